This is an optimization exercise on Yosys and OpenROAD, whose aim is small area, a short achievable clock period and few clock cycles per item, not a production implementation. Only simulation tests tie the RTL to the original design; equivalence was not proved. The runs stand in the order in which they began. Some may have run side by side, so a run need not build on the results above it, and the first need not be the original design. Not every run is shown, and edits may drop behaviour that the tests do not exercise.

## design/flow/constraint.sdc

```tcl
create_clock -name core_clock -period 8.0 [get_ports {clk}]
set_input_delay 1.6000 -clock core_clock [delete_from_list [all_inputs] [get_ports {clk}]]
set_output_delay 1.6000 -clock core_clock [all_outputs]
set_load 0.01 [all_outputs]
```

## design/flow/config.mk

```make
export PLATFORM = sky130hd
export DESIGN_NAME = fir_filter_pcm16
export DESIGN_NICKNAME = fir_filter_pcm16
export VERILOG_FILES = /design/flow/design.v
export SDC_FILE = /design/flow/constraint.sdc
export NUM_CORES = 4
export LEC_CHECK = 0
export CAP_MARGIN = 20
export CORE_MARGIN = 2
export CORE_UTILIZATION = 40
export PLACE_DENSITY = 0.6
export SLEW_MARGIN = 20
```

## design/flow/design.v

```verilog
`default_nettype none
module fir_pcm_mac #(
  parameter int ACC_W = 40
) (
  input  wire logic               clk,
  input  wire logic               rst_n,
  input  wire logic               ctrl_clr,   
  input  wire logic               ctrl_vld,   
  input  wire logic signed [17:0] coef,
  input  wire logic signed [15:0] samp,
  output logic                    busy,
  output logic [ACC_W-1:0]        acc
);
  localparam int PROD_W = 34;
  logic signed [PROD_W-1:0] prod_r;
  logic                     mul_v_r;
  logic [ACC_W-1:0]         acc_r;
  always_ff @(posedge clk) begin
    prod_r <= coef * samp;
  end
  always_ff @(posedge clk) begin
    if (!rst_n) begin
      mul_v_r <= 1'b0;
    end else begin
      mul_v_r <= ctrl_vld;
    end
  end
  always_ff @(posedge clk) begin
    if (ctrl_clr) begin
      acc_r <= '0;
    end else if (mul_v_r) begin
      acc_r <= acc_r + {{(ACC_W-PROD_W){prod_r[PROD_W-1]}}, prod_r};
    end
  end
  assign busy = mul_v_r;
  assign acc  = acc_r;
endmodule
`default_nettype wire
`default_nettype none
module fir_filter_pcm16 #(
  parameter int TAPS = 32
) (
  input  wire logic               clk,
  input  wire logic               rst_n,
  input  wire logic               in_valid,
  output logic                    in_ready,
  input  wire logic               in_command,
  input  wire logic [4:0]         in_tap_index,
  input  wire logic signed [17:0] in_coefficient,
  input  wire logic signed [15:0] in_sample,
  input  wire logic               in_start_of_stream,
  output logic                    out_valid,
  input  wire logic               out_ready,
  output logic signed [15:0]      out_sample,
  output logic                    out_saturated,
  input  wire logic               cfg_wr_en,
  input  wire logic [5:0]         cfg_wr_data
);
  localparam int SAMPLE_W  = 16;
  localparam int COEF_W    = 18;
  localparam int PROD_W    = SAMPLE_W + COEF_W;
  localparam int FRAC_BITS = 15;
  localparam int TCNT_W    = 6;
  localparam logic CMD_WRITE_COEF = 1'b0;
  localparam logic CMD_FILTER     = 1'b1;
  localparam int AW    = (TAPS > 1) ? $clog2(TAPS) : 1;
  localparam int CW    = ($clog2(TAPS + 1) > TCNT_W) ? $clog2(TAPS + 1) : TCNT_W;
  localparam int ACC_W = PROD_W + $clog2(TAPS) + 1;
  localparam int QW    = ACC_W - FRAC_BITS;
  localparam logic [CW-1:0]        TAPS_C = CW'(TAPS);
  localparam logic [AW-1:0]        LAST_A = AW'(TAPS - 1);
  localparam logic signed [QW-1:0] Q_MAX  = QW'(32767);
  localparam logic signed [QW-1:0] Q_MIN  = QW'(-32768);
  localparam logic [ACC_W-1:0]     RND    = ACC_W'((1 << FRAC_BITS) - 1);
  localparam logic [1:0] ST_IDLE  = 2'd0;
  localparam logic [1:0] ST_RUN   = 2'd1;
  localparam logic [1:0] ST_ROUND = 2'd2;
  localparam logic [1:0] ST_OUT   = 2'd3;
  logic [1:0]        state_r, state_nxt;
  logic [TCNT_W-1:0] tap_count_r;
  logic [CW-1:0]     cnt_r;       
  logic [CW-1:0]     k_r;         
  logic [CW-1:0]     fill_r;      
  logic [AW-1:0]     wr_ptr_r;    
  logic [AW-1:0]     rd_ptr_r;    
  logic [TAPS-1:0]   cvalid_r;    
  logic signed [SAMPLE_W-1:0] hist_mem [0:TAPS-1];
  logic signed [COEF_W-1:0]   coef_mem [0:TAPS-1];
  logic signed [SAMPLE_W-1:0] hist_q_r;
  logic signed [COEF_W-1:0]   coef_q_r;
  logic              hist_ok_r, coef_ok_r, rd_v_r;
  logic signed [QW-1:0]       q_r;
  logic                       out_valid_r;
  logic signed [SAMPLE_W-1:0] out_sample_r;
  logic                       out_sat_r;
  logic              in_acc, do_filt, do_coef, issue, out_free;
  logic [CW-1:0]     tc_ext, cnt_nxt;
  logic [AW-1:0]     wr_ptr_inc;
  logic              mac_clr, mac_vld;
  logic              mac_busy;
  logic [ACC_W-1:0]  acc, rnd_sum;
  logic signed [COEF_W-1:0]   mac_coef;
  logic signed [SAMPLE_W-1:0] mac_samp;
  assign in_ready = (state_r == ST_IDLE);
  assign in_acc   = in_valid && in_ready;
  assign do_filt  = in_acc && (in_command == CMD_FILTER);
  assign do_coef  = in_acc && (in_command == CMD_WRITE_COEF)
                    && (CW'(in_tap_index) < TAPS_C);
  assign issue    = (state_r == ST_RUN) && (k_r < cnt_r);
  assign out_free = !out_valid_r || out_ready;
  assign tc_ext     = CW'(tap_count_r);
  assign cnt_nxt    = (tc_ext > TAPS_C) ? TAPS_C : tc_ext;
  assign wr_ptr_inc = (wr_ptr_r == LAST_A) ? '0 : wr_ptr_r + AW'(1);
  always_ff @(posedge clk) begin
    if (!rst_n) begin
      tap_count_r <= TCNT_W'(1);
    end else if (cfg_wr_en) begin
      tap_count_r <= cfg_wr_data;
    end
  end
  always_comb begin
    state_nxt = state_r;
    case (state_r)
      ST_IDLE:  if (do_filt) state_nxt = ST_RUN;
      ST_RUN:   if (!issue && !rd_v_r && !mac_busy) state_nxt = ST_ROUND;
      ST_ROUND: state_nxt = ST_OUT;
      ST_OUT:   if (out_free) state_nxt = ST_IDLE;
      default:  state_nxt = ST_IDLE;
    endcase
  end
  always_ff @(posedge clk) begin
    if (!rst_n) begin
      state_r  <= ST_IDLE;
      fill_r   <= '0;
      wr_ptr_r <= '0;
      cvalid_r <= '0;
      rd_v_r   <= 1'b0;
      k_r      <= '0;
      cnt_r    <= '0;
      rd_ptr_r <= '0;
    end else begin
      state_r <= state_nxt;
      rd_v_r  <= issue;
      if (do_coef) begin
        cvalid_r[AW'(in_tap_index)] <= 1'b1;
      end
      if (do_filt) begin
        wr_ptr_r <= wr_ptr_inc;
        rd_ptr_r <= wr_ptr_inc;
        k_r      <= '0;
        cnt_r    <= cnt_nxt;
        if (in_start_of_stream) begin
          fill_r <= CW'(1);
        end else if (fill_r != TAPS_C) begin
          fill_r <= fill_r + CW'(1);
        end
      end else if (issue) begin
        k_r      <= k_r + CW'(1);
        rd_ptr_r <= (rd_ptr_r == '0) ? LAST_A : rd_ptr_r - AW'(1);
      end
    end
  end
  always_ff @(posedge clk) begin
    if (do_filt) begin
      hist_mem[wr_ptr_inc] <= in_sample;
    end
    hist_q_r <= hist_mem[rd_ptr_r];
  end
  always_ff @(posedge clk) begin
    if (do_coef) begin
      coef_mem[AW'(in_tap_index)] <= in_coefficient;
    end
    coef_q_r <= coef_mem[k_r[AW-1:0]];
  end
  always_ff @(posedge clk) begin
    hist_ok_r <= (k_r < fill_r);
    coef_ok_r <= cvalid_r[k_r[AW-1:0]];
  end
  assign mac_coef = coef_ok_r ? coef_q_r : '0;
  assign mac_samp = hist_ok_r ? hist_q_r : '0;
  assign mac_clr  = do_filt;
  assign mac_vld  = rd_v_r;
  fir_pcm_mac #(
    .ACC_W (ACC_W)
  ) u_mac (
    .clk      (clk),
    .rst_n    (rst_n),
    .ctrl_clr (mac_clr),
    .ctrl_vld (mac_vld),
    .coef     (mac_coef),
    .samp     (mac_samp),
    .busy     (mac_busy),
    .acc      (acc)
  );
  assign rnd_sum = acc + (acc[ACC_W-1] ? RND : '0);
  always_ff @(posedge clk) begin
    if (state_r == ST_ROUND) begin
      q_r <= rnd_sum[ACC_W-1:FRAC_BITS];
    end
  end
  always_ff @(posedge clk) begin
    if (!rst_n) begin
      out_valid_r <= 1'b0;
    end else if ((state_r == ST_OUT) && out_free) begin
      out_valid_r <= 1'b1;
    end else if (out_ready) begin
      out_valid_r <= 1'b0;
    end
  end
  always_ff @(posedge clk) begin
    if ((state_r == ST_OUT) && out_free) begin
      if (q_r > Q_MAX) begin
        out_sample_r <= SAMPLE_W'(32767);
        out_sat_r    <= 1'b1;
      end else if (q_r < Q_MIN) begin
        out_sample_r <= Q_MIN[SAMPLE_W-1:0];
        out_sat_r    <= 1'b1;
      end else begin
        out_sample_r <= q_r[SAMPLE_W-1:0];
        out_sat_r    <= 1'b0;
      end
    end
  end
  assign out_valid     = out_valid_r;
  assign out_sample    = out_sample_r;
  assign out_saturated = out_sat_r;
endmodule
`default_nettype wire
```

## design/flow/run.sh

```bash
#!/bin/bash
# synth_recipe.tcl (not shown) runs the flow's synth.tcl, then flattens the netlist and writes it again
# the make line also repeats each setting of config.mk as NAME=value (left out here)
make -C /OpenROAD-flow-scripts/flow DESIGN_CONFIG=/design/flow/config.mk WORK_HOME=/design/flow/orfs CLKGATE_MAP_FILE= SYNTH_SCRIPT=/design/flow/synth_recipe.tcl finish
```

==> results of run 1 <==
synthesized netlist by cell type (all sizes together), types with 9 or more instances:
master	instances
nand4	17
xnor2	67
clkbuf	123
nand2	291
nor2	357
nor3	21
edfxtp	1130
fa	291
inv	363
dfxtp	181
a211oi	11
nand3	48
a21o	57
xor2	42
mux2i	43
mux4	350
a21boi	16
nor2b	14
and2	33
a21oi	98
nand2b	19
o31ai	9
o21ai	45
mux2	19
nand3b	11
o211ai	10
ha	163
a31oi	11
buf	44
flip-flops by register name, indices dropped and copies added, names as in the netlist, 16 cells and up:
signal,flops
coef_mem,576
coef_q_r,18
cvalid_r,32
hist_mem,512
hist_q_r,16
out_sample_r,16
q_r,25
u_mac.acc_r,40
u_mac.prod_r,34
final timing paths:
kind | end | from
min | cvalid_r[22] | cvalid_r[22]
max reg2reg | u_mac.prod_r[30] | hist_ok_r
max | u_mac.prod_r[30] | hist_ok_r
min reg2reg | cvalid_r[22] | cvalid_r[22]
routing by layer:
layer / global-route usage / vias up
met2: 0.293 / 925
met5: 0 / -
li1: - / 14800
met4: 0.0438 / 8
met1: 0.254 / 17100
met3: 0.0358 / 172
cell families (layout without fill, tap and decap cells):
group	Yosys count	after routing	synth area share
AO/OA/AOI/OAI	295	295	0.0304
XOR/XNOR	109	109	0.0153
adder cells (fa/ha/maj)	454	454	0.126
buffers and inverters	531	773	0.0320
flip-flops	1311	1311	0.601
multiplexers	412	412	0.136
other	0	1	0
AND/OR/NAND/NOR	851	851	0.0590
per-stage QoR:
step	setup slack (ps)	hold WS [ps]	area [sq um]	utilization	std cells
global route	149	482	70700	0.454	6263
finish	645	463	70700	0.454	6264
global placement	821	443	66000	0.424	6007
detailed placement	728	452	66100	0.424	6008
floorplan	1650	431	62500	-	3963
CTS	743	466	70800	0.455	6261
cell type report:
class / count / area, sq um
tap: 2058 / 2570
multi-input combinational: 2121 / 23200
fill: 13500 / 84900
timing repair buffer: 156 / 1280
clock buffer: 179 / 3720
clock inverter: 74 / 1000
antenna: 1 / 2.50
sequential: 1311 / 37600
inverter: 364 / 1370
tightest hold or removal path, cell delays in order, from the launching register on:
cell and delay, ps:
dfxtp_1 320, a21oi_1 40, nor2_1 70
==> metrics.md, run 1 <==
| Metric | Value |
|---|---|
| CTS tree | done |
| Delay-heaviest family, CP | adder cells |
| Root buffer cell | clkbuf_16 |
| First DRT Iteration DRCs | 2424 |
| Initial antenna violation count | 6 |
| Synth cell types | 73 |
| Reg2reg setup slack | 640 ps |
| I/O pins | 71 |
| Final HPWL DP | 92500 um |
| Die area | 159000 sq um |
| Seq/Total Area, Yosys | 0.601 |
| Worst-margin pin slew | 1140 ps |
| Final wirelength | 142000 um |
| Share of layout cells above drive strength 1 | 0.180 |
| Post-route clock period utilization | 0.919 |
| CP max stage cell | dfxtp_1 |
| All-Layer GR Usage | 0.182 |
| Max-Cap Viols | 0 |
| HP Class | flop to flop |
| Setup Skew | 58.2 ps |
| Critical Path End Type | flop |
| Routed wire length on met2 | 68000 um |
| Core ar. | 156000 sq um |
| Ys flop type | edfxtp_1 |
| Clk sink count | 1311 |
| Largest fanout on the critical path | 23 |
| Postcts setup bufs | 0 |
| Reg clk slew, reported paths | 60 ps |
| Setup tns final | 0 ps |
| Total global routing overflow | 0 |
| Leading area contributor after synthesis | edfxtp_1 |
| Pre-antenna DRT Iters | 5 |
| Metal3 WL | 8480 um |
| H-tree depth reported by CTS | 4 |
| Post-layout nets | 4601 |
| Share of the synthesized area in the top cell type | 0.543 |
| Clock tree buffer depth | 3 |
| Met1 wire length | 63200 um |
| Worst path cell trace | buf_4 > nand2_1 > nor2_1 > fa_1 > inv_1 > fa_1 > fa_1 > inv_1 > fa_1 > fa_1 > inv_1 > fa_1 > inv_1 > ha_1 > nand3_1 > or3_1 > nor3_1 > nor4b_1 > or2_2 > o2111a_1 > a21oi_1 > a31oi_1 > o31ai_1 |
| Cts bufs inserted | 141 |
| Via density per instance | 5.27 |
| Drt wl/cell | 22.7 um |
| CTS Hold Buffers Added | 0 |
| Fin. max-slew vios | 0 |
| Worst Path Arrival | 8060 ps |
| Post-Synthesis Cells | 3963 |
| Yosys reg bits | 1311 |
| CP required | 8700 ps |
| Post-synth EDFFs | 1130 |
| Pin count of the biggest net entering global routing | 81 |
| Ys Warns | 2 |
| Status | finished clean |
| Tmin final | 7360 ps |
| Clock insertion delay at the later pin of the skew report | 830 ps |
| Via count | 33000 |
| Synthesis-to-finish area growth | 13.2% |
| DRT antenna net count | 0 |
| PortBufs | 70 |
| Highest routed layer | met5 |
| Drc violations | 0 |
| Starting density of the core | 0.401 |
| Die Ht | 399 um |
| GP Congestion | 0.921 |
| Mean Syn Cell Area | 15.8 sq um |
| Async S/R FF share, synth | 0 |
| Commonest non-fill, non-tap cell in the layout | edfxtp_1 |
| Crit-path max cell delay | 800 ps |
| First-pass GRT wire length | 216000 um |
| Synthesized cell area | 62500 sq um |
| Cell depth of the worst setup path | 23 |
| Final hold violation count | 0 |
| RSZ-0062 raised after global routing | no |
| Site Rows | 145 |
| DIE WIDTH | 399 um |
| Setup crit start kind | flop |
| Synthesized Nets | 4469 |
| Depth of the worst register-to-register path | 23 |
| Most used cell, CP | fa_1 |
| WS Path Type | flop to flop |
| Vias in the first global route | 34300 |
| Max Clock Freq | 136 MHz |
| Buffers plus inverters on the worst setup path | 5 |
| Final setup fails | 0 |
| Post-CTS Resized | 0 |
| Commonest cells after routing, fill and taps aside | edfxtp_1 (1130), inv_1 (363), mux4_2 (350), nor2_1 (295) |
| Relative slew slack | 0.241 |
| Top post-synthesis cells by area | edfxtp_1 (54%), mux4_2 (13%), fa_1 (9.3%) |
| Cells on Worst Hold Path | 2 |
Testbench counts, summed over its fixed seeds: cycles 69,428, items 2,263.
Power of run 1 is not shown: the default activity estimate is doubtful for this run.
==> run 2: too many edits to list; what changed since run 1 <==
design/flow/design.v: 228 -> 5812 lines; modules unchanged: 0
  fir_pcm_mac: edited, 36 -> 5645 lines, shown in part
  fir_filter_pcm16: edited, 188 -> 163 lines
==> module fir_pcm_mac, changes in run 2, first 50 of 5674 lines <==
@@ -1,36 +1,5645 @@
 module fir_pcm_mac #(
-  parameter int ACC_W = 40
+  parameter int NT = 16
 ) (
-  input  wire logic               clk,
-  input  wire logic               rst_n,
-  input  wire logic               ctrl_clr,   
-  input  wire logic               ctrl_vld,   
-  input  wire logic signed [17:0] coef,
-  input  wire logic signed [15:0] samp,
-  output logic                    busy,
-  output logic [ACC_W-1:0]        acc
+  input  wire logic                 clk,
+  input  wire logic [NT*16-1:0]     samp,    
+  input  wire logic [NT*18-1:0]     coef,    
+  input  wire logic [38:0]          acc_s,   
+  input  wire logic [38:0]          acc_c,
+  output logic      [38:0]          sum_s,   
+  output logic      [38:0]          sum_c,
+  output logic      [38:0]          sum
 );
-  localparam int PROD_W = 34;
-  logic signed [PROD_W-1:0] prod_r;
-  logic                     mul_v_r;
-  logic [ACC_W-1:0]         acc_r;
-  always_ff @(posedge clk) begin
-    prod_r <= coef * samp;
-  end
-  always_ff @(posedge clk) begin
-    if (!rst_n) begin
-      mul_v_r <= 1'b0;
-    end else begin
-      mul_v_r <= ctrl_vld;
+  logic [NT*8*20-1:0] pp;
+  for (genvar n = 0; n < NT; n++) begin : g_tap
+    logic [16:0] x;
+    logic [18:0] cx;
+    assign x  = {samp[16*n +: 16], 1'b0};
+    assign cx = {coef[18*n + 17], coef[18*n +: 18]};
+    for (genvar j = 0; j < 8; j++) begin : g_row
+      logic one, two, neg;
+      logic [18:0] v;
+      assign one = x[2*j+1] ^ x[2*j];
+      assign two = (x[2*j+2] & ~x[2*j+1] & ~x[2*j]) | (~x[2*j+2] & x[2*j+1] & x[2*j]);
+      assign neg = x[2*j+2];
+      assign v   = ({19{one}} & cx) | ({19{two}} & {cx[17:0], 1'b0});
+      assign pp[(n*8+j)*20 +: 20] = {neg, ~(v[18] ^ neg), v[17:0] ^ {18{neg}}};
     end
   end
==> module fir_filter_pcm16 as of run 2 <==
module fir_filter_pcm16 #(
  parameter int TAPS = 32
) (
  input  wire logic               clk,
  input  wire logic               rst_n,
  input  wire logic               in_valid,
  output logic                    in_ready,
  input  wire logic               in_command,
  input  wire logic [4:0]         in_tap_index,
  input  wire logic signed [17:0] in_coefficient,
  input  wire logic signed [15:0] in_sample,
  input  wire logic               in_start_of_stream,
  output logic                    out_valid,
  input  wire logic               out_ready,
  output logic signed [15:0]      out_sample,
  output logic                    out_saturated,
  input  wire logic               cfg_wr_en,
  input  wire logic [5:0]         cfg_wr_data
);
  localparam int QD = 5;    
  logic              in_ready_r;
  logic [5:0]        taps_r;      
  logic [5:0]        fill_r;      
  logic [TAPS-1:0]   cvalid_r;    
  logic [TAPS-1:0]   mask_r;      
  logic [15:0]       hist_r [TAPS];
  logic [17:0]       coef_r [TAPS];
  logic              in_acc, do_filt, do_coef, take;
  logic [5:0]        taps_nxt, fill_nxt, lim_nxt;
  logic [TAPS-1:0]   cvalid_nxt;
  assign in_acc  = in_valid && in_ready_r;
  assign do_filt = in_acc && in_command;
  assign do_coef = in_acc && !in_command;
  always_comb begin
    taps_nxt = taps_r;
    if (!rst_n)         taps_nxt = 6'd1;
    else if (cfg_wr_en) taps_nxt = (cfg_wr_data > 6'd32) ? 6'd32 : cfg_wr_data;
    fill_nxt = fill_r;
    if (!rst_n) fill_nxt = '0;
    else if (do_filt) begin
      if (in_start_of_stream)   fill_nxt = 6'd1;
      else if (fill_r != 6'd32) fill_nxt = fill_r + 6'd1;
    end
    cvalid_nxt = cvalid_r;
    if (!rst_n) cvalid_nxt = '0;
    else if (do_coef) cvalid_nxt[in_tap_index] = 1'b1;
    lim_nxt = (fill_nxt < taps_nxt) ? fill_nxt : taps_nxt;
  end
  always_ff @(posedge clk) begin
    taps_r   <= taps_nxt;
    fill_r   <= fill_nxt;
    cvalid_r <= cvalid_nxt;
    for (int n = 0; n < TAPS; n++) begin
      mask_r[n] <= cvalid_nxt[n] && (6'(n) < lim_nxt);
    end
  end
  always_ff @(posedge clk) begin
    if (do_filt) begin
      hist_r[0] <= in_sample;
      for (int n = 1; n < TAPS; n++) hist_r[n] <= hist_r[n-1];
    end
    if (do_coef) coef_r[in_tap_index] <= in_coefficient;
  end
  logic op_v_r, op_first_r, op_last_r, op_sel_r;
  logic r1_v_r, r1_first_r, r1_last_r, v2_r;
  logic need_b;
  assign need_b = lim_nxt > 6'd16;
  always_ff @(posedge clk) begin
    if (!rst_n) begin
      op_v_r <= 1'b0;
      r1_v_r <= 1'b0;
      v2_r   <= 1'b0;
    end else begin
      op_v_r <= do_filt || (op_v_r && !op_last_r);
      r1_v_r <= op_v_r;
      v2_r   <= r1_v_r && r1_last_r;
    end
  end
  always_ff @(posedge clk) begin
    op_first_r <= do_filt;
    op_last_r  <= do_filt ? !need_b : 1'b1;
    op_sel_r   <= !do_filt;
    r1_first_r <= op_first_r;
    r1_last_r  <= op_last_r;
  end
  logic [16*16-1:0] samp_v;
  logic [16*18-1:0] coef_v;
  always_comb begin
    for (int n = 0; n < 16; n++) begin
      if (op_sel_r) begin
        samp_v[16*n +: 16] = mask_r[n+16] ? hist_r[n+16] : 16'd0;
        coef_v[18*n +: 18] = coef_r[n+16];
      end else begin
        samp_v[16*n +: 16] = mask_r[n] ? hist_r[n] : 16'd0;
        coef_v[18*n +: 18] = coef_r[n];
      end
    end
  end
  logic [38:0] sum, sum_s, sum_c, acc_s_r, acc_c_r, acc_s, acc_c;
  assign acc_s = r1_first_r ? 39'd0 : acc_s_r;
  assign acc_c = r1_first_r ? 39'd0 : acc_c_r;
  fir_pcm_mac u_mac (
    .clk   (clk),
    .samp  (samp_v),
    .coef  (coef_v),
    .acc_s (acc_s),
    .acc_c (acc_c),
    .sum_s (sum_s),
    .sum_c (sum_c),
    .sum   (sum)
  );
  logic [23:0] hi_r;      
  logic        lonz_r;    
  always_ff @(posedge clk) begin
    acc_s_r <= sum_s;
    acc_c_r <= sum_c;
    hi_r    <= sum[38:15];
    lonz_r  <= |sum[14:0];
  end
  logic        neg, inrange, edge_c, sat;
  logic [15:0] res;
  always_comb begin
    neg     = hi_r[23];
    inrange = &hi_r[23:15];
    edge_c  = (&hi_r[23:16]) && !hi_r[15] && (&hi_r[14:0]) && lonz_r;
    if (!neg) begin
      sat = |hi_r[23:15];
      res = sat ? 16'h7fff : hi_r[15:0];
    end else begin
      sat     = !inrange && !edge_c;
      res     = sat ? 16'h8000 : (hi_r[15:0] + {15'd0, lonz_r});
    end
  end
  logic [16:0] q_r [QD];
  logic [2:0]  qn_r;      
  logic [2:0]  out_r;     
  logic [2:0]  out_nxt, wpos;
  assign take = out_valid && out_ready;
  assign wpos = qn_r - {2'd0, take};
  always_ff @(posedge clk) begin
    for (int i = 0; i < QD; i++) begin
      if (v2_r && wpos == 3'(i))  q_r[i] <= {sat, res};
      else if (take && i < QD-1)  q_r[i] <= q_r[i+1];
    end
  end
  assign out_nxt = out_r + {2'd0, do_filt} - {2'd0, take};
  always_ff @(posedge clk) begin
    if (!rst_n) begin
      qn_r       <= '0;
      out_r      <= '0;
      out_valid  <= 1'b0;
      in_ready_r <= 1'b1;
    end else begin
      qn_r       <= wpos + {2'd0, v2_r};
      out_r      <= out_nxt;
      out_valid  <= (wpos + {2'd0, v2_r}) != 3'd0;
      in_ready_r <= (out_nxt < 3'(QD)) && !(do_filt && need_b);
    end
  end
  assign in_ready      = in_ready_r;
  assign out_sample    = q_r[0][15:0];
  assign out_saturated = q_r[0][16];
endmodule
--- a/design/flow/config.mk
+++ b/design/flow/config.mk
@@ -7,2 +7,3 @@
 export LEC_CHECK = 0
+export ABC_AREA = 1
 export CAP_MARGIN = 20
==> metrics.md, run 2 <==
| Metric | Value |
|---|---|
| First-pass GRT wire length | 1200000 um (+460%) |
| Via density per instance | 6.16 (+17%) |
| Commonest non-fill, non-tap cell in the layout | fa_1 |
| Final setup fails | 0 (unchanged) |
| DRT antenna net count | 0 (unchanged) |
| HP Class | flop to flop |
| CP required | 8880 ps (+180 ps) |
| Postcts setup bufs | 0 (unchanged) |
| All-Layer GR Usage | 0.461 (+0.279) |
| Worst-margin pin slew | 1250 ps (+111 ps) |
| Die area | 401000 sq um (+150%) |
| Die Ht | 634 um (+59%) |
| Core ar. | 395000 sq um (+150%) |
| Total global routing overflow | 0 (unchanged) |
| Fin. max-slew vios | 0 (unchanged) |
| Final Worst Setup Slack | 241 ps (-404 ps) |
| Max-Cap Viols | 0 (unchanged) |
| Yosys reg bits | 1677 (+28%) |
| Most frequent cell after synthesis | fa_1 |
| Most used cell, CP | fa_1 |
| Largest fanout on the critical path | 24 (+4.3%) |
| Critical R2R Launch | op_sel_r |
| Cts bufs inserted | 195 (+38%) |
| Share of the synthesized area in the top cell type | 0.313 (-0.230) |
| RSZ-0062 raised after global routing | no |
| Largest registers | coef_r x576, hist_r x512, u_mac.r1 x309 |
| Most instantiated cells after synthesis | fa_1 (2476), xor2_1 (2313), o22ai_1 (2155) |
| Mean Syn Cell Area | 10.5 sq um (-33%) |
| Tmin final | 7760 ps (+404 ps) |
| Pin count of the biggest net entering global routing | 130 (+60%) |
| Area of the multi-input gates | 101000 sq um (+340%) |
| Filler Cells Inserted | 37700 (+180%) |
| Post-layout nets | 17900 (+290%) |
| H-tree depth reported by CTS | 4 (unchanged) |
| Setup crit start kind | flop |
| Final hold violation count | 0 (unchanged) |
| Hold worst-path end | r1_first_r |
| Reg2reg setup slack | 240 ps (-400 ps) |
| First DRT Iteration DRCs | 23300 (+860%) |
| Register area | 45300 sq um (+21%) |
| Async S/R FF share, synth | 0 (unchanged) |
| Initial antenna violation count | 118 (+112) |
| Most flops, register | coef_r |
| Via count | 128000 (+290%) |
| Reg clk slew, reported paths | 60 ps (about the same) |
| Leading area contributor after synthesis | fa_1 |
| FF-to-FF End | u_mac.r1[188] |
| Vias in the first global route | 121000 (+250%) |
| Drc violations | 0 (unchanged) |
| Drt wl/cell | 45.1 um (+99%) |
| Synthesis-to-finish area growth | 11.0% |
| Pre-antenna DRT Iters | 8 (+3) |
| Post-Synthesis Cells | 15100 (+280%) |
| Clock insertion delay at the later pin of the skew report | 1000 ps (+170 ps) |
| Critical Path End Type | flop |
| Cells on Worst Hold Path | 0 (-2) |
| Pre-CTS setup slack | 536 ps (-192 ps) |
| Commonest cells after routing, fill and taps aside | fa_1 (2476), xor2_1 (2311), o22ai_1 (2155), inv_1 (2042), nand2_1 (1578) |
| Ys flop type | edfxtp_1 |
| Final HPWL DP | 792000 um (+760%) |
| Setup Skew | 95.3 ps (+37.1 ps) |
| Status | finished clean |
| Starting density of the core | 0.401 (-0.000424) |
| Post-CTS Resized | 0 (unchanged) |
| Crit-path max cell delay | 850 ps (+50 ps) |
| DIE WIDTH | 634 um (+59%) |
| Post-route clock period utilization | 0.970 (+0.0506) |
| CP max stage cell | dfxtp_4 |
| Largest register FFs | 576 (unchanged) |
| Synthesized cell area | 159000 sq um (+150%) |
| Synth cell types | 56 (-23%) |
| Worst hold start | op_first_r |
| Final wirelength | 938000 um (+560%) |
| Site Rows | 231 (+59%) |
| Clk sink count | 1677 (+28%) |
| Worst Path Arrival | 8640 ps (+580 ps) |
| Synthesized Nets | 17700 (+300%) |
| CTS tree | done |
| Root buffer cell | clkbuf_16 |
| Clock tree buffer depth | 4 (+1) |
| Seq/Total Area, Yosys | 0.286 (-0.315) |
| Relative slew slack | 0.159 (-0.0820) |
| WS Path Type | flop to flop |
| Ys Warns | 4 (+2) |
| Worst path cell trace | nand2_1 > buf_4 > inv_2 > a22oi_1 > or2_2 > nand2_1 > buf_4 > o22ai_1 > xor2_1 > fa_1 > fa_1 > buf_4 > fa_1 > fa_1 > fa_1 > inv_1 > fa_1 > inv_1 > fa_1 > inv_1 |
| Share of layout cells above drive strength 1 | 0.109 (-0.0706) |
| Max Clock Freq | 129 MHz (-5.2%) |
| Post-synth EDFFs | 1173 (+3.8%) |
| GP Congestion | 1.15 (+24%) |
| Top post-synthesis cells by area | fa_1 (31%), edfxtp_1 (22%), xor2_1 (13%) |
| PortBufs | 70 (unchanged) |
| CTS Hold Buffers Added | 0 (unchanged) |
| Depth of the worst register-to-register path | 20 (-13%) |
| I/O pins | 71 (unchanged) |
==> run 2: cell count changes in the layout (fill, tap and decap cells not counted), sizes merged, moves of 808 or more <==
cell | previous run | this run
buf | 107 | 915
fa | 291 | 2476
inv | 367 | 2146
nand2 | 291 | 1653
o22ai | 2 | 2169
xor2 | 42 | 2313
==> run 2: worst max-delay path, delay by kind of cell (launching register included) <==
kind / cells / cell delay [ps]
AOI/OAI and AO/OA: 2 / 290
xor gates and xnor gates: 1 / 230
DFF: 1 / 850
buffers and inverters: 7 / 1230
adders and majority gates: 7 / 3680
and+or+nand+nor: 3 / 1290
==> run 2: kinds of logic (layout without fill, tap and decap cells) <==
group	count (synthesis)	count (layout)	share of synthesized area
flops	1677	1677	0.286
buf+inv	3071	3470	0.0786
fa+ha+maj	2582	2582	0.321
compound gates	3031	3031	0.123
simple gates	2300	2300	0.0584
other cells	0	74	0
xor+xnor	2378	2378	0.131
mux	38	38	0.00240
==> run 2: cell type report <==
type / count / area share
inverters: 2141 / 0.0458
clock inverters: 113 / 0.00792
flip-flops and latches: 1677 / 0.258
well taps: 5242 / 0.0373
multi-input cells: 10300 / 0.576
repair buffers: 968 / 0.0450
clock buffers: 248 / 0.0297
diodes: 74 / 0.00105
==> run 2: worst max-delay path by stage <==
| stage | cells after the start | endpoint | from | slack, ps |
|---|---|---|---|---|
| after CTS | 20 | u_mac.r1[188] | op_sel_r | 550 |
| after global routing | 20 | u_mac.r1[188] | op_sel_r | 340 |
| final | 20 | u_mac.r1[188] | op_sel_r | 240 |
| after floorplan | 15 | op_last_r | in_valid | -4170 |
| after detailed placement | 19 | u_mac.r1[197] | op_sel_r | 540 |
| after global placement | 19 | u_mac.r1[197] | op_sel_r | 520 |
==> run 2: routing by layer <==
metal / vias to the layer above / share of wire / track usage
li1: 50200 / - / -
met1: 66500 / 0.38 / 0.603
met2: 9584 / 0.40 / 0.632
met3: 1658 / 0.13 / 0.173
met4: 54 / 0.084 / 0.310
met5: - / 0.00050 / 0
==> run 2: stage by stage <==
step | util | setup TNS, ps | instances | area, sq um | hold slack (ps)
3_5_place_dp | 0.428 | 0 | 20400 | 169000 | 319
5_1_grt | 0.445 | 0 | 20700 | 176000 | 352
6_report | 0.445 | 0 | 20800 | 176000 | 331
3_3_place_gp | 0.428 | 0 | 20400 | 169000 | 314
2_1_floorplan | - | -1045150 | 15100 | 159000 | 310
4_1_cts | 0.445 | 0 | 20700 | 176000 | 333
Testbench counts for the RTL of run 2, summed over its fixed seeds: cycles 5,175, items 2,263.
Power of run 2 is not shown: the default activity estimate is doubtful for this run.
--- run 3: outline of the changes from run 2 ---
design/flow/design.v: 5812 -> 6141 lines; modules unchanged: 0
  fir_pcm_mac: edited, 5645 -> 5954 lines, shown in part
  fir_filter_pcm16: edited, 163 -> 183 lines
==> module fir_pcm_mac, changes in run 3, first 42 of 11569 lines <==
@@ -4,3 +4,3 @@
   input  wire logic                 clk,
-  input  wire logic [NT*16-1:0]     samp,    
+  input  wire logic [NT*24-1:0]     dig,     
   input  wire logic [NT*18-1:0]     coef,    
@@ -9,4 +9,3 @@
   output logic      [38:0]          sum_s,   
-  output logic      [38:0]          sum_c,
-  output logic      [38:0]          sum
+  output logic      [38:0]          sum_c
 );
@@ -14,5 +13,3 @@
   for (genvar n = 0; n < NT; n++) begin : g_tap
-    logic [16:0] x;
     logic [18:0] cx;
-    assign x  = {samp[16*n +: 16], 1'b0};
     assign cx = {coef[18*n + 17], coef[18*n +: 18]};
@@ -21,6 +18,4 @@
       logic [18:0] v;
-      assign one = x[2*j+1] ^ x[2*j];
-      assign two = (x[2*j+2] & ~x[2*j+1] & ~x[2*j]) | (~x[2*j+2] & x[2*j+1] & x[2*j]);
-      assign neg = x[2*j+2];
-      assign v   = ({19{one}} & cx) | ({19{two}} & {cx[17:0], 1'b0});
+      assign {neg, two, one} = dig[24*n + 3*j +: 3];
+      assign v = ({19{one}} & cx) | ({19{two}} & {cx[17:0], 1'b0});
       assign pp[(n*8+j)*20 +: 20] = {neg, ~(v[18] ^ neg), v[17:0] ^ {18{neg}}};
@@ -28,5618 +23,5932 @@
   end
-  logic [5219:0] t;
-  logic [308:0] r1_d, r1;
-  assign t[0] = pp[14] ^ pp[32] ^ pp[50];
-  assign t[1] = (pp[14] & pp[32]) | (pp[50] & (pp[14] ^ pp[32]));
-  assign t[2] = pp[68] ^ pp[86];
-  assign t[3] = pp[68] & pp[86];
-  assign t[4] = pp[8] ^ pp[26] ^ pp[44];
-  assign t[5] = (pp[8] & pp[26]) | (pp[44] & (pp[8] ^ pp[26]));
-  assign t[6] = pp[10] ^ pp[28] ^ pp[46];
-  assign t[7] = (pp[10] & pp[28]) | (pp[46] & (pp[10] ^ pp[28]));
-  assign t[8] = pp[64] ^ pp[82] ^ pp[100];
-  assign t[9] = (pp[64] & pp[82]) | (pp[100] & (pp[64] ^ pp[82]));
-  assign t[10] = pp[119] ^ pp[170] ^ pp[188];
-  assign t[11] = (pp[119] & pp[170]) | (pp[188] & (pp[119] ^ pp[170]));
==> module fir_filter_pcm16 as of run 3 <==
module fir_filter_pcm16 #(
  parameter int TAPS = 32
) (
  input  wire logic               clk,
  input  wire logic               rst_n,
  input  wire logic               in_valid,
  output logic                    in_ready,
  input  wire logic               in_command,
  input  wire logic [4:0]         in_tap_index,
  input  wire logic signed [17:0] in_coefficient,
  input  wire logic signed [15:0] in_sample,
  input  wire logic               in_start_of_stream,
  output logic                    out_valid,
  input  wire logic               out_ready,
  output logic signed [15:0]      out_sample,
  output logic                    out_saturated,
  input  wire logic               cfg_wr_en,
  input  wire logic [5:0]         cfg_wr_data
);
  localparam int NS = 3;    
  localparam int QD = 4 + NS;      
  logic              in_ready_r;
  logic [5:0]        taps_r;      
  logic [TAPS-1:0]   fill_r;      
  logic [TAPS-1:0]   cvalid_r;    
  logic [TAPS-1:0]   mask_r;      
  logic [15:0]       hist_r [TAPS];
  logic [17:0]       coef_r [TAPS];
  logic              in_acc, do_filt, do_coef, take;
  logic [TAPS-1:0]   tap_on, fill_nxt, cvalid_nxt;
  assign in_acc  = in_valid && in_ready_r;
  assign do_filt = in_acc && in_command;
  assign do_coef = in_acc && !in_command;
  always_comb begin
    for (int n = 0; n < TAPS; n++) tap_on[n] = 6'(n) < taps_r;
  end
  always_comb begin
    fill_nxt = fill_r;
    if (!rst_n) fill_nxt = '0;
    else if (do_filt) fill_nxt = in_start_of_stream ? TAPS'(1) : {fill_r[TAPS-2:0], 1'b1};
    cvalid_nxt = cvalid_r;
    if (!rst_n) cvalid_nxt = '0;
    else if (do_coef) cvalid_nxt[in_tap_index] = 1'b1;
  end
  always_ff @(posedge clk) begin
    if (!rst_n)         taps_r <= 6'd1;
    else if (cfg_wr_en) taps_r <= (cfg_wr_data > 6'd32) ? 6'd32 : cfg_wr_data;
    fill_r   <= fill_nxt;
    cvalid_r <= cvalid_nxt;
    mask_r   <= cvalid_nxt & fill_nxt & tap_on;
  end
  always_ff @(posedge clk) begin
    if (do_filt) begin
      hist_r[0] <= in_sample;
      for (int n = 1; n < TAPS; n++) hist_r[n] <= hist_r[n-1];
    end
    if (do_coef) coef_r[in_tap_index] <= in_coefficient;
  end
  logic op_v_r, op_first_r, op_last_r, op_sel_r;
  logic [NS-1:0] st_v_r, st_first_r, st_last_r;
  logic v2_r;
  logic need_b;
  assign need_b = !in_start_of_stream && fill_r[15] && tap_on[16];
  always_ff @(posedge clk) begin
    if (!rst_n) begin
      op_v_r <= 1'b0;
      st_v_r <= '0;
      v2_r   <= 1'b0;
    end else begin
      op_v_r <= do_filt || (op_v_r && !op_last_r);
      st_v_r <= {st_v_r[NS-2:0], op_v_r};
      v2_r   <= st_v_r[NS-1] && st_last_r[NS-1];
    end
  end
  always_ff @(posedge clk) begin
    op_first_r <= do_filt;
    op_last_r  <= do_filt ? !need_b : 1'b1;
    op_sel_r   <= !do_filt;
    st_first_r <= {st_first_r[NS-2:0], op_first_r};
    st_last_r  <= {st_last_r[NS-2:0], op_last_r};
  end
  logic [16*24-1:0] dig_r;
  logic [16*18-1:0] opc_r;
  always_ff @(posedge clk) begin
    for (int n = 0; n < 16; n++) begin
      logic [15:0] x;
      logic [16:0] xe;
      if (op_sel_r) begin
        x = mask_r[n+16] ? hist_r[n+16] : 16'd0;
        opc_r[18*n +: 18] <= coef_r[n+16];
      end else begin
        x = mask_r[n] ? hist_r[n] : 16'd0;
        opc_r[18*n +: 18] <= coef_r[n];
      end
      xe = {x, 1'b0};
      for (int j = 0; j < 8; j++) begin
        dig_r[24*n + 3*j]     <= xe[2*j+1] ^ xe[2*j];
        dig_r[24*n + 3*j + 1] <= (xe[2*j+2] & ~xe[2*j+1] & ~xe[2*j]) |
                                 (~xe[2*j+2] & xe[2*j+1] & xe[2*j]);
        dig_r[24*n + 3*j + 2] <= xe[2*j+2];
      end
    end
  end
  logic [38:0] sum_s, sum_c, acc_s_r, acc_c_r, acc_s, acc_c;
  assign acc_s = st_first_r[NS-1] ? 39'd0 : acc_s_r;
  assign acc_c = st_first_r[NS-1] ? 39'd0 : acc_c_r;
  fir_pcm_mac u_mac (
    .clk   (clk),
    .dig   (dig_r),
    .coef  (opc_r),
    .acc_s (acc_s),
    .acc_c (acc_c),
    .sum_s (sum_s),
    .sum_c (sum_c)
  );
  always_ff @(posedge clk) begin
    acc_s_r <= sum_s;
    acc_c_r <= sum_c;
  end
  logic [38:0] sum;
  logic [23:0] hi;        
  logic        lonz;      
  assign sum    = acc_s_r + acc_c_r;
  assign hi     = sum[38:15];
  assign lonz   = |sum[14:0];
  logic        neg, inrange, edge_c, sat;
  logic [15:0] res;
  always_comb begin
    neg     = hi[23];
    inrange = &hi[23:15];
    edge_c  = (&hi[23:16]) && !hi[15] && (&hi[14:0]) && lonz;
    if (!neg) begin
      sat = |hi[23:15];
      res = sat ? 16'h7fff : hi[15:0];
    end else begin
      sat     = !inrange && !edge_c;
      res     = sat ? 16'h8000 : (hi[15:0] + {15'd0, lonz});
    end
  end
  logic [16:0]   q_r [QD];
  logic [QD-1:0] occ_r;
  logic [QD-1:0] wr_keep, wr_take;    
  logic [3:0]    out_r;               
  logic          cap_keep, cap_inc, cap_dec;
  assign take = occ_r[0] && out_ready;
  always_comb begin
    for (int i = 0; i < QD; i++) begin
      wr_keep[i] = !occ_r[i] && (i == 0 || occ_r[(i > 0) ? i-1 : 0]);
      wr_take[i] = occ_r[i] && (i == QD-1 || !occ_r[(i < QD-1) ? i+1 : i]);
    end
  end
  always_ff @(posedge clk) begin
    for (int i = 0; i < QD; i++) begin
      if (take) begin
        if (v2_r && wr_take[i])  q_r[i] <= {sat, res};
        else if (i < QD-1)       q_r[i] <= q_r[(i < QD-1) ? i+1 : i];
      end else if (v2_r && wr_keep[i]) begin
        q_r[i] <= {sat, res};
      end
    end
  end
  assign cap_keep = out_r < 4'(QD);
  assign cap_inc  = out_r < 4'(QD - 1);
  assign cap_dec  = out_r < 4'(QD + 1);
  always_ff @(posedge clk) begin
    if (!rst_n) begin
      occ_r      <= '0;
      out_r      <= '0;
      in_ready_r <= 1'b1;
    end else begin
      if (take) occ_r <= v2_r ? occ_r : {1'b0, occ_r[QD-1:1]};
      else      occ_r <= v2_r ? {occ_r[QD-2:0], 1'b1} : occ_r;
      out_r <= out_r + {3'd0, do_filt} - {3'd0, take};
      if (do_filt && !take)      in_ready_r <= cap_inc && !need_b;
      else if (!do_filt && take) in_ready_r <= cap_dec;
      else                       in_ready_r <= cap_keep && !(do_filt && need_b);
    end
  end
  assign out_valid     = occ_r[0];
  assign in_ready      = in_ready_r;
  assign out_sample    = q_r[0][15:0];
  assign out_saturated = q_r[0][16];
endmodule
--- a/design/flow/config.mk
+++ b/design/flow/config.mk
@@ -12,2 +12,3 @@
 export PLACE_DENSITY = 0.6
+export SETUP_SLACK_MARGIN = 3.8
 export SLEW_MARGIN = 20
==> metrics.md, run 3 <==
| Metric | Value |
|---|---|
| Status | finished clean |
| Critical Path End Type | flop |
| First DRT Iteration DRCs | 21100 (-9.3%) |
| Tmin final | 4360 ps (-3400 ps) |
| WS Path Type | flop to flop |
| Pin count of the biggest net entering global routing | 202 (+55%) |
| DIE WIDTH | 683 um (+7.8%) |
| Commonest non-fill, non-tap cell in the layout | inv_1 |
| Clock insertion delay at the later pin of the skew report | 1040 ps (+40 ps) |
| Metal3 WL | 117000 um (-6.7%) |
| Site Rows | 249 (+7.8%) |
| CTS tree | done |
| Leading area contributor after synthesis | fa_1 |
| CP required | 8830 ps (-50 ps) |
| Post-Synthesis Cells | 17600 (+17%) |
| CTS Hold Buffers Added | 0 (unchanged) |
| First-pass GRT wire length | 1280000 um (+6.7%) |
| All-Layer GR Usage | 0.419 (-0.0428) |
| Post-synth EDFFs | 1122 (-4.3%) |
| Clk sink count | 2727 (+63%) |
| Most frequent cell after synthesis | inv_1 |
| Fin area | 204000 sq um (+16%) |
| PortBufs | 70 (unchanged) |
| Mean Syn Cell Area | 10.5 sq um (-0.23%) |
| Share of the synthesized area in the top cell type | 0.267 (-0.0456) |
| Max-Cap Viols | 0 (unchanged) |
| Via count | 140000 (+9.3%) |
| DRT antenna net count | 0 (unchanged) |
| Filler Cells Inserted | 44000 (+17%) |
| Cells on Worst Hold Path | 0 (unchanged) |
| Clock tree buffer depth | 4 (unchanged) |
| Fin. max-slew vios | 0 (unchanged) |
| Highest routed layer | met5 |
| I/O pins | 71 (unchanged) |
| Depth of the worst register-to-register path | 8 (-60%) |
| Area of the multi-input gates | 104000 sq um (+2.6%) |
| Cts bufs inserted | 318 (+63%) |
| Most flops, register | coef_r |
| Initial antenna violation count | 89 (-25%) |
| Root buffer cell | clkbuf_16 |
| Final HPWL DP | 813000 um (+2.7%) |
| Pre-antenna DRT Iters | 8 (unchanged) |
| Final hold violation count | 0 (unchanged) |
| Setup tns final | 0 ps (unchanged) |
| GP Congestion | 1.12 (-2.4%) |
| Synthesized cell area | 184000 sq um (+16%) |
| Drc violations | 0 (unchanged) |
| Synthesis-to-finish area growth | 10.6% |
| Drt wl/cell | 41.6 um (-7.9%) |
| Commonest cells after routing, fill and taps aside | inv_1 (2607), xor2_1 (2494), fa_1 (2439), o22ai_1 (2176), nand2_1 (1810) |
| Setup Skew | 71.4 ps (-23.8 ps) |
| Async S/R FF share, synth | 0 (unchanged) |
| Worst hold start | st_first_r[1] |
| HP Class | flop to flop |
| Hold worst-path end | st_first_r[2] |
| Top post-synthesis cells by area | fa_1 (27%), edfxtp_1 (18%), dfxtp_1 (17%) |
| Largest registers | coef_r x576, u_mac.r1 x537, hist_r x512 |
| Total global routing overflow | 0 (unchanged) |
| Synth cell types | 59 (+5.4%) |
| Core ar. | 460000 sq um (+16%) |
| Die Ht | 683 um (+7.8%) |
| FF-to-FF End | u_mac.r1[232] |
| Post-DP Area | 191000 sq um (+13%) |
| Via density per instance | 5.86 (-4.8%) |
| Ys Warns | 4 (unchanged) |
| Reg2reg setup slack | 3640 ps (+3400 ps) |
| Vias in the first global route | 134000 (+11%) |
| Post-layout nets | 20000 (+11%) |
| Routed wire length on met2 | 410000 um (+9.2%) |
| Largest fanout on the critical path | 16 (-33%) |
| Most instantiated cells after synthesis | inv_1 (2688), xor2_1 (2496), fa_1 (2460) |
| Ys flop type | dfxtp_1 |
| Largest register FFs | 576 (unchanged) |
| Final Worst Setup Slack | 3640 ps (+3400 ps) |
| Worst-margin pin slew | 1280 ps (+33.7 ps) |
| Worst Path Arrival | 5190 ps (-3450 ps) |
| Setup crit start kind | flop |
| Synthesized Nets | 20200 (+14%) |
| Post-route clock period utilization | 0.545 (-0.425) |
| Share of layout cells above drive strength 1 | 0.0869 (-0.0226) |
| Pre-CTS setup slack | 2960 ps (+2420 ps) |
| Yosys reg bits | 2727 (+63%) |
| Register area | 65800 sq um (+45%) |
| Seq/Total Area, Yosys | 0.357 (+0.0711) |
| Final wirelength | 992000 um (+5.8%) |
| Reg clk slew, reported paths | 60 ps (about the same) |
| Starting density of the core | 0.401 (about the same) |
| Final setup fails | 0 (unchanged) |
| Max Clock Freq | 229 MHz (+78%) |
| Relative slew slack | 0.145 (-0.0136) |
| Met1 wire length | 378000 um (+5.7%) |
| H-tree depth reported by CTS | 5 (+1) |
| Die area | 467000 sq um (+16%) |
| RSZ-0062 raised after global routing | yes |
| Final hold slack | 306 ps (-24.7 ps) |
| Critical R2R Launch | opc_r[276] |
[run 3: final cells by class]
| class | instances | share of cell area |
|---|---|---|
| antenna | 71 | 0.000871 |
| clock buffer | 442 | 0.0437 |
| clock inverter | 145 | 0.00951 |
| inverter | 3099 | 0.0608 |
| multi-input combinational | 10900 | 0.509 |
| sequential | 2727 | 0.323 |
| tap | 6149 | 0.0377 |
| timing repair buffer | 362 | 0.0155 |
[run 3: logic make-up (layout without fill, tap and decap cells)]
kind of cell	after synthesis	in the layout	synth area share
AOI/OAI and AO/OA	2989	2989	0.102
other	0	71	0
muxes	37	37	0.00226
xor gates and xnor gates	2550	2550	0.121
adders and majority gates	2547	2547	0.273
buffers and inverters	3963	4048	0.0809
and+or+nand+nor	2765	2765	0.0641
DFF	2727	2727	0.357
[run 3: layer usage]
metal	GRT usage	up-vias
li1	-	56500
met1	0.538	72300
met2	0.594	9229
met3	0.137	1848
met4	0.294	52
met5	0	-
[run 3: critical path, cell delays in order (launching register included)]
cell and delay, ps:
dfxtp_1 300, inv_1 660, o22ai_1 220, xor2_1 210, fa_1 590, inv_1 70
fa_1 490, fa_1 630, fa_1 980
[run 3: how the worst max path moves through the flow]
stage / startpoint / endpoint / slack (ps) / depth (start not counted)
after floorplan: in_valid / out_r[1] / -2360 / 6
after global placement: in_valid / coef_r[26][12] / 3000 / 5
after detailed placement: in_valid / coef_r[10][2] / 2960 / 5
after CTS: opc_r[87] / u_mac.r1[526] / 3800 / 9
after global routing: opc_r[67] / u_mac.r1[293] / 3780 / 8
final: opc_r[276] / u_mac.r1[232] / 3640 / 8
[run 3: per-stage QoR]
step | instances | utilization
6_report | 23900 | 0.444
5_1_grt | 23800 | 0.444
4_1_cts | 23700 | 0.441
3_5_place_dp | 23100 | 0.416
3_3_place_gp | 23100 | 0.416
2_1_floorplan | 17600 | -
[run 3: repair_timing]
item,in CTS,in global routing
resized for setup,171,166
setup endpoints to repair,199,231
setup buffers,34,74
cloned,0,0
endpoints found under the hold margin,0,0
pin swaps,1,4
Testbench counts for the RTL of run 3, summed over its fixed seeds: cycles 5,271, items 2,263.
Power of run 3 is not shown: the default activity estimate is doubtful for this run.
==> run 4, diff against run 3 <==
--- a/design/flow/config.mk
+++ b/design/flow/config.mk
@@ -11,4 +11,5 @@
 export CORE_UTILIZATION = 40
-export PLACE_DENSITY = 0.6
-export SETUP_SLACK_MARGIN = 3.8
+export CTS_BUF_LIST = sky130_fd_sc_hd__clkbuf_4 sky130_fd_sc_hd__clkbuf_8
+export PLACE_DENSITY = 0.55
+export SETUP_SLACK_MARGIN = 4.3
 export SLEW_MARGIN = 20
==> metrics.md, run 4 <==
| Metric | Value |
|---|---|
| Status | failed layout checks |
| SO Viols | antenna rules |
| Async S/R FF share, synth | 0 (unchanged) |
| Post-synth EDFFs | 1122 (unchanged) |
| CP required | 9020 ps (+190 ps) |
| Final hold violation count | 0 (unchanged) |
| Reg clk slew, reported paths | 60 ps (about the same) |
| Post-Synthesis Cells | 17600 (unchanged) |
| Synthesis-to-finish area growth | 19.6% |
| Seq/Total Area, Yosys | 0.357 (unchanged) |
| Starting density of the core | 0.401 (unchanged) |
| Pin count of the biggest net entering global routing | 139 (-31%) |
| Max-Cap Viols | 0 (unchanged) |
| Fin area | 221000 sq um (+8.1%) |
| Leading area contributor after synthesis | fa_1 |
| Relative slew slack | 0.0378 (-0.107) |
| Largest fanout on the critical path | 54 (+38) |
| Post-DP Area | 191000 sq um (about the same) |
| Final setup fails | 0 (unchanged) |
| All-Layer GR Usage | 0.434 (+0.0151) |
| Commonest cells after routing, fill and taps aside | xor2_1 (2383), inv_1 (2256), o22ai_1 (1997), fa_1 (1987), nand2_1 (1777) |
| Clk sink count | 2727 (unchanged) |
| Final wirelength | 1030000 um (+4.1%) |
| Clock tree buffer depth | 4 (unchanged) |
| Yosys reg bits | 2727 (unchanged) |
| Fin. max-slew vios | 0 (unchanged) |
| Largest register FFs | 576 (unchanged) |
| Ys Warns | 4 (unchanged) |
| Final HPWL DP | 822000 um (+1.2%) |
| Mean Syn Cell Area | 10.5 sq um (unchanged) |
| Cts bufs inserted | 475 (+49%) |
| I/O pins | 71 (unchanged) |
| Ys flop type | dfxtp_1 |
| Post-route clock period utilization | 0.503 (-0.0415) |
| Area of the multi-input gates | 108000 sq um (+3.8%) |
| Most frequent cell after synthesis | inv_1 |
| Core ar. | 460000 sq um (unchanged) |
| DRT antenna net count | 1 (+1) |
| PortBufs | 70 (unchanged) |
| RSZ-0062 raised after global routing | yes |
| Total global routing overflow | 0 (unchanged) |
| Drt wl/cell | 40.5 um (-2.5%) |
| Drc violations | 0 (unchanged) |
| Tmin final | 4030 ps (-332 ps) |
| Post-layout nets | 21100 (+5.7%) |
| Worst Path Arrival | 5050 ps (-140 ps) |
| Critical Path End Type | flop |
| Largest registers | coef_r x576, u_mac.r1 x537, hist_r x512 |
| Die area | 467000 sq um (unchanged) |
| Worst path cell trace | buf_4 > buf_12 > buf_4 > nand2_1 > nand2_1 |
| Crit-path max cell delay | 1060 ps (+80 ps) |
| Synth cell types | 59 (unchanged) |
| Register area | 66200 sq um (+0.55%) |
| Pre-antenna DRT Iters | 6 (-2) |
| HP Class | flop to flop |
| Worst-margin pin slew | 1440 ps (+158 ps) |
| First DRT Iteration DRCs | 21800 (+3.2%) |
| Clock insertion delay at the later pin of the skew report | 1330 ps (+290 ps) |
| GP Congestion | 1.12 (about the same) |
| CP max stage cell | nand2_1 |
| First-pass GRT wire length | 1330000 um (+3.5%) |
| Synthesized cell area | 184000 sq um (unchanged) |
| Share of the synthesized area in the top cell type | 0.267 (unchanged) |
| Root buffer cell | clkbuf_8 |
| Filler Cells Inserted | 42900 (-2.3%) |
| Most flops, register | coef_r |
| Cells on Worst Hold Path | 0 (unchanged) |
| Die Ht | 683 um (unchanged) |
| Vias in the first global route | 139000 (+3.7%) |
| CTS tree | done |
| Site Rows | 249 (unchanged) |
| Initial antenna violation count | 130 (+46%) |
| CTS Hold Buffers Added | 0 (unchanged) |
| DIE WIDTH | 683 um (unchanged) |
| Synthesized Nets | 20200 (unchanged) |
| Max Clock Freq | 248 MHz (+8.2%) |
| Via count | 146000 (+4.7%) |
| Depth of the worst register-to-register path | 5 (-3) |
| Top post-synthesis cells by area | fa_1 (27%), edfxtp_1 (18%), dfxtp_1 (17%) |
| WS Path Type | flop to flop |
| Most instantiated cells after synthesis | inv_1 (2688), xor2_1 (2496), fa_1 (2460) |
| Via density per instance | 5.74 (-1.9%) |
| Setup Skew | 158 ps (+86.5 ps) |
| Commonest non-fill, non-tap cell in the layout | xor2_1 |
| Share of layout cells above drive strength 1 | 0.229 (+0.142) |
| Setup crit start kind | flop |
| H-tree depth reported by CTS | 5 (unchanged) |
## run 4: per-layer routing
layer / track usage / part of all wire
met1: 0.542 / 0.37
met5: 0 / 0.00037
met3: 0.130 / 0.11
met2: 0.634 / 0.42
met4: 0.321 / 0.095
## run 4: cell type report
cell class / count / share of cell area
sequential: 2727 / 0.300
timing repair buffer: 1331 / 0.0592
clock buffer: 752 / 0.0416
inverter: 3099 / 0.0637
tap: 6149 / 0.0349
multi-input combinational: 10900 / 0.489
clock inverter: 138 / 0.00682
timing repair inverter: 5 / 0.000125
antenna: 407 / 0.00462
## run 4: kinds of logic after synthesis
family / after synthesis / synth area share
flops: 2727 / 0.357
compound gates: 2989 / 0.102
buf+inv: 3963 / 0.0809
simple gates: 2765 / 0.0641
mux: 37 / 0.00226
xor+xnor: 2550 / 0.121
fa+ha+maj: 2547 / 0.273
## run 4: stage by stage
step           TNS (ps)  cells  setup slack [ps]  hold slack [ps]   util
2_1_floorplan   -948380  17600             -2360              310      -
3_3_place_gp          0  23100              3010              311  0.415
3_5_place_dp          0  23100              3000              313  0.415
4_1_cts               0  24800              4050              292  0.465
5_1_grt               0  25400              3980              307  0.480
6_report              0  25500              3970              294  0.480
## run 4: critical path, delay by kind of cell, from the launching register on
kind | cells | cell delay, ps
DFF | 1 | 730
buffers and inverters | 3 | 1640
and+or+nand+nor | 2 | 1160
## run 4: what timing repair did
item / CTS / global route
endpoints found under the setup margin: 725 / 422
pin swaps: 191 / 360
cloned: 3 / 4
resized for setup: 1492 / 847
setup buffers: 795 / 312
## run 4: worst paths after layout
kind          startpoint           to  slack [ps]
max             op_sel_r   opc_r[195]        3970
min          u_mac.r1[1]  u_mac.r2[1]         290
max reg2reg     op_sel_r   opc_r[195]        3970
min reg2reg  u_mac.r1[1]  u_mac.r2[1]         290
Power of run 4 is not shown: the default activity estimate is doubtful for this run.
==> run 5, diff against run 4 <==
--- a/design/flow/design.v
+++ b/design/flow/design.v
@@ -6046,6 +6046,6 @@
         x = mask_r[n+16] ? hist_r[n+16] : 16'd0;
-        opc_r[18*n +: 18] <= coef_r[n+16];
+        opc_r[18*n +: 18] <= ~coef_r[n+16];
       end else begin
         x = mask_r[n] ? hist_r[n] : 16'd0;
-        opc_r[18*n +: 18] <= coef_r[n];
+        opc_r[18*n +: 18] <= ~coef_r[n];
       end
@@ -6066,3 +6066,3 @@
     .dig   (dig_r),
-    .coef  (opc_r),
+    .coef  (~opc_r),
     .acc_s (acc_s),
--- a/design/flow/config.mk
+++ b/design/flow/config.mk
@@ -12,4 +12,6 @@
 export CTS_BUF_LIST = sky130_fd_sc_hd__clkbuf_4 sky130_fd_sc_hd__clkbuf_8
-export PLACE_DENSITY = 0.55
-export SETUP_SLACK_MARGIN = 4.3
+export CTS_CLUSTER_DIAMETER = 80
+export CTS_CLUSTER_SIZE = 12
+export PLACE_DENSITY = 0.5
+export SETUP_SLACK_MARGIN = 4.0
 export SLEW_MARGIN = 20
==> metrics.md, run 5 <==
| Metric | Value |
|---|---|
| Status | finished clean |
| Most frequent cell after synthesis | xor2_1 |
| Share of layout cells above drive strength 1 | 0.0963 (-0.132) |
| CP required | 8990 ps (-30 ps) |
| Most flops, register | coef_r |
| Post-DP Area | 189000 sq um (-0.76%) |
| Site Rows | 249 (unchanged) |
| Worst-margin pin slew | 1310 ps (-133 ps) |
| Initial antenna violation count | 86 (-34%) |
| DIE WIDTH | 682 um (-0.15%) |
| Largest registers | coef_r x576, u_mac.r1 x537, hist_r x512 |
| Via count | 134000 (-8.5%) |
| Commonest non-fill, non-tap cell in the layout | xor2_1 |
| Post-Synthesis Cells | 17000 (-3.3%) |
| DRT antenna net count | 0 (-1) |
| Drc violations | 0 (unchanged) |
| Final hold violation count | 0 (unchanged) |
| Tmin final | 4100 ps (+72.3 ps) |
| Relative slew slack | 0.119 (+0.0815) |
| HP Class | flop to flop |
| Pre-CTS setup slack | 2660 ps (-336 ps) |
| Synth cell types | 58 (-1.7%) |
| Top post-synthesis cells by area | fa_1 (27%), edfxtp_1 (18%), dfxtp_1 (17%) |
| Synthesis-to-finish area growth | 6.96% |
| Largest fanout on the critical path | 16 (-70%) |
| Max-Cap Viols | 0 (unchanged) |
| Async S/R FF share, synth | 0 (unchanged) |
| Leading area contributor after synthesis | fa_1 |
| CTS tree | done |
| Max Clock Freq | 244 MHz (-1.8%) |
| Worst Path Arrival | 5090 ps (+40 ps) |
| Depth of the worst register-to-register path | 7 (+2) |
| Pin count of the biggest net entering global routing | 133 (-4.3%) |
| Post-route clock period utilization | 0.512 (+0.00904) |
| Clock tree buffer depth | 4 (unchanged) |
| CTS Hold Buffers Added | 0 (unchanged) |
| Drt wl/cell | 40.2 um (-0.74%) |
| Vias in the first global route | 129000 (-7.0%) |
| Setup Skew | 129 ps (-28.8 ps) |
| Buffers plus inverters on the worst setup path | 1 (-2) |
| Final Worst Setup Slack | 3900 ps (-72.3 ps) |
| Commonest cells after routing, fill and taps aside | xor2_1 (2462), fa_1 (2413), inv_1 (2377), o22ai_1 (2175), dfxtp_1 (1395) |
| WS Path Type | flop to flop |
| GP Congestion | 1.12 (+0.46%) |
| Final wirelength | 919000 um (-11%) |
| Post-layout nets | 19000 (-9.9%) |
| # placed instances | 22300 (-3.5%) |
| Core ar. | 459000 sq um (-0.14%) |
| Seq/Total Area, Yosys | 0.358 (+0.00107) |
| Final setup fails | 0 (unchanged) |
| Clk sink count | 2727 (unchanged) |
| Largest register FFs | 576 (unchanged) |
| RSZ-0062 raised after global routing | no |
| H-tree depth reported by CTS | 5 (unchanged) |
| Die area | 465000 sq um (-0.30%) |
| Cts bufs inserted | 284 (-40%) |
| Starting density of the core | 0.401 (-0.000657) |
| Crit-path max cell delay | 1040 ps (-20 ps) |
| Most used cell, CP | fa_1 |
| Fin area | 197000 sq um (-11%) |
| Most instantiated cells after synthesis | xor2_1 (2469), fa_1 (2460), inv_1 (2398) |
| Worst path cell trace | o22ai_1 > xor2_1 > fa_1 > fa_1 > fa_1 > inv_1 > fa_1 |
| Critical Path End Type | flop |
| Synthesized Nets | 19600 (-2.9%) |
| Pre-antenna DRT Iters | 9 (+3) |
| Die Ht | 682 um (-0.15%) |
| Cell depth of the worst setup path | 7 (+2) |
| I/O pins | 71 (unchanged) |
| Filler Cells Inserted | 44100 (+2.8%) |
| CP max stage cell | dfxtp_1 |
| Final HPWL DP | 745000 um (-9.5%) |
| Fin. max-slew vios | 0 (unchanged) |
| Via density per instance | 5.86 (+2.1%) |
| Share of the synthesized area in the top cell type | 0.268 (+0.000801) |
| PortBufs | 70 (unchanged) |
| Yosys reg bits | 2727 (unchanged) |
| First-pass GRT wire length | 1200000 um (-9.6%) |
| Reg clk slew, reported paths | 90 ps (+30 ps) |
| Total global routing overflow | 0 (unchanged) |
| Mean Syn Cell Area | 10.8 sq um (+3.1%) |
| Cells on Worst Hold Path | 0 (unchanged) |
| First DRT Iteration DRCs | 20700 (-5.0%) |
| All-Layer GR Usage | 0.389 (-0.0449) |
| Setup crit start kind | flop |
| Synthesized cell area | 184000 sq um (-0.30%) |
| Non-Filler Instances | 22900 (-10%) |
| Post-synth EDFFs | 1122 (unchanged) |
| Clock insertion delay at the later pin of the skew report | 1260 ps (-70 ps) |
| Ys flop type | dfxtp_1 |
| Delay-heaviest family, CP | adder cells |
| Root buffer cell | clkbuf_8 |
| Ys Warns | 4 (unchanged) |
run 5: changes by cell type after synthesis, sizes merged, moves of 10 or more:
cell    change
mux2i     +288
nor3       -10
mux2       -37
nor2      +104
xor2       -27
clkbuf    +237
xnor2      +39
o21ai      +42
nand3      +19
inv       -300
nand2     -918
run 5: path summary, 6_finish.rpt:
check / from / end / slack [ps]
max: opc_r[258] / u_mac.r1[228] / 3900
min: st_first_r[1] / st_first_r[2] / 330
max reg2reg: opc_r[258] / u_mac.r1[228] / 3900
min reg2reg: st_first_r[1] / st_first_r[2] / 330
run 5: cells by family (layout without fill, tap and decap cells):
family / Yosys count / count (layout) / synth area share
AO/OA/AOI/OAI: 3020 / 3020 / 0.103
XOR/XNOR: 2562 / 2562 / 0.122
adder cells (fa/ha/maj): 2547 / 2547 / 0.274
buffers and inverters: 3906 / 3543 / 0.0802
flip-flops: 2727 / 2727 / 0.358
multiplexers: 288 / 288 / 0.0157
other: 0 / 69 / 0
AND/OR/NAND/NOR: 1948 / 1948 / 0.0471
run 5: stage by stage:
| stage | hold WS [ps] | TNS (ps) | utilization |
|---|---|---|---|
| 2_1_floorplan | 310 | -948380 | - |
| 5_1_grt | 340 | 0 | 0.428 |
| 3_5_place_dp | 312 | 0 | 0.413 |
| 4_1_cts | 329 | 0 | 0.427 |
| 3_3_place_gp | 312 | 0 | 0.413 |
| 6_report | 329 | 0 | 0.429 |
run 5: repair_timing:
| item | 4_1_cts | 5_1_grt |
|---|---|---|
| pin swaps | 4 | 4 |
| setup buffers | 8 | 4 |
| resized for setup | 420 | 214 |
| setup endpoints to repair | 500 | 301 |
run 5: layout make-up:
cell class,count,area (sq um),area share
repair buffers,266,2200,0.0112
flip-flops and latches,2727,66100,0.336
multi-input cells,10400,104000,0.528
well taps,6149,7690,0.0391
diodes,69,173,0.000878
clock buffers,420,4970,0.0253
inverters,2800,11100,0.0562
clock inverters,57,669,0.00340
run 5: layer usage:
layer	part of all wire	track usage	routed length [um]	vias up
met5	0.00051	0.000104	468	-
li1	-	-	-	54200
met1	0.37	0.489	343000	69000
met3	0.12	0.139	114000	1828
met2	0.41	0.546	376000	8966
met4	0.094	0.291	86000	38
Testbench counts for the RTL of run 5, summed over its fixed seeds: cycles 5,271, items 2,263.
Power of run 5 is not shown: the default activity estimate is doubtful for this run.
==> run 6, diff against run 5 <==
--- a/design/flow/config.mk
+++ b/design/flow/config.mk
@@ -12,5 +12,5 @@
 export CTS_BUF_LIST = sky130_fd_sc_hd__clkbuf_4 sky130_fd_sc_hd__clkbuf_8
-export CTS_CLUSTER_DIAMETER = 80
-export CTS_CLUSTER_SIZE = 12
-export PLACE_DENSITY = 0.5
+export CTS_CLUSTER_DIAMETER = 70
+export CTS_CLUSTER_SIZE = 10
+export PLACE_DENSITY = 0.6
 export SETUP_SLACK_MARGIN = 4.0
==> metrics.md, run 6 <==
| Metric | Value |
|---|---|
| Status | finished clean |
| Seq/Total Area, Yosys | 0.358 (unchanged) |
| Final wirelength | 915000 um (-0.40%) |
| Post-synth EDFFs | 1122 (unchanged) |
| Most instantiated cells after synthesis | xor2_1 (2469), fa_1 (2460), inv_1 (2398) |
| Setup tns final | 0 ps (unchanged) |
| Tmin final | 4140 ps (+36.7 ps) |
| Cells on Worst Hold Path | 0 (unchanged) |
| Share of layout cells above drive strength 1 | 0.0989 (+0.00262) |
| Largest fanout on the critical path | 16 (unchanged) |
| H-tree depth reported by CTS | 5 (unchanged) |
| Setup crit start kind | flop |
| Final HPWL DP | 741000 um (-0.50%) |
| Vias in the first global route | 131000 (+1.2%) |
| Drt wl/cell | 40.0 um (-0.60%) |
| First-pass GRT wire length | 1200000 um (-0.30%) |
| WS Path Type | flop to flop |
| Max-Cap Viols | 0 (unchanged) |
| CP max stage cell | dfxtp_1 |
| Relative slew slack | 0.155 (+0.0359) |
| Via count | 136000 (+1.2%) |
| Crit-path max cell delay | 1020 ps (-20 ps) |
| CTS tree | done |
| Critical Path End Type | flop |
| Largest register FFs | 576 (unchanged) |
| Async S/R FF share, synth | 0 (unchanged) |
| Total global routing overflow | 0 (unchanged) |
| Worst path cell trace | o22ai_1 > xor2_1 > fa_1 > fa_1 > fa_1 > fa_1 |
| Mean Syn Cell Area | 10.8 sq um (unchanged) |
| Worst Path Arrival | 5280 ps (+190 ps) |
| Fin area | 198000 sq um (+0.50%) |
| Via density per instance | 5.92 (+1.0%) |
| I/O pins | 71 (unchanged) |
| Synth cell types | 58 (unchanged) |
| Worst-margin pin slew | 1270 ps (-40.0 ps) |
| All-Layer GR Usage | 0.387 (-0.00191) |
| Root buffer cell | clkbuf_8 |
| Drc violations | 0 (unchanged) |
| CP required | 9140 ps (+150 ps) |
| Post-DP Area | 189000 sq um (-0.16%) |
| Pin count of the biggest net entering global routing | 158 (+19%) |
| Commonest cells after routing, fill and taps aside | xor2_1 (2467), fa_1 (2425), inv_1 (2379), o22ai_1 (2175), dfxtp_1 (1394) |
| Top post-synthesis cells by area | fa_1 (27%), edfxtp_1 (18%), dfxtp_1 (17%) |
| Core ar. | 459000 sq um (unchanged) |
| Setup Skew | 141 ps (+12.1 ps) |
| RSZ-0062 raised after global routing | yes |
| Clock insertion delay at the later pin of the skew report | 1310 ps (+50 ps) |
| Depth of the worst register-to-register path | 6 (-1) |
| Clk sink count | 2727 (unchanged) |
| Clock tree buffer depth | 4 (unchanged) |
| Largest registers | coef_r x576, u_mac.r1 x537, hist_r x512 |
| Reg clk slew, reported paths | 80 ps (about the same) |
| Ys Warns | 4 (unchanged) |
| Leading area contributor after synthesis | fa_1 |
| Final core utilization | 0.431 (+0.00216) |
| Post-route clock period utilization | 0.517 (+0.00459) |
| Initial antenna violation count | 108 (+26%) |
| PortBufs | 70 (unchanged) |
| HP Class | flop to flop |
| Share of the synthesized area in the top cell type | 0.268 (unchanged) |
| Post-Synthesis Cells | 17000 (unchanged) |
| Ys flop type | dfxtp_1 |
| Die area | 465000 sq um (unchanged) |
| Starting density of the core | 0.401 (unchanged) |
| Area of the multi-input gates | 104000 sq um (-0.10%) |
| Most frequent cell after synthesis | xor2_1 |
| Max Clock Freq | 242 MHz (-0.89%) |
| Register area | 66100 sq um (about the same) |
| Synthesized cell area | 184000 sq um (unchanged) |
| Yosys reg bits | 2727 (unchanged) |
| GP Congestion | 1.13 (+0.98%) |
| Site Rows | 249 (unchanged) |
| Most flops, register | coef_r |
| Cts bufs inserted | 340 (+20%) |
| Most used cell, CP | fa_1 |
| First DRT Iteration DRCs | 20800 (+0.55%) |
| Fin. max-slew vios | 0 (unchanged) |
| Die Ht | 682 um (unchanged) |
| Synthesized Nets | 19600 (unchanged) |
| Commonest non-fill, non-tap cell in the layout | xor2_1 |
| DRT antenna net count | 0 (unchanged) |
| Pre-antenna DRT Iters | 9 (unchanged) |
| Final hold violation count | 0 (unchanged) |
| Filler Cells Inserted | 43800 (-0.71%) |
| CTS Hold Buffers Added | 0 (unchanged) |
| Synthesis-to-finish area growth | 7.50% |
| Post-layout nets | 19100 (+0.084%) |
| DIE WIDTH | 682 um (unchanged) |
| Final setup fails | 0 (unchanged) |
==> run 6: logic make-up after synthesis <==
logic type               Yosys count  share of synthesized area
adder cells (fa/ha/maj)         2547                      0.274
multiplexers                     288                     0.0157
XOR/XNOR                        2562                      0.122
AO/OA/AOI/OAI                   3020                      0.103
flip-flops                      2727                      0.358
AND/OR/NAND/NOR                 1948                     0.0471
buffers and inverters           3906                     0.0802
==> run 6: what timing repair did <==
item | CTS | global route
gates resized for setup | 416 | 260
setup buffers | 12 | 9
pin swaps | 3 | 10
setup endpoints to repair | 468 | 247
==> run 6: critical path: cells and delay by family (launching register included) <==
| family | cells | cell delay (ps) |
|---|---|---|
| compound gates | 1 | 230 |
| xor+xnor | 1 | 220 |
| fa+ha+maj | 4 | 2530 |
| flops | 1 | 1020 |
==> run 6: path summary, 6_finish.rpt <==
kind | startpoint | slack (ps) | to
worst max-delay path | opc_r[212] | 3860 | u_mac.r1[501]
worst min-delay path | st_first_r[1] | 330 | st_first_r[2]
worst min register to register | st_first_r[1] | 330 | st_first_r[2]
worst max register to register | opc_r[212] | 3860 | u_mac.r1[501]
==> run 6: through the flow <==
stage,hold WS [ps],setup slack [ps],instances
6_report,327,3860,22900
2_1_floorplan,310,-2360,17000
3_5_place_dp,312,3060,22200
5_1_grt,330,3970,22900
3_3_place_gp,312,2940,22200
4_1_cts,329,4000,22800
==> run 6: area by class of cell <==
cell class | count | share of cell area
multi-input cells | 10400 | 0.525
flip-flops and latches | 2727 | 0.334
inverters | 2800 | 0.0562
well taps | 6149 | 0.0389
clock buffers | 500 | 0.0301
repair buffers | 226 | 0.00947
clock inverters | 82 | 0.00556
diodes | 51 | 0.000646
==> run 6: layer usage <==
metal,vias up,global-route usage,share of wire,wire (um)
met3,2227,0.138,0.13,116000
met4,46,0.307,0.10,92500
met5,-,0,0.0010,956
li1,54300,-,-,-
met1,69200,0.475,0.36,329000
met2,9889,0.550,0.41,376000
Power of run 6 is not shown: the default activity estimate is doubtful for this run.

## afterwards: timing with drivers on the ports
The flow's constraints put no driver on any port. The routed layouts listed below were extracted and timed again, unchanged, in two steps.
Step 1 assumes that a clkbuf_16 drives the clock port and a buf_2 every other input.
Step 2 also shifts input and output timing later by t, the mid clock arrival at the registers, as if the neighbouring blocks saw the same clock.
Three values: ideal ports, drivers, drivers and shift; two values: the first two.
run | shift t [ns] | setup WS [ns] | worst slew at a driven data input, ns | pins driven straight from the clock port
run 1 | 0.869 | 0.645 / 0.645 / 0.645 | 0.22 | 1
run 2 | 1.062 | 0.241 / 0.241 / 0.241 | 0.09 | 1
run 3 | 1.135 | 3.642 / 3.642 / 2.827 | 0.04 | 1
run 4 | 1.388 | 3.974 / 3.974 / 3.147 | 0.22 | 1
run 5 | 1.323 | 3.901 / 3.901 / 2.920 | 0.14 | 1
run 6 | 1.361 | 3.865 / 3.865 / 2.962 | 0.11 | 1
The setup slack of run 5, which loses most, moves by 0.000 ns with the drivers and by -0.981 ns with both steps.
